Context: an optimization exercise on an open-source flow, tuned for small area. The choices shown serve that exercise and are no tape-out recipe. Function was checked by simulation only, so behaviour that the tests miss may differ from the original. The runs stand in the order in which they began. Some may have run side by side, so a run need not build on the results above it, and the first need not be the original design. The series may have gaps, and a smaller design here may also do less where the tests do not look.

`design/flow/config.mk`:
```
export PLATFORM = sky130hd
export DESIGN_NAME = level_loader
export DESIGN_NICKNAME = level_loader
export VERILOG_FILES = /design/flow/design.v
export SDC_FILE = /design/flow/constraint.sdc
export NUM_CORES = 4
export LEC_CHECK = 0
export CAP_MARGIN = 20
export CORE_MARGIN = 2
export CORE_UTILIZATION = 40
export SLEW_MARGIN = 20
```
`design/flow/constraint.sdc`:
```
create_clock -name core_clock -period 5.0 [get_ports {Clk}]
set_input_delay 1.0000 -clock core_clock [delete_from_list [all_inputs] [get_ports {Clk}]]
set_output_delay 1.0000 -clock core_clock [all_outputs]
set_load 0.01 [all_outputs]
```
`design/flow/design.v`:
```
module level_loader #(
  parameter int N_GROUND = 16,
  parameter int N_FENCE  = 16,
  parameter int N_SPIKE  = 6
) (
  input  logic                      Clk,
  input  logic                      reset_n,
  input  logic                      load_req,
  input  logic [2:0]                level_id,
  input  logic                      frame_start,
  output logic                      rom_en,
  output logic [8:0]                rom_addr,
  input  logic [28:0]               rom_data,
  output logic                      busy,
  output logic                      done,
  output logic [N_GROUND-1:0][28:0] info_ground,
  output logic [N_FENCE-1:0][28:0]  info_fence,
  output logic [N_SPIKE-1:0][20:0]  info_spince,
  output logic [1:0][9:0]           info_exit
);
  localparam int FENCE_BASE = N_GROUND;
  localparam int SPIKE_BASE = N_GROUND + N_FENCE;
  localparam int EXIT_BASE  = SPIKE_BASE + N_SPIKE;
  localparam logic [5:0] LAST_WORD = 6'(EXIT_BASE + 1);
  typedef enum logic [1:0] {IDLE, READ, DRAIN, PEND} state_t;
  state_t state_q, state_d;
  logic [5:0] cnt_q, cnt_d;
  logic [2:0] id_q, id_d;
  logic       rd_vld_q, rd_vld_d;    
  logic [5:0] rd_idx_q, rd_idx_d;    
  logic       done_q, done_d;
  logic [N_GROUND-1:0][28:0] sh_ground_q, sh_ground_d;
  logic [N_FENCE-1:0][28:0]  sh_fence_q, sh_fence_d;
  logic [N_SPIKE-1:0][20:0]  sh_spike_q, sh_spike_d;
  logic [1:0][9:0]           sh_exit_q, sh_exit_d;
  logic [N_GROUND-1:0][28:0] info_ground_q, info_ground_d;
  logic [N_FENCE-1:0][28:0]  info_fence_q, info_fence_d;
  logic [N_SPIKE-1:0][20:0]  info_spike_q, info_spike_d;
  logic [1:0][9:0]           info_exit_q, info_exit_d;
  always_comb begin
    state_d       = state_q;
    cnt_d         = cnt_q;
    id_d          = id_q;
    done_d        = 1'b0;
    rd_vld_d      = (state_q == READ);
    rd_idx_d      = cnt_q;
    sh_ground_d   = sh_ground_q;
    sh_fence_d    = sh_fence_q;
    sh_spike_d    = sh_spike_q;
    sh_exit_d     = sh_exit_q;
    info_ground_d = info_ground_q;
    info_fence_d  = info_fence_q;
    info_spike_d  = info_spike_q;
    info_exit_d   = info_exit_q;
    case (state_q)
      IDLE: begin
        if (load_req) begin
          id_d    = level_id;
          cnt_d   = 6'd0;
          state_d = READ;
        end
      end
      READ: begin
        if (cnt_q == LAST_WORD) state_d = DRAIN;
        else                    cnt_d   = cnt_q + 6'd1;
      end
      DRAIN: state_d = PEND;
      PEND: begin
        if (frame_start) begin
          info_ground_d = sh_ground_q;
          info_fence_d  = sh_fence_q;
          info_spike_d  = sh_spike_q;
          info_exit_d   = sh_exit_q;
          done_d        = 1'b1;
          state_d       = IDLE;
        end
      end
      default: state_d = IDLE;
    endcase
    if (rd_vld_q) begin
      for (int i = 0; i < N_GROUND; i++)
        if (rd_idx_q == 6'(i)) sh_ground_d[i] = rom_data;
      for (int i = 0; i < N_FENCE; i++)
        if (rd_idx_q == 6'(FENCE_BASE + i)) sh_fence_d[i] = rom_data;
      for (int i = 0; i < N_SPIKE; i++)
        if (rd_idx_q == 6'(SPIKE_BASE + i)) sh_spike_d[i] = rom_data[20:0];
      for (int i = 0; i < 2; i++)
        if (rd_idx_q == 6'(EXIT_BASE + i)) sh_exit_d[i] = rom_data[9:0];
    end
  end
  always_ff @(posedge Clk or negedge reset_n) begin
    if (!reset_n) begin
      state_q       <= IDLE;
      cnt_q         <= '0;
      id_q          <= '0;
      rd_vld_q      <= 1'b0;
      rd_idx_q      <= '0;
      done_q        <= 1'b0;
      sh_ground_q   <= '0;
      sh_fence_q    <= '0;
      sh_spike_q    <= '0;
      sh_exit_q     <= '0;
      info_ground_q <= '0;
      info_fence_q  <= '0;
      info_spike_q  <= '0;
      info_exit_q   <= '0;
    end else begin
      state_q       <= state_d;
      cnt_q         <= cnt_d;
      id_q          <= id_d;
      rd_vld_q      <= rd_vld_d;
      rd_idx_q      <= rd_idx_d;
      done_q        <= done_d;
      sh_ground_q   <= sh_ground_d;
      sh_fence_q    <= sh_fence_d;
      sh_spike_q    <= sh_spike_d;
      sh_exit_q     <= sh_exit_d;
      info_ground_q <= info_ground_d;
      info_fence_q  <= info_fence_d;
      info_spike_q  <= info_spike_d;
      info_exit_q   <= info_exit_d;
    end
  end
  assign rom_en      = (state_q == READ);
  assign rom_addr    = {id_q, cnt_q};
  assign busy        = (state_q != IDLE);
  assign done        = done_q;
  assign info_ground = info_ground_q;
  assign info_fence  = info_fence_q;
  assign info_spince = info_spike_q;
  assign info_exit   = info_exit_q;
endmodule
```
`design/flow/run.sh`:
```
#!/bin/bash
# synth_recipe.tcl (not shown) runs the flow's synth.tcl, then flattens the netlist and writes it again
# the make line also repeats each setting of config.mk as NAME=value (left out here)
make -C /OpenROAD-flow-scripts/flow DESIGN_CONFIG=/design/flow/config.mk WORK_HOME=/design/flow/orfs CLKGATE_MAP_FILE= SYNTH_SCRIPT=/design/flow/synth_recipe.tcl finish
```
==> results of run 1 <==
-- layer usage --
layer	part of all wire [%]	global-route usage, %
met5	0	0
met3	6.2	4.57
met1	39	33.3
met2	49	43.0
met4	5.9	14.5
-- layout make-up --
cell class / count / share of cell area [%]
Clock inverter: 71 / 0.706
Clock buffer: 326 / 6.28
Multi-Input combinational cell: 4403 / 24.4
Tap cell: 2672 / 3.27
Antenna cell: 12 / 0.0294
Sequential cell: 2167 / 53.1
Inverter: 7 / 0.0331
Timing Repair Buffer: 1243 / 12.2
-- through the flow --
| step | std cells | setup slack [ns] | hold slack [ns] | cell area, µm² | utilization [%] |
|---|---|---|---|---|---|
| after floorplan | 7039 | 2.85 | 0.433 | 81100 | - |
| after global placement | 10500 | 1.48 | 0.440 | 95000 | 47.1 |
| after detailed placement | 10500 | 1.45 | 0.443 | 95000 | 47.1 |
| after CTS | 10900 | 0.963 | 0.151 | 102000 | 50.6 |
| after global routing | 10900 | 0.931 | 0.138 | 102000 | 50.7 |
| final | 10900 | 1.11 | 0.116 | 102000 | 50.7 |
-- logic make-up after synthesis --
group	after synthesis
AOI/OAI and AO/OA	10
adders and majority gates	6
buffers and inverters	469
DFF	2167
muxes	1079
and+or+nand+nor	3308
-- cell usage in the layout, fill, tap and decap left out, drive strengths merged, types with 2 or more instances in the layout --
cell	synthesis	layout
nor2	15	15
nor2b	5	5
diode	0	12
a21oi	2	2
bufinv	0	6
o21ai	5	5
inv	6	14
clkbuf	344	326
nor3	7	7
nand3b	2	2
buf	118	152
clkinvlp	0	3
or3	2	2
dfrtp	2167	2167
ha	6	6
nand3	9	9
nand2b	5	5
nand4	2	2
mux2	1078	1078
clkinv	1	55
nand2	3251	3251
clkdlybuf4s50	0	1091
and3b	3	3
-- sequential cells by signal (all words and copies together) (netlist names) --
register / flops
info_fence_q: 464
info_ground_q: 464
sh_fence_q: 464
sh_ground_q: 464
info_spike_q: 126
sh_spike_q: 126
info_exit_q: 20
sh_exit_q: 20
cnt_q: 6
rd_idx_q: 6
id_q: 3
state_q: 2
done_q: 1
rd_vld_q: 1
-- worst paths after layout --
| path | end | slack, ns | cells past startpoint |
|---|---|---|---|
| min | info_ground_q[343] | 0.12 | 1 |
| max in group asynchronous | sh_spike_q[37] | 3.30 | 2 |
| max reg2reg | sh_ground_q[387] | 1.89 | 5 |
| min reg2reg | info_spike_q[114] | 0.41 | 2 |
| min in group core_clock | info_spike_q[114] | 0.41 | 2 |
| max | rom_en | 1.11 | 3 |
-- synthesized netlist by cell type (all sizes together) --
cell type	number
nand2	3251
dfrtp	2167
mux2	1078
clkbuf	344
buf	118
nor2	15
nand3	9
nor3	7
ha	6
inv	6
nand2b	5
nor2b	5
o21ai	5
and3b	3
a21oi	2
nand3b	2
nand4	2
or3	2
a221o	1
a31oi	1
and3	1
clkinv	1
mux2i	1
nand4b	1
nor3b	1
nor4	1
nor4b	1
o211ai	1
or2	1
or4b	1
-- worst max-delay path: stages, from the launching register on --
cell and delay [ns]:
sky130_fd_sc_hd__dfrtp_1 0.41, sky130_fd_sc_hd__inv_1 0.11, sky130_fd_sc_hd__ha_1 0.49, sky130_fd_sc_hd__clkdlybuf4s50_1 1.00
==> impl_metrics.json, run 1 <==
{
  "cts-root-to-sink-buffers": 3,
  "regArea_mm2": 0.0542,
  "first_global_vias": 54800,
  "ranking_of_synthesized_cells_by_area": "sky130_fd_sc_hd__dfrtp_1, sky130_fd_sc_hd__nand2_1, sky130_fd_sc_hd__mux2_2",
  "tightestPinTransition_ns": 1.17,
  "start_kind": "flip-flop",
  "drt_iter0_markers": 4882,
  "clock_tree.htree_level_count": 4,
  "cts-resized-gates": 0,
  "clock_skew_ns": 0.0582,
  "post_synthesis_compound_gate_area_fraction_pct": 0.0725,
  "syn_inst": 7039,
  "cts_tree": "done",
  "area.growth.synth_to_final_pct": 26.1,
  "status": "complete, no violations",
  "setup_viol_count_final": 0,
  "initial_cell_density_of_the_core_pct": 40.2,
  "synth_simple_gate_area_share_pct": 15.5,
  "insertion_delay_ns": 0.88,
  "timing_hold_violations_final": 0,
  "synth_area_leader_cell": "sky130_fd_sc_hd__dfrtp_1",
  "fp-row-count": 165,
  "max_cap_violations": 0,
  "netlist.area_leader.share_pct": 66.9,
  "yosysUniqueCellTypes": 37,
  "totalNegativeSetupSlack_ns": 0,
  "via_count_of_the_routed_design": 55200,
  "dpl.hpwl_um": 175000,
  "worst_case_headroom_to_the_max_slew_limit_pct": 22.0,
  "drt_pre_antenna_iters": 5,
  "final-max-slew-violation-count": 0,
  "number_of_post_cts_setup_repair_buffers": 0,
  "grt_max_degree": 222,
  "criticalPathCategory": "flip-flop to output port",
  "multi_input_area_mm2": 0.0250,
  "avgSynthCellArea_um2": 11.5,
  "ctsHoldBuffers": 0,
  "root_buffer": "sky130_fd_sc_hd__clkbuf_16",
  "die_y_um": 454,
  "clock_period_minus_final_worst_setup_slack_ns": 3.89,
  "cts_buffers": 219,
  "cp_data_required_time_ns": 4.00,
  "gp_routability_congestion": 0.826,
  "final_nets": 8083,
  "grt-ovfl-total": 0,
  "vias_per_cell": 5.06,
  "antenna_found_initial": 36,
  "drive_above_1_share_pct": 19.5,
  "drcViolationCount": 0,
  "clock_sinks": 2167,
  "netlist_area_mm2": 0.0811,
  "drt-total-wl_um": 275000,
  "setup_repair_after_global_routing_missed_its_margin": "no",
  "reg2reg_from": "rd_idx_q[5]",
  "final.fill_count": 17800,
  "timing.critical_path.to_type": "output port",
  "synthesis.yosys.warnings": 1,
  "fp.dieW_um": 454,
  "grt_first_pass_wirelength_um": 392000,
  "ys_seq_elements": 2167,
  "critPathArrivalTime_ns": 2.89,
  "fp.dieArea_mm2": 0.206,
  "synth_comb_area_leader": "simple AND/OR/NAND/NOR gates",
  "min-delay-path-class": "input pin to asynchronous set/reset pin",
  "synth_nets": 7081,
  "ys_seq_area_share_pct": 66.9,
  "port_buffer_cells": 1121,
  "worst_setup_hold_path_clk_slew_ns": 0.06,
  "yosys.area_share.adder_pct": 0.0926,
  "yosys-mux-area-fraction_pct": 15.0,
  "coreArea_mm2": 0.202,
  "maxClockFrequency_mhz": 257,
  "grt_use_total_pct": 26.3,
  "crit_fanout": 14,
  "cp-startpoint": "state_q[1]",
  "routedWlPerCell_um": 25.3,
  "timing.final.crit_share_pct": 77.9,
  "ios": 1122,
  "drt.antenna.violating_nets": 0,
  "synth_xor_area_share_pct": 0
}
Power of run 1 is not shown: the default activity estimate is doubtful for this run.
==> run 2, diff against run 1 <==
==> design/flow/design.v (replaced) <==
module level_loader #(
  parameter int N_GROUND = 16,
  parameter int N_FENCE  = 16,
  parameter int N_SPIKE  = 6
) (
  input  logic                      Clk,
  input  logic                      reset_n,
  input  logic                      load_req,
  input  logic [2:0]                level_id,
  input  logic                      frame_start,
  output logic                      rom_en,
  output logic [8:0]                rom_addr,
  input  logic [28:0]               rom_data,
  output logic                      busy,
  output logic                      done,
  output logic [N_GROUND-1:0][28:0] info_ground,
  output logic [N_FENCE-1:0][28:0]  info_fence,
  output logic [N_SPIKE-1:0][20:0]  info_spince,
  output logic [1:0][9:0]           info_exit
);
  localparam int FENCE_BASE = N_GROUND;
  localparam int SPIKE_BASE = N_GROUND + N_FENCE;
  localparam int EXIT_BASE  = SPIKE_BASE + N_SPIKE;
  localparam logic [5:0] LAST_WORD = 6'(EXIT_BASE + 1);
  typedef enum logic [1:0] {IDLE, READ, DRAIN, PEND} state_t;
  state_t     state_q;
  logic [5:0] cnt_q;
  logic [2:0] id_q;
  logic       done_q;
  logic       pend_n_q;    
  logic       blank_q;     
  logic sg_q, sf_q, ss_q, se_q;
  logic sg_n_q, sf_n_q, ss_n_q, se_n_q;
  logic commit, commit_n;
  logic [28:0] din_n;
  logic [N_GROUND-1:0][28:0] sh_ground_q;
  logic [N_FENCE-1:0][28:0]  sh_fence_q;
  logic [N_SPIKE-1:0][20:0]  sh_spike_q;
  logic [1:0][9:0]           sh_exit_q;
  logic [N_GROUND-1:0][28:0] info_ground_q;
  logic [N_FENCE-1:0][28:0]  info_fence_q;
  logic [N_SPIKE-1:0][20:0]  info_spike_q;
  logic [1:0][9:0]           info_exit_q;
  wire reading = (state_q == READ);
  assign commit   = (state_q == PEND) & frame_start;
  assign commit_n = pend_n_q | ~frame_start;
  assign din_n    = ~rom_data;
  always_ff @(posedge Clk or negedge reset_n) begin
    if (!reset_n) begin
      state_q  <= IDLE;
      cnt_q    <= '0;
      id_q     <= '0;
      done_q   <= 1'b0;
      pend_n_q <= 1'b1;
      blank_q  <= 1'b1;
      sg_q     <= 1'b0;
      sf_q     <= 1'b0;
      ss_q     <= 1'b0;
      se_q     <= 1'b0;
      sg_n_q   <= 1'b1;
      sf_n_q   <= 1'b1;
      ss_n_q   <= 1'b1;
      se_n_q   <= 1'b1;
    end else begin
      done_q <= commit;
      if (commit) blank_q <= 1'b0;
      sg_q   <= reading && (cnt_q < 6'(FENCE_BASE));
      sf_q   <= reading && (cnt_q >= 6'(FENCE_BASE)) && (cnt_q < 6'(SPIKE_BASE));
      ss_q   <= reading && (cnt_q >= 6'(SPIKE_BASE)) && (cnt_q < 6'(EXIT_BASE));
      se_q   <= reading && (cnt_q >= 6'(EXIT_BASE));
      sg_n_q <= !(reading && (cnt_q < 6'(FENCE_BASE)));
      sf_n_q <= !(reading && (cnt_q >= 6'(FENCE_BASE)) && (cnt_q < 6'(SPIKE_BASE)));
      ss_n_q <= !(reading && (cnt_q >= 6'(SPIKE_BASE)) && (cnt_q < 6'(EXIT_BASE)));
      se_n_q <= !(reading && (cnt_q >= 6'(EXIT_BASE)));
      case (state_q)
        IDLE: if (load_req) begin
          id_q    <= level_id;
          cnt_q   <= 6'd0;
          state_q <= READ;
        end
        READ: begin
          if (cnt_q == LAST_WORD) state_q <= DRAIN;
          else                    cnt_q   <= cnt_q + 6'd1;
        end
        DRAIN: begin
          state_q  <= PEND;
          pend_n_q <= 1'b0;
        end
        PEND: if (frame_start) begin
          state_q  <= IDLE;
          pend_n_q <= 1'b1;
        end
        default: state_q <= IDLE;
      endcase
    end
  end
  always_ff @(posedge Clk) begin
    for (int i = 0; i < N_GROUND; i++)
      sh_ground_q[i] <= ({29{sg_q}}   & ((i == N_GROUND-1) ? din_n : sh_ground_q[(i+1) % N_GROUND]))
                      | ({29{sg_n_q}} & sh_ground_q[i]);
    for (int i = 0; i < N_FENCE; i++)
      sh_fence_q[i]  <= ({29{sf_q}}   & ((i == N_FENCE-1) ? din_n : sh_fence_q[(i+1) % N_FENCE]))
                      | ({29{sf_n_q}} & sh_fence_q[i]);
    for (int i = 0; i < N_SPIKE; i++)
      sh_spike_q[i]  <= ({21{ss_q}}   & ((i == N_SPIKE-1) ? din_n[20:0] : sh_spike_q[(i+1) % N_SPIKE]))
                      | ({21{ss_n_q}} & sh_spike_q[i]);
    sh_exit_q[1] <= ({10{se_q}} & din_n[9:0])    | ({10{se_n_q}} & sh_exit_q[1]);
    sh_exit_q[0] <= ({10{se_q}} & sh_exit_q[1])  | ({10{se_n_q}} & sh_exit_q[0]);
  end
  always_ff @(posedge Clk) begin
    info_ground_q <= ({N_GROUND*29{commit}} & sh_ground_q)
                   | ({N_GROUND*29{commit_n}} & info_ground_q);
    info_fence_q  <= ({N_FENCE*29{commit}} & sh_fence_q)
                   | ({N_FENCE*29{commit_n}} & info_fence_q);
    info_spike_q  <= ({N_SPIKE*21{commit}} & sh_spike_q)
                   | ({N_SPIKE*21{commit_n}} & info_spike_q);
    info_exit_q   <= ({20{commit}} & sh_exit_q)
                   | ({20{commit_n}} & info_exit_q);
  end
  assign rom_en      = reading;
  assign rom_addr    = {id_q, cnt_q};
  assign busy        = (state_q != IDLE);
  assign done        = done_q;
  assign info_ground = ~(info_ground_q | {N_GROUND*29{blank_q}});
  assign info_fence  = ~(info_fence_q  | {N_FENCE*29{blank_q}});
  assign info_spince = ~(info_spike_q  | {N_SPIKE*21{blank_q}});
  assign info_exit   = ~(info_exit_q   | {20{blank_q}});
endmodule
--- a/design/flow/config.mk
+++ b/design/flow/config.mk
@@ -7,5 +7,6 @@
 export LEC_CHECK = 0
 export CAP_MARGIN = 20
 export CORE_MARGIN = 2
-export CORE_UTILIZATION = 40
+export CORE_UTILIZATION = 65
+export CTS_BUF_LIST = sky130_fd_sc_hd__clkbuf_4 sky130_fd_sc_hd__clkbuf_8
 export SLEW_MARGIN = 20
==> run 2 against run 1 <==
Flip-flop and latch count grew 3. Clock skew shrank 0.011 ns. Wire length shrank 13%. Hold slack lost 0.032 ns. Die area shrank 47%. Final area shrank 14%. Setup slack lost 0.58 ns. Utilization grew 32 points. Critical path type unchanged.
==> impl_metrics.json, run 2 <==
{
  "postLayoutCoreUtil_pct": 83.0,
  "most-common-layout-cells": "sky130_fd_sc_hd__dfxtp_1, sky130_fd_sc_hd__a22o_1, sky130_fd_sc_hd__clkdlybuf4s50_1, sky130_fd_sc_hd__nor2_1, sky130_fd_sc_hd__clkbuf_8",
  "cts-resized-gates": 0,
  "worstPathCellList": "buf_12, buf_12, nor2_1, clkdlybuf4s50_1",
  "number_of_post_cts_setup_repair_buffers": 0,
  "place.detailed.instances": 8117,
  "yosysUniqueCellTypes": 34,
  "most_numerous_cell_types_in_the_synthesized_netlist": "sky130_fd_sc_hd__dfxtp_1, sky130_fd_sc_hd__a22o_1, sky130_fd_sc_hd__nor2_1",
  "root_buffer": "sky130_fd_sc_hd__clkbuf_8",
  "timing.final.crit_share_pct": 89.5,
  "avgSynthCellArea_um2": 11.3,
  "final-max-slew-violation-count": 0,
  "status": "complete, no violations",
  "setup_viol_count_final": 0,
  "maxClockFrequency_mhz": 223,
  "initial_cell_density_of_the_core_pct": 65.7,
  "synth_edf_count": 0,
  "cts_tree": "done",
  "path_buf_inv": 3,
  "layout.cells.most_common": "sky130_fd_sc_hd__dfxtp_1",
  "layout.cells.non_filler": 8693,
  "reg2reg_from": "sg_q",
  "syn_inst": 6151,
  "max_cap_violations": 0,
  "worst_path_most_repeated_cell": "sky130_fd_sc_hd__buf_12",
  "multi_input_area_mm2": 0.0233,
  "fp.dieW_um": 331,
  "drt_pre_antenna_iters": 7,
  "synth_area_leader_cell": "sky130_fd_sc_hd__dfxtp_1",
  "critical_path.top_delay_family": "buffers and inverters",
  "totalNegativeSetupSlack_ns": 0,
  "timing.critical_path.to_type": "output port",
  "synthMostInstantiatedCell": "sky130_fd_sc_hd__dfxtp_1",
  "worst_case_headroom_to_the_max_slew_limit_pct": 27.1,
  "synth-main-ff-cell": "sky130_fd_sc_hd__dfxtp_1",
  "dpl.hpwl_um": 162000,
  "clock_tree.htree_level_count": 5,
  "cp_data_required_time_ns": 4.00,
  "fp.dieArea_mm2": 0.109,
  "grt_use_total_pct": 41.5,
  "gp_routability_congestion": 0.923,
  "timing_hold_violations_final": 0,
  "drive_above_1_share_pct": 8.62,
  "async_flop_share_pct": 1.01,
  "clock_period_minus_final_worst_setup_slack_ns": 4.48,
  "worst_setup_hold_path_clk_slew_ns": 0.07,
  "drt-total-wl_um": 239000,
  "ff2ff_path_depth": 2,
  "tightestPinTransition_ns": 1.09,
  "routedWlPerCell_um": 27.5,
  "die_y_um": 331,
  "drcViolationCount": 0,
  "criticalPathCategory": "flip-flop to output port",
  "critPathArrivalTime_ns": 3.48,
  "clock_sinks": 2170,
  "setup_repair_after_global_routing_missed_its_margin": "no",
  "grt_first_pass_wirelength_um": 342000,
  "grt_max_degree": 211,
  "ios": 1122,
  "critical_path.reg2reg.endpoint": "sh_ground_q[148]",
  "min-delay-path-class": "input pin to asynchronous set/reset pin",
  "area.growth.synth_to_final_pct": 26.2,
  "crit_fanout": 105,
  "cts_buffers": 326,
  "port_buffer_cells": 1121,
  "grt-ovfl-total": 0,
  "worst_path_largest_cell_delay_ns": 1.09,
  "insertion_delay_ns": 0.97,
  "ctsHoldBuffers": 0,
  "final.fill_count": 6122,
  "netlist_area_mm2": 0.0694,
  "synthesis.yosys.warnings": 1,
  "regToRegSetupSlack_ns": 2.65,
  "antenna_found_initial": 28,
  "drt_iter0_markers": 7229,
  "ys_seq_elements": 2170,
  "drt.antenna.violating_nets": 0,
  "regArea_mm2": 0.0436,
  "ranking_of_synthesized_cells_by_area": "sky130_fd_sc_hd__dfxtp_1, sky130_fd_sc_hd__a22o_1, sky130_fd_sc_hd__nor2_1",
  "via_count_of_the_routed_design": 56100,
  "synth_nets": 6194,
  "cts-root-to-sink-buffers": 4,
  "netlist.area_leader.share_pct": 62.0,
  "ys_seq_area_share_pct": 62.8,
  "start_kind": "flip-flop",
  "final_nets": 7097,
  "cp_slowest_cell": "sky130_fd_sc_hd__dfstp_4",
  "vias_per_cell": 6.45,
  "fp-row-count": 119,
  "coreArea_mm2": 0.106,
  "first_global_vias": 51600,
  "clock_skew_ns": 0.0475
}
-- run 2: cell count changes after synthesis, moves of 16 or more --
cell / change
sky130_fd_sc_hd__a22o_1: +2063
sky130_fd_sc_hd__mux2_2: -1062
sky130_fd_sc_hd__dfxtp_1: +2148
sky130_fd_sc_hd__buf_1: +20
sky130_fd_sc_hd__clkbuf_1: +30
sky130_fd_sc_hd__dfrtp_1: -2151
sky130_fd_sc_hd__o21ai_0: +86
sky130_fd_sc_hd__buf_2: +106
sky130_fd_sc_hd__buf_4: -16
sky130_fd_sc_hd__nand2_1: -3155
sky130_fd_sc_hd__nor2_1: +1061
-- run 2: cell families after synthesis --
group | Yosys count | synth area share, %
compound gates | 2163 | 26.8
fa+ha+maj | 7 | 0.126
buf+inv | 615 | 3.68
flops | 2170 | 62.8
mux | 6 | 0.0956
simple gates | 1190 | 6.50
-- run 2: worst max-delay path by stage --
stage	depth (start not counted)	to	startpoint	slack [ns]
6_report	4	info_exit[7]	blank_q	0.52
5_1_grt	4	info_fence[374]	blank_q	0.40
4_1_cts	4	info_exit[7]	blank_q	0.50
3_5_place_dp	4	info_fence[361]	blank_q	1.55
3_3_place_gp	4	info_fence[339]	blank_q	1.59
2_1_floorplan	5	info_fence[0]	blank_q	2.54
-- run 2: metal layers --
layer | track usage (%) | share of wire, % | vias up
met5 | 0 | 0.037 | -
met4 | 33.3 | 8.8 | 16
met3 | 9.80 | 9.8 | 724
met2 | 60.8 | 44 | 3510
met1 | 52.9 | 37 | 27400
li1 | - | - | 24400
-- run 2: per-stage QoR --
step                hold WS [ns]  setup slack [ns]  cell area [µm²]
finish                    0.0838             0.523            87600
global route              0.0969             0.405            87600
CTS                       0.0444             0.498            87500
detailed placement         0.455              1.55            80700
global placement           0.456              1.59            80700
floorplan                  0.443              2.54            69400
-- run 2: final cells by class --
type / count / share of cell area (%)
clock inverter: 30 / 0.244
clock buffer: 527 / 7.55
sequential: 2170 / 49.8
multi-input combinational: 3366 / 26.6
timing repair buffer: 1174 / 13.8
inverter: 16 / 0.0686
tap: 1391 / 1.99
antenna: 19 / 0.0543
Power of run 2 is not shown: the default activity estimate is doubtful for this run.
==> run 3, diff against run 2 <==
==> design/flow/flow/run.sh (new file) <==
#!/bin/bash
# The standard ORFS layout (standard.sh), with two changes:
#  - port buffers use the smallest buffer cell (buf_1) instead of the flow's default pick;
#  - CTS does not insert dummy loads.
set -euo pipefail
export BUFFER_PORTS_ARGS="-buffer_cell sky130_fd_sc_hd__buf_1"
export CTS_ARGS="-sink_clustering_enable -repair_clock_nets -dont_use_dummy_load -buf_list {sky130_fd_sc_hd__clkbuf_4 sky130_fd_sc_hd__clkbuf_8}"
bash standard.sh finish > standard.log 2>&1
==> design/flow/standard.sh (new file) <==
#!/bin/bash
# synth_recipe.tcl (not shown) runs the flow's synth.tcl, then flattens the netlist and writes it again
# the make line also repeats each setting of config.mk as NAME=value (left out here)
make -C /OpenROAD-flow-scripts/flow DESIGN_CONFIG=/design/flow/config.mk WORK_HOME=/design/flow/orfs CLKGATE_MAP_FILE= SYNTH_SCRIPT=/design/flow/synth_recipe.tcl "${@:-finish}"
removed: design/flow/run.sh
==> run 3 against run 2 <==
Still clean on timing, DRC and antenna. Wire length is 4.5% lower. Utilization is 8.7 points lower. First-iteration DRC count shrank 6.8%. Sequential share of layout area rose by 5.9 points. Register-to-register slack got worse by 0.02 ns. Final area down 11%. Hold slack gained 0.049 ns.
==> impl_metrics.json, run 3 <==
{
  "status": "complete, no violations",
  "clock_period_minus_final_worst_setup_slack_ns": 4.29,
  "timing.final.crit_share_pct": 85.9,
  "regToRegSetupSlack_ns": 2.63,
  "number_of_post_cts_setup_repair_buffers": 0,
  "drt_pre_antenna_iters": 7,
  "dpl.hpwl_um": 156000,
  "antenna_found_initial": 20,
  "maxClockFrequency_mhz": 233,
  "setup_viol_count_final": 0,
  "cp_data_required_time_ns": 4.00,
  "synth_edf_count": 0,
  "worst_path_largest_cell_delay_ns": 1.13,
  "critical_path.reg2reg.endpoint": "sh_ground_q[176]",
  "async_flop_share_pct": 1.01,
  "final.fill_count": 7558,
  "synth_nets": 6194,
  "insertion_delay_ns": 0.97,
  "fp.dieW_um": 331,
  "grt_most_used_layer": "met2",
  "grt-ovfl-total": 0,
  "via_count_of_the_routed_design": 54700,
  "ff2ff_path_depth": 2,
  "final_nets": 7106,
  "port_buffer_cells": 1121,
  "cp_slowest_cell": "sky130_fd_sc_hd__dfstp_4",
  "initial_cell_density_of_the_core_pct": 65.7,
  "start_kind": "flip-flop",
  "tightestPinTransition_ns": 1.14,
  "cts-resized-gates": 0,
  "synthesis.yosys.warnings": 1,
  "timing.critical_path.to_type": "output port",
  "fp-row-count": 119,
  "reg2reg_from": "sg_q",
  "multi_input_area_mm2": 0.0233,
  "coreArea_mm2": 0.106,
  "timing_hold_violations_final": 0,
  "drt-total-wl_um": 228000,
  "ctsHoldBuffers": 0,
  "worst_setup_hold_path_clk_slew_ns": 0.06,
  "cp-startpoint": "blank_q",
  "drcViolationCount": 0,
  "synth-main-ff-cell": "sky130_fd_sc_hd__dfxtp_1",
  "area.growth.synth_to_final_pct": 12.9,
  "netlist_area_mm2": 0.0694,
  "clock_skew_ns": 0.0636,
  "cts_tree": "done",
  "fp.dieArea_mm2": 0.109,
  "drt_iter0_markers": 6740,
  "ys_seq_area_share_pct": 62.8,
  "max_cap_violations": 0,
  "criticalPathCategory": "flip-flop to output port",
  "drive_above_1_share_pct": 5.75,
  "most_numerous_cell_types_in_the_synthesized_netlist": "sky130_fd_sc_hd__dfxtp_1, sky130_fd_sc_hd__a22o_1, sky130_fd_sc_hd__nor2_1",
  "worstPathCellList": "buf_12, buf_4, nor2_1, buf_1",
  "most-common-layout-cells": "sky130_fd_sc_hd__dfxtp_1, sky130_fd_sc_hd__a22o_1, sky130_fd_sc_hd__buf_1, sky130_fd_sc_hd__nor2_1, sky130_fd_sc_hd__clkbuf_8",
  "first_global_vias": 48400,
  "postLayoutCoreUtil_pct": 74.2,
  "yosysUniqueCellTypes": 34,
  "final-max-slew-violation-count": 0,
  "avgSynthCellArea_um2": 11.3,
  "synth_area_leader_cell": "sky130_fd_sc_hd__dfxtp_1",
  "cts_buffers": 331,
  "routedWlPerCell_um": 27.0,
  "grt_max_degree": 173,
  "drt.antenna.violating_nets": 0,
  "die_y_um": 331,
  "met3_usage_pct": 8.70,
  "worst_case_headroom_to_the_max_slew_limit_pct": 24.3,
  "clock_sinks": 2170,
  "root_buffer": "sky130_fd_sc_hd__clkbuf_8",
  "gp_routability_congestion": 0.926,
  "grt_util_met2_pct": 57.4,
  "setup_repair_after_global_routing_missed_its_margin": "no",
  "grt_use_met1_pct": 53.0,
  "regArea_mm2": 0.0436,
  "grt_use_total_pct": 39.4,
  "vias_per_cell": 6.47,
  "clock_tree.htree_level_count": 5,
  "ys_seq_elements": 2170,
  "final_design_area_no_fill_mm2": 0.0784,
  "totalNegativeSetupSlack_ns": 0,
  "crit_fanout": 93,
  "cts-root-to-sink-buffers": 4,
  "ranking_of_synthesized_cells_by_area": "sky130_fd_sc_hd__dfxtp_1, sky130_fd_sc_hd__a22o_1, sky130_fd_sc_hd__nor2_1",
  "ios": 1122,
  "grt_first_pass_wirelength_um": 323000,
  "detailed_place.area_mm2": 0.0738,
  "synthMostInstantiatedCell": "sky130_fd_sc_hd__dfxtp_1",
  "syn_inst": 6151,
  "netlist.area_leader.share_pct": 62.0,
  "layout.cells.most_common": "sky130_fd_sc_hd__dfxtp_1",
  "min-delay-path-class": "input pin to asynchronous set/reset pin",
  "critPathArrivalTime_ns": 3.29,
  "worst_setup_path_endpoint": "info_fence[270]"
}
[run 3: cell counts after synthesis]
No cell type changed its count.
[run 3: logic make-up (layout without fill, tap and decap cells)]
logic type | count (synthesis) | in the layout | share of synthesized area, %
AOI/OAI and AO/OA | 2163 | 2163 | 26.8
adders and majority gates | 7 | 7 | 0.126
buffers and inverters | 615 | 1525 | 3.68
DFF | 2170 | 2170 | 62.8
muxes | 6 | 6 | 0.0956
other | 0 | 8 | 0
and+or+nand+nor | 1190 | 1190 | 6.50
[run 3: routing by layer]
layer | wire [µm] | vias to the layer above
li1 | - | 24200
met1 | 90000 | 26800
met2 | 101000 | 3172
met3 | 21400 | 533
met4 | 15700 | 16
met5 | 103 | -
[run 3: area by class of cell]
cell class	count	share of cell area, %
Inverter	16	0.0766
Clock buffer	331	5.81
Timing Repair Buffer	1178	6.54
Tap cell	1391	2.22
Antenna cell	8	0.0255
Sequential cell	2170	55.6
Multi-Input combinational cell	3366	29.7
[run 3: how the worst min path moves through the flow]
stage	startpoint	endpoint	cells past startpoint
final	reset_n	ss_q	1
after global routing	reset_n	ss_q	1
after CTS	reset_n	ss_q	1
after detailed placement	sh_ground_q[13]	sh_ground_q[13]	1
after global placement	sh_spike_q[15]	sh_spike_q[15]	1
after floorplan	sh_exit_q[0]	sh_exit_q[0]	1
[run 3: worst max-delay path, delay by kind of cell (launching register included)]
family | cells | cell delay (ns)
and+or+nand+nor | 1 | 0.10
buffers and inverters | 3 | 1.01
DFF | 1 | 1.13
[run 3: through the flow]
stage          hold slack, ns  instances  setup WS [ns]
2_1_floorplan           0.443       6151           2.54
3_3_place_gp            0.456       8121           1.75
3_5_place_dp            0.455       8121           1.67
4_1_cts                0.0885       8452          0.645
5_1_grt                 0.122       8459          0.539
6_report                0.133       8460          0.707
Power of run 3 is not shown: the default activity estimate is doubtful for this run.
==> run 4, diff against run 3 <==
==> design/flow/flow/run.sh (replaced) <==
#!/bin/bash
# The standard ORFS layout (standard.sh), with two changes:
#  - port buffers use the smallest buffer cell (buf_1) instead of the flow's default pick;
#  - CTS uses small clock buffers with bounded sink clusters and no dummy loads.
set -euo pipefail
export BUFFER_PORTS_ARGS="-buffer_cell sky130_fd_sc_hd__buf_1"
export CTS_ARGS="-sink_clustering_enable -repair_clock_nets -dont_use_dummy_load -buf_list {sky130_fd_sc_hd__clkbuf_8} -sink_clustering_size 16 -sink_clustering_max_diameter 60"
bash standard.sh finish > standard.log 2>&1
==> run 4 against run 3 <==
Register-to-register slack hardly changed. Final area shrank 3.1%. Sequential share of layout area increased by 1.8 points. Synthesized cell count stayed put. Flip-flop and latch count did not move. Clock skew shrank 0.024 ns. Setup slack improved by 0.055 ns. Largest cell class unchanged. Highest routed layer unchanged.
==> impl_metrics.json, run 4 <==
{
  "gp_routability_congestion": 0.926,
  "cts_tree": "done",
  "tightestPinTransition_ns": 1.12,
  "coreArea_mm2": 0.106,
  "netlist.area_leader.share_pct": 62.0,
  "criticalPathCategory": "flip-flop to output port",
  "cts_buffers": 155,
  "synth_edf_count": 0,
  "cts-root-to-sink-buffers": 3,
  "ys_seq_area_share_pct": 62.8,
  "totalNegativeSetupSlack_ns": 0,
  "synth_nets": 6194,
  "grt_max_degree": 173,
  "regToRegSetupSlack_ns": 2.64,
  "final_nets": 6930,
  "worst_setup_hold_path_clk_slew_ns": 0.09,
  "dpl.hpwl_um": 156000,
  "timing.critical_path.to_type": "output port",
  "cp_data_required_time_ns": 4.00,
  "grt_first_pass_wirelength_um": 317000,
  "avgSynthCellArea_um2": 11.3,
  "crit_fanout": 93,
  "ios": 1122,
  "timing_hold_violations_final": 0,
  "routedWlPerCell_um": 27.2,
  "port_buffer_cells": 1121,
  "synthMostInstantiatedCell": "sky130_fd_sc_hd__dfxtp_1",
  "final-max-slew-violation-count": 0,
  "cts-resized-gates": 0,
  "most-common-layout-cells": "sky130_fd_sc_hd__dfxtp_1, sky130_fd_sc_hd__a22o_1, sky130_fd_sc_hd__buf_1, sky130_fd_sc_hd__nor2_1, sky130_fd_sc_hd__clkbuf_8",
  "drive_above_1_share_pct": 3.34,
  "start_kind": "flip-flop",
  "antenna_found_initial": 17,
  "ctsHoldBuffers": 0,
  "number_of_post_cts_setup_repair_buffers": 0,
  "first_global_vias": 46400,
  "drt.antenna.violating_nets": 0,
  "setup_viol_count_final": 0,
  "reg2reg_from": "sg_q",
  "async_flop_share_pct": 1.01,
  "ranking_of_synthesized_cells_by_area": "sky130_fd_sc_hd__dfxtp_1, sky130_fd_sc_hd__a22o_1, sky130_fd_sc_hd__nor2_1",
  "drt-total-wl_um": 225000,
  "clock_skew_ns": 0.0401,
  "setup_repair_after_global_routing_missed_its_margin": "no",
  "root_buffer": "sky130_fd_sc_hd__clkbuf_8",
  "vias_per_cell": 6.46,
  "synth_area_leader_cell": "sky130_fd_sc_hd__dfxtp_1",
  "status": "complete, no violations",
  "yosysUniqueCellTypes": 34,
  "most_numerous_cell_types_in_the_synthesized_netlist": "sky130_fd_sc_hd__dfxtp_1, sky130_fd_sc_hd__a22o_1, sky130_fd_sc_hd__nor2_1",
  "clock_sinks": 2170,
  "insertion_delay_ns": 0.89,
  "layout.cells.most_common": "sky130_fd_sc_hd__dfxtp_1",
  "fp.dieW_um": 331,
  "grt_use_total_pct": 38.8,
  "clock_tree.htree_level_count": 4,
  "max_cap_violations": 0,
  "grt-ovfl-total": 0,
  "min-delay-path-class": "input pin to asynchronous set/reset pin",
  "initial_cell_density_of_the_core_pct": 65.7,
  "critical_path.reg2reg.endpoint": "sh_ground_q[117]",
  "maxClockFrequency_mhz": 236,
  "fp.dieArea_mm2": 0.109,
  "drt_iter0_markers": 6525,
  "ff2ff_path_depth": 2,
  "worst_case_headroom_to_the_max_slew_limit_pct": 25.1,
  "timing.final.crit_share_pct": 84.7,
  "die_y_um": 331,
  "synthesis.yosys.warnings": 1,
  "postLayoutCoreUtil_pct": 71.9,
  "syn_inst": 6151,
  "area.growth.synth_to_final_pct": 9.47,
  "clock_period_minus_final_worst_setup_slack_ns": 4.24,
  "drcViolationCount": 0,
  "ys_seq_elements": 2170,
  "fp-row-count": 119,
  "netlist_area_mm2": 0.0694,
  "drt_pre_antenna_iters": 5,
  "critPathArrivalTime_ns": 3.24,
  "synth-main-ff-cell": "sky130_fd_sc_hd__dfxtp_1",
  "via_count_of_the_routed_design": 53500
}
==> run 4: critical path, stage by stage (launching register included) <==
cell	delay, ns
sky130_fd_sc_hd__dfstp_4	1.15
sky130_fd_sc_hd__buf_12	0.42
sky130_fd_sc_hd__buf_4	0.45
sky130_fd_sc_hd__nor2_1	0.10
sky130_fd_sc_hd__buf_1	0.14
==> run 4: final cells by class <==
cell class                      instances  area, µm²
Timing Repair Buffer                 1178       5120
Tap cell                             1391       1740
Clock buffer                          155       2130
Fill cell                            7870      29600
Sequential cell                      2170      43600
Antenna cell                           11       27.5
Inverter                               16       60.1
Multi-Input combinational cell       3366      23300
==> run 4: cells by family after synthesis <==
| logic type | after synthesis | synth area share, % |
|---|---|---|
| adders and majority gates | 7 | 0.126 |
| DFF | 2170 | 62.8 |
| muxes | 6 | 0.0956 |
| AOI/OAI and AO/OA | 2163 | 26.8 |
| buffers and inverters | 615 | 3.68 |
| and+or+nand+nor | 1190 | 6.50 |
==> run 4: metal layers <==
layer | GRT usage, % | wire [µm] | share of wire (%) | vias up
met1 | 52.9 | 90000 | 40 | 26300
met4 | 23.9 | 15400 | 6.8 | 8
met3 | 7.14 | 19900 | 8.9 | 501
li1 | - | - | - | 23900
met2 | 57.3 | 99800 | 44 | 2843
met5 | 0 | 47 | 0.021 | -
==> run 4: worst max path at each step <==
stage	startpoint	endpoint	slack (ns)	cells after the start
final	blank_q	info_fence[270]	0.76	4
after global routing	blank_q	info_fence[276]	0.61	4
after CTS	blank_q	info_fence[270]	0.71	4
after detailed placement	blank_q	info_fence[270]	1.67	4
after global placement	blank_q	info_fence[246]	1.75	4
after floorplan	blank_q	info_fence[0]	2.54	5
==> run 4: per-stage QoR <==
step / area (µm²) / std cells / setup WS [ns] / hold slack [ns]
after global placement: 73800 / 8121 / 1.75 / 0.456
final: 75900 / 8287 / 0.763 / 0.189
after detailed placement: 73800 / 8121 / 1.67 / 0.455
after floorplan: 69400 / 6151 / 2.54 / 0.443
after CTS: 75900 / 8276 / 0.712 / 0.154
after global routing: 75900 / 8283 / 0.608 / 0.185
Power of run 4 is not shown: the default activity estimate is doubtful for this run.
==> run 5, diff against run 4 <==
==> design/flow/flow/run.sh (replaced) <==
#!/bin/bash
# The standard ORFS layout (standard.sh), with two changes:
#  - port buffers use the smallest buffer cell (buf_1) instead of the flow's default pick;
#  - CTS uses small clock buffers with bounded sink clusters and no dummy loads.
set -euo pipefail
export BUFFER_PORTS_ARGS="-buffer_cell sky130_fd_sc_hd__buf_1"
export CTS_ARGS="-sink_clustering_enable -repair_clock_nets -dont_use_dummy_load -buf_list {sky130_fd_sc_hd__clkbuf_4} -sink_clustering_size 10 -sink_clustering_max_diameter 50"
bash standard.sh finish > standard.log 2>&1
==> run 5 against run 4 <==
Sequential share of layout area increased by 0.22 points. Final area fell by 0.39%. Maximum frequency is 7.2% lower. Still clean. Critical path depth stayed put. Wire length increased by 0.19%. Synthesized cell count is the same. Count of clock-buffer cells in the layout is 80 higher. Largest cell class unchanged. Non-clock buffer count is 6 higher.
==> impl_metrics.json, run 5 <==
{
  "coreArea_mm2": 0.106,
  "cts-root-to-sink-buffers": 3,
  "fp-row-count": 119,
  "layout.cells.non_filler": 8377,
  "timing.final.crit_share_pct": 91.3,
  "synth_area_leader_cell": "sky130_fd_sc_hd__dfxtp_1",
  "cts_tree": "done",
  "fp.dieW_um": 331,
  "tightestPinTransition_ns": 1.13,
  "clock_skew_ns": 0.0655,
  "worst_path_largest_cell_delay_ns": 1.15,
  "area.growth.synth_to_final_pct": 9.04,
  "number_of_post_cts_setup_repair_buffers": 0,
  "max_cap_violations": 0,
  "drt-total-wl_um": 226000,
  "via_count_of_the_routed_design": 54200,
  "ios": 1122,
  "ranking_of_synthesized_cells_by_area": "sky130_fd_sc_hd__dfxtp_1, sky130_fd_sc_hd__a22o_1, sky130_fd_sc_hd__nor2_1",
  "syn_inst": 6151,
  "yosysUniqueCellTypes": 34,
  "most_numerous_cell_types_in_the_synthesized_netlist": "sky130_fd_sc_hd__dfxtp_1, sky130_fd_sc_hd__a22o_1, sky130_fd_sc_hd__nor2_1",
  "cp_data_required_time_ns": 4.00,
  "detailed_place.area_mm2": 0.0738,
  "worst_setup_hold_path_clk_slew_ns": 0.10,
  "worstPathCellList": "buf_12, buf_4, nor2_1, buf_1",
  "worst_case_headroom_to_the_max_slew_limit_pct": 24.9,
  "maxClockFrequency_mhz": 219,
  "drive_above_1_share_pct": 4.45,
  "gp_routability_congestion": 0.926,
  "path_buf_inv": 3,
  "layout.cells.most_common": "sky130_fd_sc_hd__dfxtp_1",
  "vias_per_cell": 6.47,
  "synth-main-ff-cell": "sky130_fd_sc_hd__dfxtp_1",
  "final_design_area_no_fill_mm2": 0.0756,
  "grt_first_pass_wirelength_um": 319000,
  "preCtsSetupSlack_ns": 1.67,
  "final_ws_setup_ns": 0.435,
  "insertion_delay_ns": 1.21,
  "grt-ovfl-total": 0,
  "most-common-layout-cells": "sky130_fd_sc_hd__dfxtp_1, sky130_fd_sc_hd__a22o_1, sky130_fd_sc_hd__buf_1, sky130_fd_sc_hd__nor2_1, sky130_fd_sc_hd__clkbuf_4",
  "critPathArrivalTime_ns": 3.56,
  "grt_use_total_pct": 39.0,
  "setup_viol_count_final": 0,
  "grt_max_degree": 173,
  "drcViolationCount": 0,
  "port_buffer_cells": 1121,
  "routedWlPerCell_um": 26.9,
  "cts_buffers": 235,
  "synth_nets": 6194,
  "ys_seq_area_share_pct": 62.8,
  "fp.dieArea_mm2": 0.109,
  "die_y_um": 331,
  "synthMostInstantiatedCell": "sky130_fd_sc_hd__dfxtp_1",
  "avgSynthCellArea_um2": 11.3,
  "criticalPathCategory": "flip-flop to output port",
  "final_nets": 7016,
  "start_kind": "flip-flop",
  "synth_edf_count": 0,
  "final.fill_count": 7972,
  "netlist.area_leader.share_pct": 62.0,
  "cp_slowest_cell": "sky130_fd_sc_hd__dfstp_4",
  "timing.critical_path.to_type": "output port",
  "clock_sinks": 2170,
  "async_flop_share_pct": 1.01,
  "min-delay-path-class": "input pin to flip-flop",
  "antenna_found_initial": 20,
  "drt.antenna.violating_nets": 0,
  "dpl.hpwl_um": 156000,
  "final-max-slew-violation-count": 0,
  "totalNegativeSetupSlack_ns": 0,
  "clock_period_minus_final_worst_setup_slack_ns": 4.56,
  "setup_repair_after_global_routing_missed_its_margin": "no",
  "ys_seq_elements": 2170,
  "place.detailed.instances": 8121,
  "drt_pre_antenna_iters": 5,
  "first_global_vias": 47000,
  "netlist_area_mm2": 0.0694,
  "synthesis.yosys.warnings": 1,
  "crit_fanout": 93,
  "timing_hold_violations_final": 0,
  "status": "complete, no violations",
  "critical_path.top_delay_family": "flip-flops",
  "initial_cell_density_of_the_core_pct": 65.7,
  "clock_tree.htree_level_count": 4,
  "drt_iter0_markers": 6670,
  "root_buffer": "sky130_fd_sc_hd__clkbuf_4"
}
## run 5: cells by family after synthesis
group                    after synthesis  synth area share [%]
AO/OA/AOI/OAI                       2163                  26.8
multiplexers                           6                0.0956
AND/OR/NAND/NOR                     1190                  6.50
adder cells (fa/ha/maj)                7                 0.126
flip-flops                          2170                  62.8
buffers and inverters                615                  3.68
## run 5: stage by stage
step | utilization, % | hold WS (ns)
6_report | 71.7 | 0.0821
3_3_place_gp | 69.9 | 0.456
5_1_grt | 71.7 | 0.0157
4_1_cts | 71.6 | 0.00228
2_1_floorplan | - | 0.443
3_5_place_dp | 69.9 | 0.455
## run 5: repair_timing
| item | in CTS | in global routing |
|---|---|---|
| resized for setup | 0 | 0 |
| hold buffers | 6 | 0 |
| hold endpoints to repair | 23 | 0 |
## run 5: final timing paths
| check | startpoint | to | slack [ns] | depth (start not counted) |
|---|---|---|---|---|
| min | rom_data[19] | sh_spike_q[124] | 0.08 | 2 |
| max reg2reg | state_q[1] | info_fence_q[100] | 2.66 | 4 |
| max in group asynchronous | reset_n | sg_q | 3.88 | 2 |
| min in group asynchronous | reset_n | ss_q | 0.49 | 2 |
| min reg2reg | sh_ground_q[122] | sh_ground_q[93] | 0.48 | 1 |
| max | blank_q | info_fence[270] | 0.44 | 4 |
## run 5: routing by layer
layer / vias up / wire length, µm / GRT usage (%) / part of all wire [%]
met1: 26600 / 90000 / 53.2 / 40
met3: 516 / 20500 / 7.78 / 9.1
met2: 3010 / 99900 / 57.3 / 44
met5: - / 55 / 0 / 0.024
met4: 10 / 15000 / 23.7 / 6.7
li1: 24100 / - / - / -
## run 5: area by class of cell
type | instances | area (µm²) | share of cell area [%]
sequential | 2170 | 43600 | 57.6
multi-input combinational | 3366 | 23300 | 30.8
timing repair buffer | 1184 | 5190 | 6.86
clock buffer | 235 | 1760 | 2.33
tap | 1391 | 1740 | 2.30
inverter | 16 | 60.1 | 0.0794
antenna | 15 | 37.5 | 0.0496
Power of run 5 is not shown: the default activity estimate is doubtful for this run.
==> run 6, diff against run 5 <==
--- a/design/flow/config.mk
+++ b/design/flow/config.mk
@@ -7,6 +7,6 @@
 export LEC_CHECK = 0
 export CAP_MARGIN = 20
 export CORE_MARGIN = 2
-export CORE_UTILIZATION = 65
+export CORE_UTILIZATION = 80
 export CTS_BUF_LIST = sky130_fd_sc_hd__clkbuf_4 sky130_fd_sc_hd__clkbuf_8
 export SLEW_MARGIN = 20
==> run 6 against run 5 <==
Area after synthesis did not move. Synthesized cell count did not move. The run now fails in 3_2_place_iop.
==> impl_metrics.json, run 6 <==
{
  "synth-main-ff-cell": "sky130_fd_sc_hd__dfxtp_1",
  "synth_edf_count": 0,
  "die_y_um": 298,
  "synth_area_leader_cell": "sky130_fd_sc_hd__dfxtp_1",
  "yosys-mux-area-fraction_pct": 0.0956,
  "synth_comb_area_leader": "compound AO/OA/AOI/OAI gates",
  "yosys.area_share.adder_pct": 0.126,
  "netlist_area_mm2": 0.0694,
  "async_flop_share_pct": 1.01,
  "syn_inst": 6151,
  "fp-row-count": 108,
  "flow.first_error": "[ERROR PPL-0024] Number of IO pins (1122) exceeds maximum number of available positions (1078). Increase the die perimeter from 1193.92um to 1525.92um.",
  "initial_cell_density_of_the_core_pct": 80.3,
  "yosysUniqueCellTypes": 34,
  "most_numerous_cell_types_in_the_synthesized_netlist": "sky130_fd_sc_hd__dfxtp_1, sky130_fd_sc_hd__a22o_1, sky130_fd_sc_hd__nor2_1",
  "avgSynthCellArea_um2": 11.3,
  "synthesis.yosys.warnings": 1,
  "ys_seq_elements": 2170,
  "ys_seq_area_share_pct": 62.8,
  "ranking_of_synthesized_cells_by_area": "sky130_fd_sc_hd__dfxtp_1, sky130_fd_sc_hd__a22o_1, sky130_fd_sc_hd__nor2_1",
  "fp.dieW_um": 298,
  "last-stage-reached": "3_2_place_iop",
  "netlist.area_leader.share_pct": 62.0,
  "synth_xor_area_share_pct": 0,
  "post_synthesis_compound_gate_area_fraction_pct": 26.8,
  "synth_nets": 6194,
  "synthMostInstantiatedCell": "sky130_fd_sc_hd__dfxtp_1",
  "synth_simple_gate_area_share_pct": 6.50,
  "status": "aborted with a tool error"
}
## run 6: logic make-up after synthesis
kind of cell               after synthesis
adders and majority gates                7
muxes                                    6
buffers and inverters                  615
and+or+nand+nor                       1190
AOI/OAI and AO/OA                     2163
DFF                                   2170
==> run 7, diff against run 6 <==
--- a/design/flow/config.mk
+++ b/design/flow/config.mk
@@ -6,7 +6,8 @@
 export NUM_CORES = 4
 export LEC_CHECK = 0
 export CAP_MARGIN = 20
+export CORE_ASPECT_RATIO = 0.5
 export CORE_MARGIN = 2
-export CORE_UTILIZATION = 80
+export CORE_UTILIZATION = 70
 export CTS_BUF_LIST = sky130_fd_sc_hd__clkbuf_4 sky130_fd_sc_hd__clkbuf_8
 export SLEW_MARGIN = 20
==> run 7 against run 6 <==
Synthesized cell count did not move. The run now finishes clean. Area after synthesis did not move.
==> impl_metrics.json, run 7 <==
{
  "hold_path.startpoint": "rom_data[14]",
  "yosysUniqueCellTypes": 34,
  "initial_cell_density_of_the_core_pct": 70.8,
  "coreArea_mm2": 0.0980,
  "grt-ovfl-total": 0,
  "drive_above_1_share_pct": 4.45,
  "synth-main-ff-cell": "sky130_fd_sc_hd__dfxtp_1",
  "drcViolationCount": 0,
  "synth_simple_gate_area_share_pct": 6.50,
  "vias_per_cell": 6.61,
  "dpl.hpwl_um": 143000,
  "cts_buffers": 234,
  "netlist.area_leader.share_pct": 62.0,
  "start_kind": "flip-flop",
  "cp_data_required_time_ns": 4.00,
  "port_buffer_cells": 1121,
  "worstPathCellList": "buf_12, buf_4, nor2_1, buf_1",
  "die_y_um": 227,
  "cp_slowest_cell": "sky130_fd_sc_hd__dfstp_4",
  "setup_viol_count_final": 0,
  "totalNegativeSetupSlack_ns": 0,
  "gp_routability_congestion": 0.958,
  "netlist_area_mm2": 0.0694,
  "status": "complete, no violations",
  "most-common-layout-cells": "sky130_fd_sc_hd__dfxtp_1, sky130_fd_sc_hd__a22o_1, sky130_fd_sc_hd__buf_1, sky130_fd_sc_hd__nor2_1, sky130_fd_sc_hd__clkbuf_4",
  "clock_sinks": 2170,
  "drt_pre_antenna_iters": 6,
  "area.growth.synth_to_final_pct": 8.76,
  "maxClockFrequency_mhz": 239,
  "tightestPinTransition_ns": 1.02,
  "timing.critical_path.to_type": "output port",
  "most_numerous_cell_types_in_the_synthesized_netlist": "sky130_fd_sc_hd__dfxtp_1, sky130_fd_sc_hd__a22o_1, sky130_fd_sc_hd__nor2_1",
  "setup_repair_after_global_routing_missed_its_margin": "no",
  "final_nets": 7015,
  "cts-root-to-sink-buffers": 3,
  "ios": 1122,
  "crit_fanout": 53,
  "min-delay-path-class": "input pin to flip-flop",
  "drt_iter0_markers": 7518,
  "critPathArrivalTime_ns": 3.18,
  "layout.cells.most_common": "sky130_fd_sc_hd__dfxtp_1",
  "root_buffer": "sky130_fd_sc_hd__clkbuf_4",
  "drt.antenna.violating_nets": 0,
  "synthMostInstantiatedCell": "sky130_fd_sc_hd__dfxtp_1",
  "max_cap_violations": 0,
  "fp.dieArea_mm2": 0.102,
  "synthesis.yosys.warnings": 1,
  "synth_area_leader_cell": "sky130_fd_sc_hd__dfxtp_1",
  "criticalPathCategory": "flip-flop to output port",
  "synth_edf_count": 0,
  "reg2reg_from": "state_q[1]",
  "drt-total-wl_um": 213000,
  "cp-startpoint": "blank_q",
  "post_synthesis_compound_gate_area_fraction_pct": 26.8,
  "synth_comb_area_leader": "compound AO/OA/AOI/OAI gates",
  "yosys.area_share.adder_pct": 0.126,
  "ys_seq_area_share_pct": 62.8,
  "grt_max_degree": 178,
  "clock_period_minus_final_worst_setup_slack_ns": 4.18,
  "fp-row-count": 81,
  "timing_hold_violations_final": 0,
  "timing.final.crit_share_pct": 83.6,
  "first_global_vias": 49200,
  "cts-resized-gates": 0,
  "worst_case_headroom_to_the_max_slew_limit_pct": 31.9,
  "insertion_delay_ns": 1.22,
  "postLayoutCoreUtil_pct": 77.0,
  "async_flop_share_pct": 1.01,
  "grt_use_total_pct": 39.4,
  "clock_tree.htree_level_count": 4,
  "final.fill_count": 6757,
  "layout.cells.non_filler": 8304,
  "antenna_found_initial": 8,
  "cts_tree": "done",
  "ys_seq_elements": 2170,
  "fp.dieW_um": 449,
  "ranking_of_synthesized_cells_by_area": "sky130_fd_sc_hd__dfxtp_1, sky130_fd_sc_hd__a22o_1, sky130_fd_sc_hd__nor2_1",
  "worst_setup_hold_path_clk_slew_ns": 0.11,
  "hold-worst-slack_ns": 0.122,
  "routedWlPerCell_um": 25.6,
  "synth_xor_area_share_pct": 0,
  "worst_path_largest_cell_delay_ns": 0.85,
  "grt_first_pass_wirelength_um": 310000,
  "avgSynthCellArea_um2": 11.3,
  "final-max-slew-violation-count": 0,
  "place.detailed.instances": 8060,
  "via_count_of_the_routed_design": 54900,
  "synth_nets": 6194,
  "yosys-mux-area-fraction_pct": 0.0956,
  "syn_inst": 6151,
  "clock_skew_ns": 0.0682
}
==> run 7: cell counts after synthesis <==
Identical to the previous run, type by type.
==> run 7: cells by family after synthesis <==
kind of cell,count (synthesis)
compound gates,2163
fa+ha+maj,7
buf+inv,615
flops,2170
mux,6
simple gates,1190
==> run 7: area by class of cell <==
class	instances	area, µm²	area share [%]
Antenna cell	6	15.0	0.0199
Clock buffer	234	1760	2.33
Inverter	16	60.1	0.0796
Multi-Input combinational cell	3366	23300	30.8
Sequential cell	2170	43600	57.8
Tap cell	1328	1660	2.20
Timing Repair Buffer	1184	5100	6.76
==> run 7: what timing repair did <==
action / CTS / global route
endpoints found under the hold margin: 25 / 0
hold buffers: 4 / 0
setup buffers: 0 / 0
==> run 7: critical path: cells and delay by family (launching register included) <==
family	cells	cell delay [ns]
buffers and inverters	3	0.92
DFF	1	0.85
and+or+nand+nor	1	0.12
==> run 7: final timing paths <==
check | to | slack, ns | cells after the start
setup / recovery | info_ground[393] | 0.82 | 4
hold / removal | sh_ground_q[449] | 0.12 | 2
setup reg to reg | info_spike_q[77] | 2.50 | 4
hold reg to reg | info_ground_q[3] | 0.48 | 1
max in group asynchronous | sg_n_q | 4.36 | 3
min in group asynchronous | sf_q | 0.30 | 3
==> run 7: metrics by stage <==
| step | instance area, µm² | setup WS, ns |
|---|---|---|
| 2_1_floorplan | 69400 | 2.54 |
| 3_3_place_gp | 73600 | 2.05 |
| 3_5_place_dp | 73600 | 2.01 |
| 4_1_cts | 75400 | 0.749 |
| 5_1_grt | 75500 | 0.682 |
| 6_report | 75500 | 0.820 |
==> run 7: per-layer routing <==
layer,GRT usage (%),up-vias,wire (µm),part of all wire (%)
li1,-,24100,-,-
met1,54.2,27200,85700,40
met2,57.6,3103,94300,44
met3,7.11,567,18600,8.7
met4,25.6,0,14300,6.7
met5,0,-,0,0
Power of run 7 is not shown: the default activity estimate is doubtful for this run.
==> run 8, diff against run 7 <==
--- a/design/flow/design.v
+++ b/design/flow/design.v
@@ -32,7 +32,7 @@
   logic sg_q, sf_q, ss_q, se_q;
   logic sg_n_q, sf_n_q, ss_n_q, se_n_q;
   logic commit, commit_n;
-  logic [28:0] din_n;
+  logic [28:0] din;
   logic [N_GROUND-1:0][28:0] sh_ground_q;
   logic [N_FENCE-1:0][28:0]  sh_fence_q;
   logic [N_SPIKE-1:0][20:0]  sh_spike_q;
@@ -44,7 +44,7 @@
   wire reading = (state_q == READ);
   assign commit   = (state_q == PEND) & frame_start;
   assign commit_n = pend_n_q | ~frame_start;
-  assign din_n    = ~rom_data;
+  assign din      = rom_data;
   always_ff @(posedge Clk or negedge reset_n) begin
     if (!reset_n) begin
       state_q  <= IDLE;
@@ -96,26 +96,26 @@
   end
   always_ff @(posedge Clk) begin
     for (int i = 0; i < N_GROUND; i++)
-      sh_ground_q[i] <= ({29{sg_q}}   & ((i == N_GROUND-1) ? din_n : sh_ground_q[(i+1) % N_GROUND]))
+      sh_ground_q[i] <= ({29{sg_q}}   & ((i == N_GROUND-1) ? din : sh_ground_q[(i+1) % N_GROUND]))
                       | ({29{sg_n_q}} & sh_ground_q[i]);
     for (int i = 0; i < N_FENCE; i++)
-      sh_fence_q[i]  <= ({29{sf_q}}   & ((i == N_FENCE-1) ? din_n : sh_fence_q[(i+1) % N_FENCE]))
+      sh_fence_q[i]  <= ({29{sf_q}}   & ((i == N_FENCE-1) ? din : sh_fence_q[(i+1) % N_FENCE]))
                       | ({29{sf_n_q}} & sh_fence_q[i]);
     for (int i = 0; i < N_SPIKE; i++)
-      sh_spike_q[i]  <= ({21{ss_q}}   & ((i == N_SPIKE-1) ? din_n[20:0] : sh_spike_q[(i+1) % N_SPIKE]))
+      sh_spike_q[i]  <= ({21{ss_q}}   & ((i == N_SPIKE-1) ? din[20:0] : sh_spike_q[(i+1) % N_SPIKE]))
                       | ({21{ss_n_q}} & sh_spike_q[i]);
-    sh_exit_q[1] <= ({10{se_q}} & din_n[9:0])    | ({10{se_n_q}} & sh_exit_q[1]);
+    sh_exit_q[1] <= ({10{se_q}} & din[9:0])    | ({10{se_n_q}} & sh_exit_q[1]);
     sh_exit_q[0] <= ({10{se_q}} & sh_exit_q[1])  | ({10{se_n_q}} & sh_exit_q[0]);
   end
   always_ff @(posedge Clk) begin
-    info_ground_q <= ({N_GROUND*29{commit}} & sh_ground_q)
-                   | ({N_GROUND*29{commit_n}} & info_ground_q);
-    info_fence_q  <= ({N_FENCE*29{commit}} & sh_fence_q)
-                   | ({N_FENCE*29{commit_n}} & info_fence_q);
-    info_spike_q  <= ({N_SPIKE*21{commit}} & sh_spike_q)
-                   | ({N_SPIKE*21{commit_n}} & info_spike_q);
-    info_exit_q   <= ({20{commit}} & sh_exit_q)
-                   | ({20{commit_n}} & info_exit_q);
+    info_ground_q <= ~(({N_GROUND*29{commit}} & sh_ground_q)
+                     | ({N_GROUND*29{commit_n}} & info_ground));
+    info_fence_q  <= ~(({N_FENCE*29{commit}} & sh_fence_q)
+                     | ({N_FENCE*29{commit_n}} & info_fence));
+    info_spike_q  <= ~(({N_SPIKE*21{commit}} & sh_spike_q)
+                     | ({N_SPIKE*21{commit_n}} & info_spince));
+    info_exit_q   <= ~(({20{commit}} & sh_exit_q)
+                     | ({20{commit_n}} & info_exit));
   end
   assign rom_en      = reading;
   assign rom_addr    = {id_q, cnt_q};
--- a/design/flow/config.mk
+++ b/design/flow/config.mk
@@ -6,8 +6,7 @@
 export NUM_CORES = 4
 export LEC_CHECK = 0
 export CAP_MARGIN = 20
-export CORE_ASPECT_RATIO = 0.5
 export CORE_MARGIN = 2
-export CORE_UTILIZATION = 70
+export CORE_UTILIZATION = 65
 export CTS_BUF_LIST = sky130_fd_sc_hd__clkbuf_4 sky130_fd_sc_hd__clkbuf_8
 export SLEW_MARGIN = 20
==> run 8 against run 7 <==
Cell count fell by 0.43%. Flip-flop and latch count did not move. Clock skew rose by 0.016 ns. Final area fell by 1.6%. Area after synthesis fell by 1.9%. Synthesized cell count fell by 1.5%. Sequential share of layout area rose by 0.93 points. Critical path type unchanged. Utilization fell by 5.3 points. Global-route usage rose by 1.9 points.
==> impl_metrics.json, run 8 <==
{
  "port_buffer_cells": 1121,
  "clock_sinks": 2170,
  "vias_per_cell": 6.60,
  "antenna_found_initial": 12,
  "tightestPinTransition_ns": 1.23,
  "die_y_um": 328,
  "min-delay-path-class": "input pin to flip-flop",
  "routedWlPerCell_um": 28.1,
  "yosysUniqueCellTypes": 34,
  "synth_nets": 6104,
  "maxClockFrequency_mhz": 225,
  "critical_path.top_delay_family": "flip-flops",
  "layout.cells.most_common": "sky130_fd_sc_hd__dfxtp_1",
  "synthMostInstantiatedCell": "sky130_fd_sc_hd__dfxtp_1",
  "coreArea_mm2": 0.104,
  "clock_period_minus_final_worst_setup_slack_ns": 4.45,
  "drt-total-wl_um": 232000,
  "drt_pre_antenna_iters": 9,
  "ff2ff_path_depth": 4,
  "grt_first_pass_wirelength_um": 334000,
  "cts_buffers": 235,
  "multi_input_area_mm2": 0.0219,
  "final-max-slew-violation-count": 0,
  "totalNegativeSetupSlack_ns": 0,
  "insertion_delay_ns": 1.22,
  "drt.antenna.violating_nets": 0,
  "avgSynthCellArea_um2": 11.2,
  "netlist.area_leader.share_pct": 63.2,
  "critical_path.reg2reg.endpoint": "info_ground_q[328]",
  "regToRegSetupSlack_ns": 2.56,
  "criticalPathCategory": "flip-flop to output port",
  "drt_iter0_markers": 7818,
  "timing.critical_path.to_type": "output port",
  "regArea_mm2": 0.0436,
  "synth_area_leader_cell": "sky130_fd_sc_hd__dfxtp_1",
  "drcViolationCount": 0,
  "timing.final.crit_share_pct": 88.9,
  "critPathArrivalTime_ns": 3.45,
  "syn_inst": 6061,
  "reg2reg_from": "state_q[1]",
  "cts-resized-gates": 0,
  "most-common-layout-cells": "sky130_fd_sc_hd__dfxtp_1, sky130_fd_sc_hd__buf_1, sky130_fd_sc_hd__a22o_1, sky130_fd_sc_hd__nor2_1, sky130_fd_sc_hd__a22oi_1",
  "final_nets": 6924,
  "cp-startpoint": "blank_q",
  "drive_above_1_share_pct": 4.59,
  "clock_skew_ns": 0.0847,
  "status": "complete, no violations",
  "area.growth.synth_to_final_pct": 9.10,
  "ios": 1122,
  "initial_cell_density_of_the_core_pct": 65.7,
  "worst_setup_path_endpoint": "info_fence[463]",
  "timing_hold_violations_final": 0,
  "grt-ovfl-total": 0,
  "first_global_vias": 48500,
  "cts_tree": "done",
  "final.fill_count": 7924,
  "ys_seq_area_share_pct": 64.0,
  "grt_max_degree": 190,
  "root_buffer": "sky130_fd_sc_hd__clkbuf_4",
  "clock_tree.htree_level_count": 4,
  "grt_use_total_pct": 41.3,
  "via_count_of_the_routed_design": 54600,
  "ranking_of_synthesized_cells_by_area": "sky130_fd_sc_hd__dfxtp_1, sky130_fd_sc_hd__a22o_1, sky130_fd_sc_hd__a22oi_1",
  "fp.dieArea_mm2": 0.107,
  "worstPathCellList": "buf_4, nor2_1, buf_1",
  "path_buf_inv": 2,
  "setup_viol_count_final": 0,
  "synth_edf_count": 0,
  "gp_routability_congestion": 0.943,
  "fp-row-count": 118,
  "number_of_post_cts_setup_repair_buffers": 0,
  "cp_data_required_time_ns": 4.00,
  "cts-root-to-sink-buffers": 3,
  "synthesis.yosys.warnings": 1,
  "crit_fanout": 68,
  "async_flop_share_pct": 1.01,
  "dpl.hpwl_um": 162000,
  "cp_slowest_cell": "sky130_fd_sc_hd__dfstp_4",
  "worst_path_largest_cell_delay_ns": 1.23,
  "worst_setup_hold_path_clk_slew_ns": 0.11,
  "worst_case_headroom_to_the_max_slew_limit_pct": 17.9,
  "netlist_area_mm2": 0.0681,
  "max_cap_violations": 0,
  "most_numerous_cell_types_in_the_synthesized_netlist": "sky130_fd_sc_hd__dfxtp_1, sky130_fd_sc_hd__a22o_1, sky130_fd_sc_hd__nor2_1",
  "fp.dieW_um": 328,
  "start_kind": "flip-flop",
  "crit_cells": 3,
  "synth-main-ff-cell": "sky130_fd_sc_hd__dfxtp_1",
  "ys_seq_elements": 2170,
  "ctsHoldBuffers": 1,
  "setup_repair_after_global_routing_missed_its_margin": "no"
}
## run 8: changes by cell type in the layout (fill, tap and decap cells not counted), moves of 2 or more
cell                            change
sky130_fd_sc_hd__a22o_1           -985
sky130_fd_sc_hd__o21ai_0           -88
sky130_fd_sc_hd__buf_4              -2
sky130_fd_sc_hd__inv_1              -4
sky130_fd_sc_hd__diode_2            +3
sky130_fd_sc_hd__dlygate4sd3_1      -3
sky130_fd_sc_hd__buf_12             +5
sky130_fd_sc_hd__a22oi_1         +1074
sky130_fd_sc_hd__nand2_1           -89
## run 8: worst min-delay path, delay by kind of cell
kind / cells / cell delay (ns)
buffers and inverters: 1 / 0.14
AO/OA/AOI/OAI: 2 / 0.25
## run 8: per-stage QoR
stage	hold WS, ns	utilization, %	setup slack [ns]	cell area, µm²	instances
after floorplan	0.432	-	2.73	68100	6061
after global placement	0.437	69.9	1.83	72400	8022
after detailed placement	0.445	69.9	1.84	72400	8022
after CTS	0.122	71.6	0.502	74200	8258
after global routing	0.153	71.6	0.402	74300	8266
final	0.212	71.6	0.554	74300	8268
## run 8: worst min path at each step
stage / from / end / slack, ns / cells after the start
detailed placement: sh_ground_q[2] / info_ground_q[2] / 0.45 / 1
floorplan: sh_exit_q[9] / info_exit_q[9] / 0.43 / 1
global route: rom_data[20] / sh_fence_q[455] / 0.15 / 2
global placement: sh_ground_q[2] / info_ground_q[2] / 0.44 / 1
CTS: frame_start / pend_n_q / 0.12 / 3
finish: frame_start / pend_n_q / 0.21 / 3
## run 8: kinds of logic (layout without fill, tap and decap cells)
family / after synthesis / in the layout / synth area share, %
flip-flops: 2170 / 2170 / 64.0
AO/OA/AOI/OAI: 2163 / 2163 / 25.8
AND/OR/NAND/NOR: 1101 / 1101 / 6.13
buffers and inverters: 614 / 1432 / 3.81
adder cells (fa/ha/maj): 7 / 7 / 0.129
multiplexers: 6 / 6 / 0.0974
other: 0 / 9 / 0
## run 8: layout make-up
class | instances | share of cell area [%]
Multi-Input combinational cell | 3277 | 29.5
Sequential cell | 2170 | 58.7
Clock buffer | 235 | 2.38
Timing Repair Buffer | 1185 | 6.99
Antenna cell | 9 | 0.0303
Inverter | 12 | 0.0607
Tap cell | 1380 | 2.33
## run 8: routing by layer
metal	wire length [µm]	global-route usage, %
met1	87500	53.5
met2	101000	60.2
met3	25000	11.2
met4	18800	28.9
met5	54	0
Power of run 8 is not shown: the default activity estimate is doubtful for this run.
==> run 9, diff against run 8 <==
--- a/design/flow/design.v
+++ b/design/flow/design.v
@@ -108,14 +108,10 @@
     sh_exit_q[0] <= ({10{se_q}} & sh_exit_q[1])  | ({10{se_n_q}} & sh_exit_q[0]);
   end
   always_ff @(posedge Clk) begin
-    info_ground_q <= ~(({N_GROUND*29{commit}} & sh_ground_q)
-                     | ({N_GROUND*29{commit_n}} & info_ground));
-    info_fence_q  <= ~(({N_FENCE*29{commit}} & sh_fence_q)
-                     | ({N_FENCE*29{commit_n}} & info_fence));
-    info_spike_q  <= ~(({N_SPIKE*21{commit}} & sh_spike_q)
-                     | ({N_SPIKE*21{commit_n}} & info_spince));
-    info_exit_q   <= ~(({20{commit}} & sh_exit_q)
-                     | ({20{commit_n}} & info_exit));
+    info_ground_q <= ~(({N_GROUND*29{commit}} | info_ground) & ({N_GROUND*29{commit_n}} | sh_ground_q));
+    info_fence_q  <= ~(({N_FENCE*29{commit}}  | info_fence)  & ({N_FENCE*29{commit_n}}  | sh_fence_q));
+    info_spike_q  <= ~(({N_SPIKE*21{commit}}  | info_spince) & ({N_SPIKE*21{commit_n}}  | sh_spike_q));
+    info_exit_q   <= ~(({20{commit}}          | info_exit)   & ({20{commit_n}}          | sh_exit_q));
   end
   assign rom_en      = reading;
   assign rom_addr    = {id_q, cnt_q};
==> run 9 against run 8 <==
Still clean on timing, DRC and antenna. Utilization is 0.050 points higher. Wire length fell by 2.1%. Global-route usage fell by 0.26 points. Non-clock buffer count unchanged. Area after synthesis decreased by 2.0%. Register-to-register slack improved by 0.12 ns. Maximum frequency fell by 0.44%. Clock skew up 0.016 ns. Setup slack lost 0.020 ns.
==> impl_metrics.json, run 9 <==
{
  "via_count_of_the_routed_design": 54100,
  "first_global_vias": 48200,
  "avgSynthCellArea_um2": 11.0,
  "regArea_mm2": 0.0436,
  "fp-row-count": 117,
  "die_y_um": 324,
  "drcViolationCount": 0,
  "layout.cells.most_common": "sky130_fd_sc_hd__dfxtp_1",
  "drt.antenna.violating_nets": 0,
  "drt-total-wl_um": 228000,
  "timing.critical_path.to_type": "output port",
  "final_ws_setup_ns": 0.534,
  "synthesis.yosys.warnings": 1,
  "drt_pre_antenna_iters": 6,
  "totalNegativeSetupSlack_ns": 0,
  "synth_edf_count": 0,
  "initial_cell_density_of_the_core_pct": 65.6,
  "critPathArrivalTime_ns": 3.47,
  "maxClockFrequency_mhz": 224,
  "timing_hold_violations_final": 0,
  "port_buffer_cells": 1121,
  "clock_tree.htree_level_count": 4,
  "crit_fanout": 136,
  "final-max-slew-violation-count": 0,
  "ios": 1122,
  "grt_max_degree": 156,
  "timing.final.crit_share_pct": 89.3,
  "cts-root-to-sink-buffers": 3,
  "cp-startpoint": "blank_q",
  "worst_setup_hold_path_clk_slew_ns": 0.10,
  "most-common-layout-cells": "sky130_fd_sc_hd__dfxtp_1, sky130_fd_sc_hd__buf_1, sky130_fd_sc_hd__a22o_1, sky130_fd_sc_hd__nor2_1, sky130_fd_sc_hd__o22ai_1",
  "grt-ovfl-total": 0,
  "final.fill_count": 7835,
  "gp_routability_congestion": 0.929,
  "preCtsSetupSlack_ns": 1.77,
  "cp_data_required_time_ns": 4.00,
  "vias_per_cell": 6.54,
  "setup_viol_count_final": 0,
  "cts_tree": "done",
  "worst_case_headroom_to_the_max_slew_limit_pct": 31.9,
  "drt_iter0_markers": 6796,
  "fp.dieW_um": 324,
  "multi_input_area_mm2": 0.0206,
  "yosysUniqueCellTypes": 33,
  "hold-worst-slack_ns": 0.0822,
  "root_buffer": "sky130_fd_sc_hd__clkbuf_4",
  "synth-main-ff-cell": "sky130_fd_sc_hd__dfxtp_1",
  "tightestPinTransition_ns": 1.02,
  "antenna_found_initial": 11,
  "area.growth.synth_to_final_pct": 9.34,
  "ys_seq_elements": 2170,
  "netlist_area_mm2": 0.0667,
  "clock_skew_ns": 0.101,
  "criticalPathCategory": "flip-flop to output port",
  "routedWlPerCell_um": 27.5,
  "cts_buffers": 235,
  "min-delay-path-class": "input pin to flip-flop",
  "async_flop_share_pct": 1.01,
  "grt_first_pass_wirelength_um": 328000,
  "clock_sinks": 2170,
  "synthMostInstantiatedCell": "sky130_fd_sc_hd__dfxtp_1",
  "most_numerous_cell_types_in_the_synthesized_netlist": "sky130_fd_sc_hd__dfxtp_1, sky130_fd_sc_hd__a22o_1, sky130_fd_sc_hd__nor2_1",
  "ranking_of_synthesized_cells_by_area": "sky130_fd_sc_hd__dfxtp_1, sky130_fd_sc_hd__a22o_1, sky130_fd_sc_hd__o22ai_1",
  "reg2reg_from": "pend_n_q",
  "coreArea_mm2": 0.102,
  "synth_area_leader_cell": "sky130_fd_sc_hd__dfxtp_1",
  "insertion_delay_ns": 1.28,
  "netlist.area_leader.share_pct": 64.5,
  "dpl.hpwl_um": 158000,
  "start_kind": "flip-flop",
  "final_nets": 6924,
  "ys_seq_area_share_pct": 65.3,
  "syn_inst": 6061,
  "clock_period_minus_final_worst_setup_slack_ns": 4.47,
  "setup_repair_after_global_routing_missed_its_margin": "no",
  "fp.dieArea_mm2": 0.105,
  "hold_path.startpoint": "rom_data[28]",
  "max_cap_violations": 0,
  "grt_use_total_pct": 41.1,
  "status": "complete, no violations",
  "drive_above_1_share_pct": 4.54,
  "postLayoutCoreUtil_pct": 71.7,
  "synth_nets": 6104
}
-- run 9: cell families (layout without fill, tap and decap cells) --
kind of cell               count (synthesis)  in the layout  share of synthesized area [%]
AOI/OAI and AO/OA                       2163           2163                           24.3
adders and majority gates                  7              7                          0.131
buffers and inverters                    614           1432                           3.87
DFF                                     2170           2170                           65.3
muxes                                      6              6                         0.0994
other                                      0             18                              0
and+or+nand+nor                         1101           1101                           6.26
-- run 9: path summary, 6_finish.rpt --
path                       slack [ns]                end  depth (start not counted)
max                              0.53    info_fence[177]                          3
min                              0.08   sh_ground_q[463]                          2
max reg2reg                      2.68  info_fence_q[303]                          4
min reg2reg                      0.39   info_spike_q[91]                          1
max in group asynchronous        4.37             ss_n_q                          3
min in group asynchronous        0.22            id_q[0]                          3
-- run 9: layout make-up --
cell class | count | area share (%)
Timing Repair Buffer | 1185 | 7.14
Antenna cell | 18 | 0.0617
Tap cell | 1368 | 2.35
Clock buffer | 235 | 2.42
Sequential cell | 2170 | 59.8
Inverter | 12 | 0.0617
Multi-Input combinational cell | 3277 | 28.2
-- run 9: repair_timing --
action                     in CTS  in global routing
setup buffers                   0                  0
hold endpoints to repair       23                  0
hold buffers                    4                  0
setup endpoints to repair       0                  0
resized for setup               0                  0
-- run 9: stage by stage --
| step | instance area, µm² | std cells |
|---|---|---|
| after floorplan | 66700 | 6061 |
| after global placement | 71100 | 8008 |
| after detailed placement | 71100 | 8008 |
| after CTS | 72900 | 8247 |
| after global routing | 72900 | 8251 |
| final | 72900 | 8265 |
-- run 9: critical path, cell delays in order (launching register included) --
cell	delay [ns]
sky130_fd_sc_hd__dfstp_4	1.13
sky130_fd_sc_hd__buf_12	0.50
sky130_fd_sc_hd__nor2_1	0.27
sky130_fd_sc_hd__buf_1	0.19
-- run 9: per-layer routing --
metal,up-vias,share of wire (%),routed length [µm],GRT usage [%]
li1,24100,-,-,-
met1,26400,38,86700,52.0
met2,2895,44,99100,60.7
met3,674,10,23400,11.8
met4,6,8.1,18400,28.8
met5,-,0.018,41,0
Power of run 9 is not shown: the default activity estimate is doubtful for this run.

## separate check: timing with driven ports
In the flow no input, the clock included, has a driving cell. The finished layouts below were timed again as built, in two steps. Step 1 sets driving cells, clkbuf_16 on the clock port and buf_2 on the other inputs (assumed; they add their load-dependent delay and slew). Step 2, shift: input delay + t, output delay - t, t = (earliest + latest rising clock arrival at the registers) / 2. This alone moves slack from input paths to output paths. Three values: ideal ports, drivers, drivers and shift; two values: the first two.
run	shift t [ns]	setup slack, ns	worst register clock-pin slew, ns
run 1	0.936	1.107 / 1.017 / 1.472	0.07 / 0.07
run 2	1.038	0.523 / 0.440 / 1.478	0.07 / 0.07
run 3	1.023	0.707 / 0.623 / 1.646	0.07 / 0.07
run 4	0.951	0.763 / 0.678 / 1.629	0.11 / 0.11
run 5	1.259	0.435 / 0.351 / 1.610	0.12 / 0.12
run 7	1.286	0.820 / 0.735 / 1.898	0.12 / 0.12
run 8	1.252	0.554 / 0.476 / 1.728	0.12 / 0.12
run 9	1.309	0.534 / 0.460 / 1.769	0.12 / 0.12
After both steps setup and hold are still met in every run listed.
